This is an optimization exercise on Yosys and OpenROAD, whose aim is a short achievable clock period and few clock cycles per item, not a production implementation.
Only simulation tests tie the RTL to the original design; equivalence was not proved.
Order is by start time. A run may have started before the one above it ended, and the first run may already hold edits.
The series may have gaps, and a smaller design here may also do less where the tests do not look.

===== run.sh =====
#!/bin/bash
# synth_recipe.tcl (not shown) runs the flow's synth.tcl, then flattens the netlist and writes it again
# the make line also repeats each setting of config.mk as NAME=value (left out here)
make -C /OpenROAD-flow-scripts/flow DESIGN_CONFIG=/design/flow/config.mk WORK_HOME=/design/flow/orfs CLKGATE_MAP_FILE= SYNTH_SCRIPT=/design/flow/synth_recipe.tcl finish

===== design.v =====
package rv_isa_pkg;
    localparam int xlen       = 32;
    localparam int reg_addr_w = 5;
    localparam logic [6:0] op_load   = 7'b0000011;   
    localparam logic [6:0] op_store  = 7'b0100011;   
    localparam logic [6:0] op_reg    = 7'b0110011;   
    localparam logic [6:0] op_imm    = 7'b0010011;   
    localparam logic [6:0] op_branch = 7'b1100011;   
    localparam logic [6:0] op_jal    = 7'b1101111;
    localparam logic [6:0] op_jalr   = 7'b1100111;
    localparam logic [2:0] f3_add_sub = 3'b000;
    localparam logic [2:0] f3_sll     = 3'b001;
    localparam logic [2:0] f3_slt     = 3'b010;
    localparam logic [2:0] f3_sltu    = 3'b011;
    localparam logic [2:0] f3_xor     = 3'b100;
    localparam logic [2:0] f3_srl_sra = 3'b101;
    localparam logic [2:0] f3_or      = 3'b110;
    localparam logic [2:0] f3_and     = 3'b111;
    localparam logic [2:0] f3_beq = 3'b000;
    localparam logic [2:0] f3_bne = 3'b001;
    localparam logic [2:0] f3_lw_sw = 3'b010;
    localparam logic [6:0] f7_alt = 7'b0100000;
endpackage
package core_ctrl_pkg;
    typedef enum logic [3:0] {
        ac_add  = 4'd0,
        ac_sub  = 4'd1,
        ac_and  = 4'd2,
        ac_or   = 4'd3,
        ac_slt  = 4'd4,
        ac_xor  = 4'd5,
        ac_sltu = 4'd6,
        ac_sll  = 4'd7,
        ac_srl  = 4'd8,
        ac_sra  = 4'd9
    } alu_ctrl_t;
    typedef enum logic [1:0] {
        pc_plus4  = 2'd0,
        pc_branch = 2'd1,   
        pc_reg    = 2'd2    
    } pc_src_t;
    typedef enum logic [1:0] {imm_i, imm_s, imm_b, imm_j} imm_sel_t;
    typedef enum logic [1:0] {
        res_alu  = 2'd0,
        res_mem  = 2'd1,
        res_link = 2'd2    
    } result_src_t;
    typedef enum logic [1:0] {alu_add, alu_sub, alu_func, alu_cmp} alu_op_t;
endpackage
module controller (
    input  logic [6:0] opcode,
    input  logic [2:0] funct3,
    input  logic [6:0] funct7,
    input  logic                       alu_zero,
    output logic                       alu_src,
    output logic                       memwrite,
    output logic                       memread,
    output logic                       regwrite,
    output core_ctrl_pkg::alu_ctrl_t   alu_control,
    output core_ctrl_pkg::pc_src_t     pc_src,
    output core_ctrl_pkg::imm_sel_t    imm_sel,
    output core_ctrl_pkg::result_src_t result_src
);
    typedef enum logic [1:0] {cls_none, cls_branch, cls_jal, cls_jalr} ctrl_class_t;
    core_ctrl_pkg::alu_op_t alu_op;
    ctrl_class_t            ctrl_class;
    logic                   is_rtype;
    assign is_rtype = (opcode == rv_isa_pkg::op_reg);
    always_comb begin
        alu_src    = 1'b0;
        memwrite   = 1'b0;
        memread    = 1'b0;
        regwrite   = 1'b0;
        imm_sel    = core_ctrl_pkg::imm_i;
        result_src = core_ctrl_pkg::res_alu;
        alu_op          = core_ctrl_pkg::alu_add;
        ctrl_class      = cls_none;
        case (opcode)
            rv_isa_pkg::op_load: begin
                if (funct3 == rv_isa_pkg::f3_lw_sw) begin   
                    memread    = 1'b1;
                    regwrite   = 1'b1;
                    alu_src    = 1'b1;
                    result_src = core_ctrl_pkg::res_mem;
                end
            end
            rv_isa_pkg::op_store: begin
                if (funct3 == rv_isa_pkg::f3_lw_sw) begin
                    memwrite = 1'b1;
                    alu_src  = 1'b1;
                    imm_sel  = core_ctrl_pkg::imm_s;
                end
            end
            rv_isa_pkg::op_reg: begin
                regwrite = 1'b1;
                alu_op        = core_ctrl_pkg::alu_func;
            end
            rv_isa_pkg::op_imm: begin
                regwrite = 1'b1;
                alu_src  = 1'b1;
                alu_op        = core_ctrl_pkg::alu_func;
            end
            rv_isa_pkg::op_branch: begin
                imm_sel = core_ctrl_pkg::imm_b;
                alu_op       = core_ctrl_pkg::alu_cmp;
                ctrl_class   = cls_branch;
            end
            rv_isa_pkg::op_jal: begin
                regwrite   = 1'b1;
                imm_sel    = core_ctrl_pkg::imm_j;
                result_src = core_ctrl_pkg::res_link;
                ctrl_class      = cls_jal;
            end
            rv_isa_pkg::op_jalr: begin
                regwrite   = 1'b1;
                alu_src    = 1'b1;   
                result_src = core_ctrl_pkg::res_link;
                ctrl_class      = cls_jalr;
            end
            default: ;   
        endcase
    end
    always_comb begin
        alu_control = core_ctrl_pkg::ac_add;
        case (alu_op)
            core_ctrl_pkg::alu_cmp: alu_control = core_ctrl_pkg::ac_xor;   
            core_ctrl_pkg::alu_func: begin
                case (funct3)
                    rv_isa_pkg::f3_add_sub: begin
                        if (is_rtype && funct7 == rv_isa_pkg::f7_alt)
                            alu_control = core_ctrl_pkg::ac_sub;
                    end
                    rv_isa_pkg::f3_sll:  alu_control = core_ctrl_pkg::ac_sll;
                    rv_isa_pkg::f3_slt:  alu_control = core_ctrl_pkg::ac_slt;
                    rv_isa_pkg::f3_sltu: alu_control = core_ctrl_pkg::ac_sltu;
                    rv_isa_pkg::f3_xor:  alu_control = core_ctrl_pkg::ac_xor;
                    rv_isa_pkg::f3_srl_sra: begin
                        alu_control = funct7[5] ? core_ctrl_pkg::ac_sra
                                                     : core_ctrl_pkg::ac_srl;
                    end
                    rv_isa_pkg::f3_or:   alu_control = core_ctrl_pkg::ac_or;
                    rv_isa_pkg::f3_and:  alu_control = core_ctrl_pkg::ac_and;
                    default: ;
                endcase
            end
            default: ;   
        endcase
    end
    always_comb begin
        pc_src = core_ctrl_pkg::pc_plus4;
        case (ctrl_class)
            cls_branch: begin
                if (funct3 == rv_isa_pkg::f3_beq && alu_zero)
                    pc_src = core_ctrl_pkg::pc_branch;
                else if (funct3 == rv_isa_pkg::f3_bne && !alu_zero)
                    pc_src = core_ctrl_pkg::pc_branch;
            end
            cls_jal:  pc_src = core_ctrl_pkg::pc_branch;   
            cls_jalr: pc_src = core_ctrl_pkg::pc_reg;
            default: ;
        endcase
    end
endmodule
module alu (
    input  logic [rv_isa_pkg::xlen-1:0] a,
    input  logic [rv_isa_pkg::xlen-1:0] b,
    input  core_ctrl_pkg::alu_ctrl_t    op,
    output logic [rv_isa_pkg::xlen-1:0] y,
    output logic                        zero
);
    logic [4:0] shamt;
    logic       lt_signed;
    logic       lt_unsigned;
    assign shamt       = b[4:0];   
    assign lt_signed   = ($signed(a) < $signed(b));
    assign lt_unsigned = (a < b);
    always_comb begin
        case (op)
            core_ctrl_pkg::ac_add:  y = a + b;
            core_ctrl_pkg::ac_sub:  y = a - b;
            core_ctrl_pkg::ac_and:  y = a & b;
            core_ctrl_pkg::ac_or:   y = a | b;
            core_ctrl_pkg::ac_xor:  y = a ^ b;
            core_ctrl_pkg::ac_slt: begin
                y = {{(rv_isa_pkg::xlen-1){1'b0}}, lt_signed};
            end
            core_ctrl_pkg::ac_sltu: begin
                y = {{(rv_isa_pkg::xlen-1){1'b0}}, lt_unsigned};
            end
            core_ctrl_pkg::ac_sll:  y = a << shamt;
            core_ctrl_pkg::ac_srl:  y = a >> shamt;
            core_ctrl_pkg::ac_sra:  y = $unsigned($signed(a) >>> shamt);
            default:                y = '0;
        endcase
    end
    assign zero = (y == '0);
endmodule
module reg_file (
    input  logic                              clk,
    input  logic                              arst_n,
    input  logic                              we,
    input  logic [rv_isa_pkg::reg_addr_w-1:0] waddr,
    input  logic [rv_isa_pkg::xlen-1:0]       wdata,
    input  logic [rv_isa_pkg::reg_addr_w-1:0] raddr1,
    input  logic [rv_isa_pkg::reg_addr_w-1:0] raddr2,
    output logic [rv_isa_pkg::xlen-1:0]       rdata1,
    output logic [rv_isa_pkg::xlen-1:0]       rdata2
);
    logic [rv_isa_pkg::xlen-1:0] regs [32];
    always_ff @(posedge clk or negedge arst_n) begin
        if (!arst_n) begin
            for (int i = 0; i < 32; i++) begin
                regs[i] <= '0;
            end
        end else if (we && waddr != '0) begin   
            regs[waddr] <= wdata;
        end
    end
    assign rdata1 = (raddr1 == '0) ? '0 : regs[raddr1];
    assign rdata2 = (raddr2 == '0) ? '0 : regs[raddr2];
endmodule
module datapath (
    input  logic                              clk,
    input  logic                              arst_n,
    input  logic                              alu_src,
    input  logic                              memwrite,
    input  logic                              memread,
    input  logic                              regwrite,
    input  core_ctrl_pkg::alu_ctrl_t          alu_control,
    input  core_ctrl_pkg::pc_src_t            pc_src,
    input  core_ctrl_pkg::imm_sel_t           imm_sel,
    input  core_ctrl_pkg::result_src_t        result_src,
    output logic                              alu_zero,
    output logic [rv_isa_pkg::xlen-1:0]       imem_addr,
    input  logic [rv_isa_pkg::xlen-1:0]       imem_instr,
    output logic                              dmem_valid,
    output logic                              dmem_write,
    output logic [rv_isa_pkg::xlen-1:0]       dmem_addr,
    output logic [rv_isa_pkg::xlen-1:0]       dmem_wdata,
    input  logic                              dmem_ready,
    input  logic [rv_isa_pkg::xlen-1:0]       dmem_rdata,
    output logic                              retire_valid,
    output logic [rv_isa_pkg::xlen-1:0]       retire_pc,
    output logic                              retire_we,
    output logic [rv_isa_pkg::reg_addr_w-1:0] retire_rd,
    output logic [rv_isa_pkg::xlen-1:0]       retire_wdata
);
    logic [rv_isa_pkg::xlen-1:0]       pc;
    logic [rv_isa_pkg::xlen-1:0]       pc_plus4;
    logic [rv_isa_pkg::xlen-1:0]       pc_next;
    logic                              started;
    logic [rv_isa_pkg::reg_addr_w-1:0] rs1;
    logic [rv_isa_pkg::reg_addr_w-1:0] rs2;
    logic [rv_isa_pkg::reg_addr_w-1:0] rd;
    logic [rv_isa_pkg::xlen-1:0]       imm;
    logic [rv_isa_pkg::xlen-1:0]       rdata1;
    logic [rv_isa_pkg::xlen-1:0]       rdata2;
    logic [rv_isa_pkg::xlen-1:0]       alu_b;
    logic [rv_isa_pkg::xlen-1:0]       alu_y;
    logic [rv_isa_pkg::xlen-1:0]       wb_data;
    logic                              mem_access;
    logic                              stall;
    logic                              advance;
    logic                              rf_we;
    assign imem_addr = pc;
    assign rs1       = imem_instr[19:15];
    assign rs2       = imem_instr[24:20];
    assign rd        = imem_instr[11:7];
    always_comb begin
        case (imm_sel)
            core_ctrl_pkg::imm_s: begin
                imm = {{20{imem_instr[31]}}, imem_instr[31:25], imem_instr[11:7]};
            end
            core_ctrl_pkg::imm_b: begin
                imm = {{19{imem_instr[31]}}, imem_instr[31], imem_instr[7],
                       imem_instr[30:25], imem_instr[11:8], 1'b0};
            end
            core_ctrl_pkg::imm_j: begin
                imm = {{11{imem_instr[31]}}, imem_instr[31], imem_instr[19:12],
                       imem_instr[20], imem_instr[30:21], 1'b0};
            end
            default: imm = {{20{imem_instr[31]}}, imem_instr[31:20]};   
        endcase
    end
    reg_file u_reg_file (
        .clk    (clk),
        .arst_n (arst_n),
        .we     (rf_we),
        .waddr  (rd),
        .wdata  (wb_data),
        .raddr1 (rs1),
        .raddr2 (rs2),
        .rdata1 (rdata1),
        .rdata2 (rdata2)
    );
    assign alu_b = alu_src ? imm : rdata2;
    alu u_alu (
        .a    (rdata1),
        .b    (alu_b),
        .op   (alu_control),
        .y    (alu_y),
        .zero (alu_zero)
    );
    assign mem_access = started && (memread || memwrite);
    assign dmem_valid = mem_access;
    assign dmem_write = memwrite;
    assign dmem_addr  = alu_y;
    assign dmem_wdata = rdata2;
    assign stall   = mem_access && !dmem_ready;
    assign advance = started && !stall;   
    assign pc_plus4 = pc + 32'd4;
    always_comb begin
        case (result_src)
            core_ctrl_pkg::res_mem:  wb_data = dmem_rdata;
            core_ctrl_pkg::res_link: wb_data = pc_plus4;
            default:                 wb_data = alu_y;
        endcase
    end
    always_comb begin
        case (pc_src)
            core_ctrl_pkg::pc_branch: pc_next = pc + imm;
            core_ctrl_pkg::pc_reg:    pc_next = {alu_y[rv_isa_pkg::xlen-1:1], 1'b0};
            default:                  pc_next = pc_plus4;
        endcase
    end
    assign rf_we = regwrite && advance;
    always_ff @(posedge clk or negedge arst_n) begin
        if (!arst_n) begin
            pc      <= '0;
            started <= 1'b0;
        end else begin
            started <= 1'b1;   
            if (advance) begin
                pc <= pc_next;
            end
        end
    end
    assign retire_valid = advance;
    assign retire_pc    = pc;
    assign retire_we    = rf_we;
    assign retire_rd    = rd;
    assign retire_wdata = wb_data;
endmodule
module rv_core_top (
    input  logic                              clk,
    input  logic                              arst_n,
    output logic [rv_isa_pkg::xlen-1:0]       imem_addr,
    input  logic [rv_isa_pkg::xlen-1:0]       imem_instr,
    output logic                              dmem_valid,
    output logic                              dmem_write,
    output logic [rv_isa_pkg::xlen-1:0]       dmem_addr,
    output logic [rv_isa_pkg::xlen-1:0]       dmem_wdata,
    input  logic                              dmem_ready,
    input  logic [rv_isa_pkg::xlen-1:0]       dmem_rdata,
    output logic                              retire_valid,
    output logic [rv_isa_pkg::xlen-1:0]       retire_pc,
    output logic                              retire_we,
    output logic [rv_isa_pkg::reg_addr_w-1:0] retire_rd,
    output logic [rv_isa_pkg::xlen-1:0]       retire_wdata
);
    logic                       alu_src;
    logic                       memwrite;
    logic                       memread;
    logic                       regwrite;
    core_ctrl_pkg::alu_ctrl_t   alu_control;
    core_ctrl_pkg::pc_src_t     pc_src;
    core_ctrl_pkg::imm_sel_t    imm_sel;
    core_ctrl_pkg::result_src_t result_src;
    logic                       alu_zero;
    controller u_controller (
        .opcode (imem_instr[6:0]),
        .funct3 (imem_instr[14:12]),
        .funct7 (imem_instr[31:25]),
        .alu_zero    (alu_zero),
        .alu_src     (alu_src),
        .memwrite    (memwrite),
        .memread     (memread),
        .regwrite    (regwrite),
        .alu_control (alu_control),
        .pc_src      (pc_src),
        .imm_sel     (imm_sel),
        .result_src  (result_src)
    );
    datapath u_datapath (
        .clk          (clk),
        .arst_n       (arst_n),
        .alu_src      (alu_src),
        .memwrite     (memwrite),
        .memread      (memread),
        .regwrite     (regwrite),
        .alu_control  (alu_control),
        .pc_src       (pc_src),
        .imm_sel      (imm_sel),
        .result_src   (result_src),
        .alu_zero     (alu_zero),
        .imem_addr    (imem_addr),
        .imem_instr   (imem_instr),
        .dmem_valid   (dmem_valid),
        .dmem_write   (dmem_write),
        .dmem_addr    (dmem_addr),
        .dmem_wdata   (dmem_wdata),
        .dmem_ready   (dmem_ready),
        .dmem_rdata   (dmem_rdata),
        .retire_valid (retire_valid),
        .retire_pc    (retire_pc),
        .retire_we    (retire_we),
        .retire_rd    (retire_rd),
        .retire_wdata (retire_wdata)
    );
endmodule

===== config.mk =====
export PLATFORM = sky130hd
export DESIGN_NAME = rv_core_top
export DESIGN_NICKNAME = rv_core_top
export VERILOG_FILES = /design/flow/design.v
export SDC_FILE = /design/flow/constraint.sdc
export NUM_CORES = 4
export LEC_CHECK = 0
export CAP_MARGIN = 20
export CORE_MARGIN = 2
export CORE_UTILIZATION = 30
export SETUP_SLACK_MARGIN = 2.5
export SLEW_MARGIN = 20

===== constraint.sdc =====
create_clock -name core_clock -period 10.5 [get_ports {clk}]
set_input_delay 2.1000 -clock core_clock [delete_from_list [all_inputs] [get_ports {clk}]]
set_output_delay 2.1000 -clock core_clock [all_outputs]
set_load 0.01 [all_outputs]

==> results by group, run 1 <==
Status
  • Status: finished clean

Yosys
  • Sequential-to-total area share from yosys stat: between 40% and 50%
  • Yosys top cell area share: between 40 and 50%
  • Synth Instances: around 7400
  • Leading cell types by total area after synthesis: dfrtp_1 42%, a22oi_1 9.0%, nand2_1 8.1%, o21ai_0 7.9%, clkbuf_1 3.6%
  • EDFF count, synth: 0
  • Main synth FF type: dfrtp_1
  • Area leader, netlist: dfrtp_1
  • Yosys warnings: 5
  • #FFs+latches synth: 1025
  • Avg Inst Size Synth: 8.35 µm²
  • Synth top cells by count: 1337 x nand2_1, 1025 x dfrtp_1, 978 x o21ai_0
  • Netlist Area Pre-Place: 61700 µm²
  • Most common cell in the synthesized netlist: nand2_1
  • Distinct cell type count after synthesis: 90
  • Async SR Flop Fraction: 100%

Worst setup path
  • Largest stage delay on the critical path: 510 ps
  • FF-to-FF Start: u_datapath.u_reg_file.regs[28][1]$_DFFE_PN0P_
  • Reg2reg end: u_datapath.pc[19]$_DFFE_PN0P_
  • Flop2flop setup slack: 2240 ps
  • CP startpoint kind: input port
  • Slowest CP cell: buf_4
  • Worst Setup Path Type: input port to primary output
  • Worst setup EP type: primary output
  • Worst EP required: 8400 ps
  • Peak fanout along the critical path: 16
  • Reg2Reg Depth: 43
  • Crit path DAT: 8110 ps

Worst hold path
  • Worst Hold Class: flip-flop to flip-flop
  • Hold wc startpoint: u_datapath.u_reg_file.regs[5][24]$_DFFE_PN0P_
  • Hold endpoint: u_datapath.u_reg_file.regs[5][24]$_DFFE_PN0P_
  • Hold path depth: 2

Cells and area
  • Final Util: approximately two fifths
  • Layout cell share with drive strength beyond 1: a little over a quarter
  • Largest register FFs: approximately 1000
  • Synthesis-to-layout area growth: 38.7%
  • Cell area after layout: 85600 µm²
  • Nets@finish: 8627
  • Non-Filler Instances: about 11000

CTS
  • Root buf cell: clkbuf_16
  • Worst-path clk slew: 60 ps
  • CTS Hold Bufs: 0
  • H-tree level count: 3
  • Skew-Pair Late Insertion Delay: 810 ps
  • CTS tree: done
  • Longest Clk Path Bufs: 3
  • # clock sinks: 1025
  • TritonCTS Buffers: 114

Routing
  • WL per Instance: 37.0 µm
  • Vias: 71880
  • Routed wire length: 415000 µm
  • Drc violations: 0
  • Vias per cell: 6.41
  • Antenna viol nets, final: 0
  • Drt first pass iters: 12
  • Iter 0 DRT Violations: around 13000

Die
  • Die W: 457 µm
  • Core Region: 205000 µm²
  • # IOs: 236
  • Total die area: 209000 µm²
  • Starting density of the core: 30.2%
  • Die Span Y: between 400 and 500 µm
  • Rows: 166

Timing
  • Worst slew margin: 26.3%
  • # setup viols final: 0
  • Peak Freq: roughly 98 MHz
  • Layout Skew: between 80 and 90 ps
  • RSZ-0062 raised after global routing: true
  • Fin. Hold Viols: 0
  • Tcrit/Tclk final: 97.2%
  • Tmin final: 10210 ps
  • Hold_ws: 513 ps
  • Final Max Tran Viols: 0
  • Least-Margin Pin Slew: 1100 ps

Job
  • Max cap viols: 0

Placed design
  • DPL Wire Length: approximately 290000 µm
  • RePlAce Congestion: roughly 1.1
  • IO buf count: around 240
  • Post-DP Area: 75600 µm²
  • Inst Count DP: 10737

GRT
  • Initial antenna violation count: 21
  • GRT Total Usage: 38.0%
  • Number of global-route vias before repair: 66912
  • Total congestion overflow: 0
  • Pin count of the biggest net entering global routing: ~170
  • First-pass GRT wire length: around 560000 µm
==> metal layers <==
metal	track usage (%)	wire length (µm)
met1	50.0	161000
met2	52.0	163000
met3	13.6	56400
met4	24.5	34200
met5	0.390	261
==> layout by cell type, fill, tap and decap left out, types with 139 or more instances in the layout <==
cell | synthesis | routed
nand2_1 | 1337 | 1303
buf_4 | 38 | 1084
buf_12 | 0 | 139
nor2_1 | 280 | 209
dfrtp_1 | 1025 | 1025
a21oi_1 | 304 | 256
buf_6 | 5 | 186
nand3_1 | 210 | 195
o21ai_0 | 978 | 918
a22oi_1 | 743 | 730
clkdlybuf4s50_1 | 0 | 161
==> through the flow <==
step           setup TNS, ps  setup slack [ps]
2_1_floorplan              0               980
3_3_place_gp          -39780             -1200
3_5_place_dp          -38990             -1050
4_1_cts                    0               434
5_1_grt                    0               220
6_report                   0               289
==> kinds of logic after synthesis <==
logic type,Yosys count,synth area share (%)
XOR/XNOR,76,1.08
multiplexers,160,2.82
AO/OA/AOI/OAI,2754,29.1
other,1,0.00608
adder cells (fa/ha/maj),139,2.86
buffers and inverters,872,5.67
AND/OR/NAND/NOR,2365,16.9
flip-flops,1025,41.6
==> area by class of cell <==
cell class | instances | area [µm²]
inverters | 151 | 618
clock buffers | 158 | 3320
multi-input cells | 5495 | 36300
fillers | 20142 | 119000
well taps | 2688 | 3360
repair buffers | 1634 | 15500
flip-flops and latches | 1025 | 25600
clock inverters | 55 | 741
diodes | 12 | 30.0
==> worst max-delay path by stage <==
stage | from | end | slack, ps | depth (start not counted)
after floorplan | imem_instr[22] | retire_wdata[30] | 980 | 30
after global placement | imem_instr[23] | retire_wdata[31] | -1200 | 30
after detailed placement | imem_instr[23] | retire_wdata[31] | -1050 | 31
after CTS | imem_instr[23] | retire_wdata[24] | 430 | 36
after global routing | imem_instr[17] | retire_wdata[30] | 220 | 31
final | imem_instr[22] | retire_wdata[30] | 290 | 28
==> worst max-delay path: cells and delay by family <==
kind / cells / cell delay [ps]
AO/OA/AOI/OAI: 11 / 2020
buffers and inverters: 8 / 1860
AND/OR/NAND/NOR: 7 / 1390
adder cells (fa/ha/maj): 1 / 430
multiplexers: 1 / 260
==> what timing repair did <==
item,in CTS,in global routing
setup endpoints to repair,780,216
pin swaps,183,192
setup buffers,149,96
cloned,2,8
gates resized for setup,543,509
Testbench counts, summed over its fixed seeds: cycles 20,582, instructions 19,284.
Power of run 1 is not shown: the default activity estimate is doubtful for this run.
==> inputs of run 2 (changes only) <==
==> design.v (replaced) <==
package rv_isa_pkg;
    localparam int xlen       = 32;
    localparam int reg_addr_w = 5;
    localparam logic [6:0] op_load   = 7'b0000011;   
    localparam logic [6:0] op_store  = 7'b0100011;   
    localparam logic [6:0] op_reg    = 7'b0110011;   
    localparam logic [6:0] op_imm    = 7'b0010011;   
    localparam logic [6:0] op_branch = 7'b1100011;   
    localparam logic [6:0] op_jal    = 7'b1101111;
    localparam logic [6:0] op_jalr   = 7'b1100111;
    localparam logic [2:0] f3_add_sub = 3'b000;
    localparam logic [2:0] f3_sll     = 3'b001;
    localparam logic [2:0] f3_slt     = 3'b010;
    localparam logic [2:0] f3_sltu    = 3'b011;
    localparam logic [2:0] f3_xor     = 3'b100;
    localparam logic [2:0] f3_srl_sra = 3'b101;
    localparam logic [2:0] f3_or      = 3'b110;
    localparam logic [2:0] f3_and     = 3'b111;
    localparam logic [2:0] f3_beq = 3'b000;
    localparam logic [2:0] f3_bne = 3'b001;
    localparam logic [2:0] f3_lw_sw = 3'b010;
    localparam logic [6:0] f7_alt = 7'b0100000;
endpackage
package core_ctrl_pkg;
    typedef struct packed {
        logic add;    
        logic slt;    
        logic sltu;   
        logic lxor;
        logic lor;
        logic land;
        logic sll;
        logic srl;    
    } alu_sel_t;
endpackage
module controller (
    input  logic [31:0]             instr,
    output logic                    is_load,     
    output logic                    is_store,    
    output logic                    is_branch,   
    output logic                    is_bne,
    output logic                    is_jal,
    output logic                    is_jalr,
    output logic                    uses_rs1,
    output logic                    uses_rs2,
    output logic                    reg_we,      
    output logic                    use_imm,
    output logic                    sub,
    output logic                    arith,
    output core_ctrl_pkg::alu_sel_t sel,
    output logic [31:0]             imm,         
    output logic [31:0]             imm_bj       
);
    logic [6:0] opcode;
    logic [2:0] funct3;
    logic       is_op;
    logic       is_opimm;
    logic       alu_fn;
    assign opcode = instr[6:0];
    assign funct3 = instr[14:12];
    assign is_op     = (opcode == rv_isa_pkg::op_reg);
    assign is_opimm  = (opcode == rv_isa_pkg::op_imm);
    assign is_load   = (opcode == rv_isa_pkg::op_load)  && (funct3 == rv_isa_pkg::f3_lw_sw);
    assign is_store  = (opcode == rv_isa_pkg::op_store) && (funct3 == rv_isa_pkg::f3_lw_sw);
    assign is_branch = (opcode == rv_isa_pkg::op_branch) && (funct3[2:1] == 2'b00);
    assign is_bne    = funct3[0];
    assign is_jal    = (opcode == rv_isa_pkg::op_jal);
    assign is_jalr   = (opcode == rv_isa_pkg::op_jalr);
    assign uses_rs1 = is_op || is_opimm || is_load || is_store || is_branch || is_jalr;
    assign uses_rs2 = is_op || is_store || is_branch;
    assign reg_we   = is_op || is_opimm || is_load || is_jal || is_jalr;
    assign use_imm  = is_opimm || is_load || is_store || is_jalr;
    assign alu_fn = is_op || is_opimm;
    assign sub    = is_op && (funct3 == rv_isa_pkg::f3_add_sub)
                    && (instr[31:25] == rv_isa_pkg::f7_alt)
                 || alu_fn && (funct3 == rv_isa_pkg::f3_slt || funct3 == rv_isa_pkg::f3_sltu);
    assign arith  = instr[30];
    always_comb begin
        sel = '0;
        if (alu_fn) begin
            case (funct3)
                rv_isa_pkg::f3_add_sub: sel.add  = 1'b1;
                rv_isa_pkg::f3_sll:     sel.sll  = 1'b1;
                rv_isa_pkg::f3_slt:     sel.slt  = 1'b1;
                rv_isa_pkg::f3_sltu:    sel.sltu = 1'b1;
                rv_isa_pkg::f3_xor:     sel.lxor = 1'b1;
                rv_isa_pkg::f3_srl_sra: sel.srl  = 1'b1;
                rv_isa_pkg::f3_or:      sel.lor  = 1'b1;
                default:                sel.land = 1'b1;
            endcase
        end else begin
            sel.add = 1'b1;   
        end
    end
    assign imm = is_store ? {{20{instr[31]}}, instr[31:25], instr[11:7]}
                          : {{20{instr[31]}}, instr[31:20]};
    assign imm_bj = is_jal ? {{11{instr[31]}}, instr[31], instr[19:12], instr[20], instr[30:21], 1'b0}
                           : {{19{instr[31]}}, instr[31], instr[7], instr[30:25], instr[11:8], 1'b0};
endmodule
module alu (
    input  logic [rv_isa_pkg::xlen-1:0] a,
    input  logic [rv_isa_pkg::xlen-1:0] b,
    input  logic                        sub,     
    input  logic                        arith,   
    input  core_ctrl_pkg::alu_sel_t     sel,
    output logic [rv_isa_pkg::xlen-1:0] sum,     
    output logic [rv_isa_pkg::xlen-1:0] y
);
    logic [rv_isa_pkg::xlen:0]   diff;
    logic [4:0]                  shamt;
    logic                        lt_signed;
    logic                        lt_unsigned;
    logic [rv_isa_pkg::xlen-1:0] sll_y;
    logic [rv_isa_pkg::xlen-1:0] srl_y;
    assign diff        = {1'b0, a} + {1'b0, (sub ? ~b : b)} + {32'b0, sub};
    assign sum         = diff[rv_isa_pkg::xlen-1:0];
    assign lt_unsigned = ~diff[rv_isa_pkg::xlen];
    assign lt_signed   = (a[31] ^ b[31]) ? a[31] : diff[31];
    assign shamt = b[4:0];
    assign sll_y = a << shamt;
    assign srl_y = rv_isa_pkg::xlen'($signed({arith & a[31], a}) >>> shamt);
    always_comb begin
        y = '0;
        if (sel.add)  y = y | sum;
        if (sel.slt)  y = y | {31'b0, lt_signed};
        if (sel.sltu) y = y | {31'b0, lt_unsigned};
        if (sel.lxor) y = y | (a ^ b);
        if (sel.lor)  y = y | (a | b);
        if (sel.land) y = y | (a & b);
        if (sel.sll)  y = y | sll_y;
        if (sel.srl)  y = y | srl_y;
    end
endmodule
module reg_file (
    input  logic                              clk,
    input  logic                              arst_n,
    input  logic                              we,
    input  logic [rv_isa_pkg::reg_addr_w-1:0] waddr,
    input  logic [rv_isa_pkg::xlen-1:0]       wdata,
    input  logic [rv_isa_pkg::reg_addr_w-1:0] raddr1,
    input  logic [rv_isa_pkg::reg_addr_w-1:0] raddr2,
    output logic [rv_isa_pkg::xlen-1:0]       rdata1,
    output logic [rv_isa_pkg::xlen-1:0]       rdata2
);
    logic [rv_isa_pkg::xlen-1:0] regs [32];
    always_ff @(posedge clk or negedge arst_n) begin
        if (!arst_n) begin
            for (int i = 0; i < 32; i++) begin
                regs[i] <= '0;
            end
        end else if (we && waddr != '0) begin   
            regs[waddr] <= wdata;
        end
    end
    assign rdata1 = (raddr1 == '0) ? '0 : regs[raddr1];
    assign rdata2 = (raddr2 == '0) ? '0 : regs[raddr2];
endmodule
module datapath (
    input  logic        clk,
    input  logic        arst_n,
    output logic [31:0] imem_addr,
    input  logic [31:0] imem_instr,
    output logic        dmem_valid,
    output logic        dmem_write,
    output logic [31:0] dmem_addr,
    output logic [31:0] dmem_wdata,
    input  logic        dmem_ready,
    input  logic [31:0] dmem_rdata,
    output logic        retire_valid,
    output logic [31:0] retire_pc,
    output logic        retire_we,
    output logic [4:0]  retire_rd,
    output logic [31:0] retire_wdata
);
    logic [31:0] pc;
    logic        d_valid;
    logic [31:0] d_ir;
    logic [31:0] d_pc;
    logic        e_valid;
    logic [31:0] e_pc;
    logic [31:0] e_a;          
    logic [31:0] e_b;          
    logic [31:0] e_s;          
    logic        e_fa_m, e_fa_w, e_fb_m, e_fb_w, e_fs_m, e_fs_w;
    logic [31:0] e_alt;        
    logic [31:0] e_link;       
    logic [4:0]  e_rd;
    logic        e_we;         
    logic        e_wb;         
    logic        e_load, e_store, e_branch, e_bne, e_pred, e_jalr, e_link_sel;
    logic        e_sub, e_arith;
    core_ctrl_pkg::alu_sel_t e_sel;
    logic        m_valid;
    logic [31:0] m_pc;
    logic [31:0] m_res;        
    logic [31:0] m_wdata;
    logic [4:0]  m_rd;
    logic        m_we, m_wb, m_req, m_write, m_load;
    logic        w_valid;
    logic [31:0] w_pc;
    logic [31:0] w_res;
    logic [4:0]  w_rd;
    logic        w_we, w_wb;
    logic        stall;        
    logic        load_use;     
    logic        redir_e;
    logic        redir_d;
    logic [31:0] tgt_e;
    logic [31:0] tgt_d;
    assign stall = m_req && !dmem_ready;
    assign imem_addr = pc;
    always_ff @(posedge clk or negedge arst_n) begin
        if (!arst_n) begin
            pc <= '0;
        end else if (!stall) begin
            if (redir_e)
                pc <= tgt_e;
            else if (redir_d)
                pc <= tgt_d;
            else if (!load_use)
                pc <= pc + 32'd4;
        end
    end
    always_ff @(posedge clk or negedge arst_n) begin
        if (!arst_n) begin
            d_valid <= 1'b0;
        end else if (!stall) begin
            if (redir_e || redir_d)
                d_valid <= 1'b0;
            else if (!load_use)
                d_valid <= 1'b1;
        end
    end
    always_ff @(posedge clk) begin
        if (!stall && !load_use) begin
            d_ir <= imem_instr;
            d_pc <= pc;
        end
    end
    logic        d_load, d_store, d_branch, d_bne, d_jal, d_jalr;
    logic        d_use1, d_use2, d_we, d_use_imm, d_sub, d_arith;
    core_ctrl_pkg::alu_sel_t d_sel;
    logic [31:0] d_imm, d_imm_bj;
    logic [4:0]  d_rs1, d_rs2, d_rd;
    logic [31:0] rf1, rf2;
    logic [31:0] d_v1, d_v2;
    logic        d_pred;
    controller u_dec (
        .instr     (d_ir),
        .is_load   (d_load),
        .is_store  (d_store),
        .is_branch (d_branch),
        .is_bne    (d_bne),
        .is_jal    (d_jal),
        .is_jalr   (d_jalr),
        .uses_rs1  (d_use1),
        .uses_rs2  (d_use2),
        .reg_we    (d_we),
        .use_imm   (d_use_imm),
        .sub       (d_sub),
        .arith     (d_arith),
        .sel       (d_sel),
        .imm       (d_imm),
        .imm_bj    (d_imm_bj)
    );
    assign d_rs1 = d_ir[19:15];
    assign d_rs2 = d_ir[24:20];
    assign d_rd  = d_ir[11:7];
    reg_file u_rf (
        .clk    (clk),
        .arst_n (arst_n),
        .we     (w_valid && w_wb),
        .waddr  (w_rd),
        .wdata  (w_res),
        .raddr1 (d_rs1),
        .raddr2 (d_rs2),
        .rdata1 (rf1),
        .rdata2 (rf2)
    );
    assign d_v1 = (w_valid && w_wb && w_rd == d_rs1) ? w_res : rf1;
    assign d_v2 = (w_valid && w_wb && w_rd == d_rs2) ? w_res : rf2;
    assign tgt_d  = d_pc + d_imm_bj;
    assign d_pred = d_branch && d_imm_bj[31];   
    assign load_use = d_valid && e_valid && e_load && e_wb
                      && ((d_use1 && d_rs1 == e_rd) || (d_use2 && d_rs2 == e_rd));
    assign redir_d = d_valid && !load_use && (d_jal || d_pred) && !redir_e;
    logic d_fm1, d_fw1, d_fm2, d_fw2;
    assign d_fm1 = e_valid && e_wb && e_rd == d_rs1;
    assign d_fw1 = m_valid && m_wb && m_rd == d_rs1;
    assign d_fm2 = e_valid && e_wb && e_rd == d_rs2;
    assign d_fw2 = m_valid && m_wb && m_rd == d_rs2;
    logic [31:0] a, b, s, sum, alu_y, e_res;
    logic        eq, taken;
    assign a = e_fa_m ? m_res : (e_fa_w ? w_res : e_a);
    assign b = e_fb_m ? m_res : (e_fb_w ? w_res : e_b);
    assign s = e_fs_m ? m_res : (e_fs_w ? w_res : e_s);
    alu u_alu (
        .a     (a),
        .b     (b),
        .sub   (e_sub),
        .arith (e_arith),
        .sel   (e_sel),
        .sum   (sum),
        .y     (alu_y)
    );
    assign e_res = e_link_sel ? e_link : alu_y;
    assign eq    = (a == s);
    assign taken = e_bne ? !eq : eq;
    assign redir_e = e_valid && (e_jalr || (e_branch && (taken != e_pred)));
    assign tgt_e   = e_jalr ? {sum[31:1], 1'b0} : e_alt;
    always_ff @(posedge clk or negedge arst_n) begin
        if (!arst_n) begin
            e_valid <= 1'b0;
        end else if (!stall) begin
            e_valid <= d_valid && !load_use && !redir_e;
        end
    end
    always_ff @(posedge clk) begin
        if (stall) begin
            if (e_fa_w) e_a <= w_res;
            if (e_fb_w) e_b <= w_res;
            if (e_fs_w) e_s <= w_res;
            e_fa_w <= 1'b0;
            e_fb_w <= 1'b0;
            e_fs_w <= 1'b0;
        end else begin
            e_pc       <= d_pc;
            e_a        <= d_v1;
            e_b        <= d_use_imm ? d_imm : d_v2;
            e_s        <= d_v2;
            e_fa_m     <= d_fm1;
            e_fa_w     <= d_fw1;
            e_fb_m     <= d_fm2 && !d_use_imm;
            e_fb_w     <= d_fw2 && !d_use_imm;
            e_fs_m     <= d_fm2;
            e_fs_w     <= d_fw2;
            e_alt      <= d_pred ? d_pc + 32'd4 : tgt_d;
            e_link     <= d_pc + 32'd4;
            e_rd       <= d_rd;
            e_we       <= d_we;
            e_wb       <= d_we && d_rd != 5'd0;
            e_load     <= d_load;
            e_store    <= d_store;
            e_branch   <= d_branch;
            e_bne      <= d_bne;
            e_pred     <= d_pred;
            e_jalr     <= d_jalr;
            e_link_sel <= d_jal || d_jalr;
            e_sub      <= d_sub;
            e_arith    <= d_arith;
            e_sel      <= d_sel;
        end
    end
    assign dmem_valid = m_req;
    assign dmem_write = m_write;
    assign dmem_addr  = m_res;
    assign dmem_wdata = m_wdata;
    always_ff @(posedge clk or negedge arst_n) begin
        if (!arst_n) begin
            m_valid <= 1'b0;
            m_req   <= 1'b0;
        end else if (!stall) begin
            m_valid <= e_valid;
            m_req   <= e_valid && (e_load || e_store);
        end
    end
    always_ff @(posedge clk) begin
        if (!stall) begin
            m_pc    <= e_pc;
            m_res   <= e_res;
            m_wdata <= s;
            m_rd    <= e_rd;
            m_we    <= e_we;
            m_wb    <= e_wb;
            m_write <= e_store;
            m_load  <= e_load;
        end
    end
    always_ff @(posedge clk or negedge arst_n) begin
        if (!arst_n) begin
            w_valid <= 1'b0;
        end else begin
            w_valid <= m_valid && !stall;
        end
    end
    always_ff @(posedge clk) begin
        w_pc  <= m_pc;
        w_res <= m_load ? dmem_rdata : m_res;
        w_rd  <= m_rd;
        w_we  <= m_we;
        w_wb  <= m_wb;
    end
    assign retire_valid = w_valid;
    assign retire_pc    = w_pc;
    assign retire_we    = w_we;
    assign retire_rd    = w_rd;
    assign retire_wdata = w_res;
endmodule
module rv_core_top (
    input  logic                              clk,
    input  logic                              arst_n,
    output logic [rv_isa_pkg::xlen-1:0]       imem_addr,
    input  logic [rv_isa_pkg::xlen-1:0]       imem_instr,
    output logic                              dmem_valid,
    output logic                              dmem_write,
    output logic [rv_isa_pkg::xlen-1:0]       dmem_addr,
    output logic [rv_isa_pkg::xlen-1:0]       dmem_wdata,
    input  logic                              dmem_ready,
    input  logic [rv_isa_pkg::xlen-1:0]       dmem_rdata,
    output logic                              retire_valid,
    output logic [rv_isa_pkg::xlen-1:0]       retire_pc,
    output logic                              retire_we,
    output logic [rv_isa_pkg::reg_addr_w-1:0] retire_rd,
    output logic [rv_isa_pkg::xlen-1:0]       retire_wdata
);
    datapath u_datapath (
        .clk          (clk),
        .arst_n       (arst_n),
        .imem_addr    (imem_addr),
        .imem_instr   (imem_instr),
        .dmem_valid   (dmem_valid),
        .dmem_write   (dmem_write),
        .dmem_addr    (dmem_addr),
        .dmem_wdata   (dmem_wdata),
        .dmem_ready   (dmem_ready),
        .dmem_rdata   (dmem_rdata),
        .retire_valid (retire_valid),
        .retire_pc    (retire_pc),
        .retire_we    (retire_we),
        .retire_rd    (retire_rd),
        .retire_wdata (retire_wdata)
    );
endmodule
--- a/config.mk
+++ b/config.mk
@@ -5,8 +5,9 @@
 export SDC_FILE = /design/flow/constraint.sdc
 export NUM_CORES = 4
 export LEC_CHECK = 0
+export ABC_CLOCK_PERIOD_IN_PS = 3000
 export CAP_MARGIN = 20
 export CORE_MARGIN = 2
 export CORE_UTILIZATION = 30
-export SETUP_SLACK_MARGIN = 2.5
+export SETUP_SLACK_MARGIN = 5
 export SLEW_MARGIN = 20
==> run 2 against run 1 <==
Still clean on timing, DRC and antenna. Register-to-register slack better by 2800 ps. Cell count down 6.2%. Core utilization down 7.0 points. Clock skew down 25 ps. Area after synthesis up 26%. Worst hold slack worse by 170 ps. Clock-buffer cell count up 65. Flip-flop and latch count up 463. Non-clock buffer count down 1180. Critical path depth down 15. Die area up 26%.
==> results by group, run 2 <==
Worst setup path
  • Reg2Reg Depth: 13
  • CP startpoint kind: flip-flop
  • Worst Setup Path Type: flip-flop to flip-flop
  • Worst EP required: 11270 ps
  • Crit path DAT: 6270 ps
  • Peak fanout along the critical path: 27
  • Worst setup EP type: flip-flop

Routing
  • Vias: 68553
  • Drc violations: 0
  • WL per Instance: approximately 35 µm
  • Drt first pass iters: 12
  • Vias per cell: 6.51
  • Iter 0 DRT Violations: 12932
  • Antenna viol nets, final: 0
  • Routed wire length: 373000 µm

Die
  • Starting density of the core: 30.1%
  • Core Region: 259000 µm²
  • Rows: 187
  • # IOs: about 240
  • Total die area: around 260000 µm²
  • Die Span Y: 514 µm
  • Die W: 514 µm

Yosys
  • Yosys warnings: 5
  • Netlist Area Pre-Place: 77900 µm²
  • Main synth FF type: dfrtp_1
  • Synth Instances: 6990
  • Distinct cell type count after synthesis: 85
  • Async SR Flop Fraction: 69.2%
  • #FFs+latches synth: 1488
  • EDFF count, synth: 289
  • Synth top cells by count: 1120 x mux2_2, 1029 x dfrtp_1, 630 x a22oi_1
  • Avg Inst Size Synth: 11.1 µm²
  • Sequential-to-total area share from yosys stat: 48.6%
  • Area leader, netlist: dfrtp_1
  • Leading cell types by total area after synthesis: dfrtp_1 33%, mux2_2 16%, edfxtp_1 11%, a22oi_1 6.1%, dfxtp_1 4.4%
  • Most common cell in the synthesized netlist: mux2_2
  • Yosys top cell area share: between 30 and 40%

Worst hold path
  • Worst Hold Class: flip-flop to flip-flop
  • Hold path depth: 0

Cells and area
  • Layout cell share with drive strength beyond 1: 24.5%
  • Synthesis-to-layout area growth: 15.8%
  • Most frequent cells in the layout: 1120 x mux2_2, 1029 x dfrtp_1, 630 x a22oi_1, 394 x nand2_1, 289 x edfxtp_1
  • Largest register FFs: between 900 and 1000
  • Nets@finish: 7179
  • Largest Register: u_datapath.u_rf.regs
  • Commonest non-fill, non-tap cell in the layout: mux2_2

Timing
  • Peak Freq: ~180 MHz
  • RSZ-0062 raised after global routing: false
  • Least-Margin Pin Slew: 1260 ps
  • Tcrit/Tclk final: 52.4%
  • Layout Skew: 57.9 ps
  • # setup viols final: 0
  • Tmin final: between 5000 and 6000 ps
  • Fin. Hold Viols: 0
  • TNS Setup: 0 ps
  • Final Max Tran Viols: 0
  • Worst slew margin: 16.0%

Job
  • Max cap viols: 0

GRT
  • Pin count of the biggest net entering global routing: 163
  • First-pass GRT wire length: 514000 µm
  • Total congestion overflow: 0
  • GRT Total Usage: a little over a quarter
  • Initial antenna violation count: 17
  • Number of global-route vias before repair: 65876

CTS
  • Setup bufs post-CTS: 0
  • CTS Hold Bufs: 0
  • Longest Clk Path Bufs: 3
  • Worst-path clk slew: 60 ps
  • CTS tree: done
  • H-tree level count: 4
  • TritonCTS Buffers: ~160
  • # clock sinks: 1488
  • Skew-Pair Late Insertion Delay: 840 ps
  • Root buf cell: clkbuf_16

Status
  • Status: finished clean

Placed design
  • DPL Wire Length: 221000 µm
  • RePlAce Congestion: 0.954
  • IO buf count: 235
==> run 2: layout make-up <==
class / count / area [µm²]
sequential: 1488 / 37800
clock inverter: 67 / 967
fill: 25436 / 169000
tap: 3402 / 4260
inverter: 111 / 429
clock buffer: 223 / 4660
timing repair buffer: 454 / 4080
multi-input combinational: 4769 / 38000
antenna: 13 / 32.5
==> run 2: stage by stage <==
stage	utilization [%]	hold slack, ps	cells	setup slack [ps]	cell area, µm²
6_report	34.8	339	10527	5000	90200
5_1_grt	34.8	337	10515	5050	90200
4_1_cts	34.8	338	10513	5070	90200
3_5_place_dp	32.6	327	10223	4270	84500
3_3_place_gp	32.6	330	10222	4200	84500
2_1_floorplan	-	323	6990	5630	77900
==> run 2: worst paths after layout <==
| kind | from | endpoint | slack, ps |
|---|---|---|---|
| worst max register to register | u_datapath.d_ir[20]$_DFFE_PP_ | u_datapath.e_b[27]$_DFF_P_ | 5000 |
| worst max-delay path | u_datapath.d_ir[20]$_DFFE_PP_ | u_datapath.e_b[27]$_DFF_P_ | 5000 |
| max in group asynchronous | arst_n | u_datapath.u_rf.regs[24][29]$_DFFE_PN0P_ | 7020 |
| worst min-delay path | u_datapath.m_pc[3]$_DFFE_PN_ | u_datapath.w_pc[3]$_DFF_P_ | 340 |
| worst min register to register | u_datapath.m_pc[3]$_DFFE_PN_ | u_datapath.w_pc[3]$_DFF_P_ | 340 |
| min in group asynchronous | arst_n | u_datapath.u_rf.regs[10][10]$_DFFE_PN0P_ | 1340 |
==> run 2: kinds of logic after synthesis <==
| family | Yosys count | synth area share, % |
|---|---|---|
| xor gates and xnor gates | 185 | 2.08 |
| adders and majority gates | 130 | 2.11 |
| buffers and inverters | 733 | 3.62 |
| DFF | 1488 | 48.6 |
| and+or+nand+nor | 1304 | 7.91 |
| AOI/OAI and AO/OA | 1841 | 17.1 |
| muxes | 1309 | 18.7 |
==> run 2: per-layer routing <==
metal  share of wire [%]  wire length [µm]  vias up  GRT usage [%]
met5               0.067               248        -          0.384
met3                  15             54400     1743           12.1
met2                  41            154000     5889           39.2
li1                    -                 -    26552              -
met4                 7.5             28000       24           16.4
met1                  36            136000    34345           33.0
==> run 2: repair_timing <==
item                                    in CTS  in global routing
endpoints found under the setup margin      18                  5
gates resized for setup                      7                  3
hold endpoints to repair                     0                  0
==> run 2: worst max-delay path, stage by stage, from the launching register on <==
cell      delay (ps)
edfxtp_1         320
buf_4            350
buf_4            530
nand2_1          470
nor2_4          1100
buf_4            630
a22oi_1          130
nand2_1          100
nor3_1            50
nor3b_1          220
a211oi_1         830
a21oi_1          170
a211oi_1         320
a21o_1           130
Testbench counts for the RTL of run 2, summed over its fixed seeds: cycles 25,845, instructions 19,284.
Power of run 2 is not shown: the default activity estimate is doubtful for this run.
==> inputs of run 3 (changes only) <==
--- a/design.v
+++ b/design.v
@@ -89,7 +89,7 @@
                 default:                sel.land = 1'b1;
             endcase
         end else begin
-            sel.add = 1'b1;   
+            sel.add = !(is_jal || is_jalr);   
         end
     end
     assign imm = is_store ? {{20{instr[31]}}, instr[31:25], instr[11:7]}
@@ -97,38 +97,55 @@
     assign imm_bj = is_jal ? {{11{instr[31]}}, instr[31], instr[19:12], instr[20], instr[30:21], 1'b0}
                            : {{19{instr[31]}}, instr[31], instr[7], instr[30:25], instr[11:8], 1'b0};
 endmodule
-module alu (
-    input  logic [rv_isa_pkg::xlen-1:0] a,
-    input  logic [rv_isa_pkg::xlen-1:0] b,
-    input  logic                        sub,     
-    input  logic                        arith,   
-    input  core_ctrl_pkg::alu_sel_t     sel,
-    output logic [rv_isa_pkg::xlen-1:0] sum,     
-    output logic [rv_isa_pkg::xlen-1:0] y
+module ks_add #(
+    parameter int W = 32
+) (
+    input  logic [W-1:0] a,
+    input  logic [W-1:0] b,
+    input  logic         cin,
+    output logic [W-1:0] s,
+    output logic         cout
 );
-    logic [rv_isa_pkg::xlen:0]   diff;
-    logic [4:0]                  shamt;
-    logic                        lt_signed;
-    logic                        lt_unsigned;
-    logic [rv_isa_pkg::xlen-1:0] sll_y;
-    logic [rv_isa_pkg::xlen-1:0] srl_y;
-    assign diff        = {1'b0, a} + {1'b0, (sub ? ~b : b)} + {32'b0, sub};
-    assign sum         = diff[rv_isa_pkg::xlen-1:0];
-    assign lt_unsigned = ~diff[rv_isa_pkg::xlen];
-    assign lt_signed   = (a[31] ^ b[31]) ? a[31] : diff[31];
-    assign shamt = b[4:0];
-    assign sll_y = a << shamt;
-    assign srl_y = rv_isa_pkg::xlen'($signed({arith & a[31], a}) >>> shamt);
+    localparam int L = (W > 16) ? 5 : (W > 8) ? 4 : (W > 4) ? 3 : (W > 2) ? 2 : 1;   
+    logic [W-1:0] g [L+1];
+    logic [W-1:0] p [L+1];
+    logic [W-1:0] x;
+    assign x    = a ^ b;
+    assign g[0] = (a & b) | {{(W-1){1'b0}}, x[0] & cin};
+    assign p[0] = x;
+    for (genvar k = 0; k < L; k++) begin : g_lvl
+        for (genvar i = 0; i < W; i++) begin : g_bit
+            if (i >= (1 << k)) begin : g_op
+                assign g[k+1][i] = g[k][i] | (p[k][i] & g[k][i-(1<<k)]);
+                assign p[k+1][i] = p[k][i] & p[k][i-(1<<k)];
+            end else begin : g_pass
+                assign g[k+1][i] = g[k][i];
+                assign p[k+1][i] = p[k][i];
+            end
+        end
+    end
+    assign s    = x ^ {g[L][W-2:0], cin};
+    assign cout = g[L][W-1];
+endmodule
+module pc_add_imm #(
+    parameter int L = 13
+) (
+    input  logic [31:0]  pc,
+    input  logic [L-1:0] imm,
+    output logic [31:0]  s
+);
+    logic [L:0]    lo;
+    logic [31-L:0] hi_p, hi_m;
+    logic          co_p, co_m;
+    ks_add #(.W(L)) u_lo (.a(pc[L-1:0]), .b(imm), .cin(1'b0), .s(lo[L-1:0]), .cout(lo[L]));
+    ks_add #(.W(32-L)) u_inc (.a(pc[31:L]), .b('0), .cin(1'b1), .s(hi_p), .cout(co_p));
+    ks_add #(.W(32-L)) u_dec (.a(pc[31:L]), .b('1), .cin(1'b0), .s(hi_m), .cout(co_m));
     always_comb begin
-        y = '0;
-        if (sel.add)  y = y | sum;
-        if (sel.slt)  y = y | {31'b0, lt_signed};
-        if (sel.sltu) y = y | {31'b0, lt_unsigned};
-        if (sel.lxor) y = y | (a ^ b);
-        if (sel.lor)  y = y | (a | b);
-        if (sel.land) y = y | (a & b);
-        if (sel.sll)  y = y | sll_y;
-        if (sel.srl)  y = y | srl_y;
+        case ({imm[L-1], lo[L]})
+            2'b01:   s = {hi_p, lo[L-1:0]};
+            2'b10:   s = {hi_m, lo[L-1:0]};
+            default: s = {pc[31:L], lo[L-1:0]};
+        endcase
     end
 endmodule
 module reg_file (
@@ -155,6 +172,132 @@
     assign rdata1 = (raddr1 == '0) ? '0 : regs[raddr1];
     assign rdata2 = (raddr2 == '0) ? '0 : regs[raddr2];
 endmodule
+module fetch #(
+    parameter int BIW = 6,             
+    parameter int JIW = 5,             
+    parameter int JTW = 2,             
+    parameter int JLB = 16             
+) (
+    input  logic        clk,
+    input  logic        arst_n,
+    output logic [31:0] imem_addr,
+    input  logic [31:0] imem_instr,
+    input  logic        stall,         
+    input  logic        load_use,      
+    input  logic        redir_e,
+    input  logic [31:0] tgt_e,
+    input  logic        redir_m,
+    input  logic [31:0] tgt_m,
+    input  logic        up_bh,
+    input  logic        up_jt,
+    input  logic [31:0] up_pc,
+    input  logic [1:0]  up_cnt,
+    input  logic [31:0] up_tgt,
+    output logic [31:0] pc,
+    output logic        take,          
+    output logic        jt_hit,        
+    output logic [31:0] jt_pred,
+    output logic [31:0] tgt_b,         
+    output logic        bh_hit,
+    output logic [1:0]  bh_ctr
+);
+    localparam int BN = 1 << BIW;
+    localparam int JN = 1 << JIW;
+    logic [31:0] pc_n;
+    logic [31:0] pc_o;
+    logic           bh_valid [BN];
+    logic [1:0]     bh_cnt   [BN];
+    logic           jt_valid [JN];
+    logic [JTW-1:0] jt_tag   [JN];
+    logic [JLB-1:1] jt_tgt   [JN];
+    logic           u_bh_we, u_jt_we;
+    logic [BIW-1:0] u_bidx;
+    logic [JIW-1:0] u_jidx;
+    logic [JTW-1:0] u_tag;
+    logic [1:0]     u_cnt;
+    logic [JLB-1:1] u_tgt;
+    logic [BIW-1:0] bidx;
+    logic [JIW-1:0] jidx;
+    logic [31:0]    ir;
+    logic           is_jal, is_br, is_jalr, same;
+    logic [31:0]    immj, immb;
+    logic [31:0]    tgt_j, npc, pc_nxt;
+    assign pc        = ~pc_n;
+    assign imem_addr = pc_o;
+    assign bidx    = pc[BIW+1:2];
+    assign jidx    = pc[JIW+1:2];
+    assign ir      = imem_instr;
+    assign is_jal  = ir[6:0] == rv_isa_pkg::op_jal;
+    assign is_br   = ir[6:0] == rv_isa_pkg::op_branch && ir[14:13] == 2'b00;
+    assign is_jalr = ir[6:0] == rv_isa_pkg::op_jalr;
+    assign same    = ir[19:15] == ir[24:20];   
+    assign bh_hit  = bh_valid[bidx];
+    assign bh_ctr  = bh_cnt[bidx];
+    assign take    = is_jal || is_br && (same ? !ir[12] : (bh_hit ? bh_ctr[1] : ir[31]));
+    assign jt_hit  = is_jalr && jt_valid[jidx] && jt_tag[jidx] == pc[JIW+JTW+1:JIW+2];
+    assign jt_pred = {pc[31:JLB], jt_tgt[jidx], 1'b0};
+    assign immj    = {{11{ir[31]}}, ir[31], ir[19:12], ir[20], ir[30:21], 1'b0};
+    assign immb    = {{19{ir[31]}}, ir[31], ir[7], ir[30:25], ir[11:8], 1'b0};
+    pc_add_imm #(.L(21)) u_add_j (.pc(pc), .imm(immj[20:0]), .s(tgt_j));
+    pc_add_imm #(.L(13)) u_add_b (.pc(pc), .imm(immb[12:0]), .s(tgt_b));
+    assign npc = take ? (is_jal ? tgt_j : tgt_b) : (jt_hit ? jt_pred : pc + 32'd4);
+    always_comb begin
+        if (redir_m)
+            pc_nxt = tgt_m;
+        else if (redir_e)
+            pc_nxt = tgt_e;
+        else if (load_use)
+            pc_nxt = pc;
+        else
+            pc_nxt = npc;
+    end
+    always_ff @(posedge clk or negedge arst_n) begin
+        if (!arst_n) begin
+            pc_n <= '1;
+            pc_o <= '0;
+        end else if (!stall) begin
+            pc_n <= ~pc_nxt;
+            pc_o <= pc_nxt;
+        end
+    end
+    always_ff @(posedge clk or negedge arst_n) begin
+        if (!arst_n) begin
+            u_bh_we <= 1'b0;
+            u_jt_we <= 1'b0;
+        end else begin
+            u_bh_we <= up_bh;
+            u_jt_we <= up_jt;
+        end
+    end
+    always_ff @(posedge clk) begin
+        u_bidx <= up_pc[BIW+1:2];
+        u_jidx <= up_pc[JIW+1:2];
+        u_tag  <= up_pc[JIW+JTW+1:JIW+2];
+        u_cnt  <= up_cnt;
+        u_tgt  <= up_tgt[JLB-1:1];
+    end
+    always_ff @(posedge clk or negedge arst_n) begin
+        if (!arst_n) begin
+            for (int i = 0; i < BN; i++)
+                bh_valid[i] <= 1'b0;
+            for (int i = 0; i < JN; i++)
+                jt_valid[i] <= 1'b0;
+        end else begin
+            if (u_bh_we)
+                bh_valid[u_bidx] <= 1'b1;
+            if (u_jt_we)
+                jt_valid[u_jidx] <= 1'b1;
+        end
+    end
+    always_ff @(posedge clk) begin
+        if (u_bh_we)
+            bh_cnt[u_bidx] <= u_cnt;
+        if (u_jt_we) begin
+            jt_tag[u_jidx] <= u_tag;
+            jt_tgt[u_jidx] <= u_tgt;
+        end
+    end
+endmodule
 module datapath (
     input  logic        clk,
     input  logic        arst_n,
@@ -172,71 +315,77 @@
     output logic [4:0]  retire_rd,
     output logic [31:0] retire_wdata
 );
-    logic [31:0] pc;
-    logic        d_valid;
-    logic [31:0] d_ir;
-    logic [31:0] d_pc;
     logic        e_valid;
     logic [31:0] e_pc;
     logic [31:0] e_a;          
     logic [31:0] e_b;          
     logic [31:0] e_s;          
-    logic        e_fa_m, e_fa_w, e_fb_m, e_fb_w, e_fs_m, e_fs_w;
-    logic [31:0] e_alt;        
+    logic        e_fa_m, e_fb_m, e_fs_m;
+    logic [31:0] e_tb;         
+    logic [31:0] e_jtgt;       
     logic [31:0] e_link;       
     logic [4:0]  e_rd;
     logic        e_we;         
     logic        e_wb;         
-    logic        e_load, e_store, e_branch, e_bne, e_pred, e_jalr, e_link_sel;
+    logic        e_load, e_store, e_branch, e_bne, e_pred, e_jalr, e_pjt, e_link_sel;
+    logic        e_bhv;        
+    logic [1:0]  e_cnt;
     logic        e_sub, e_arith;
     core_ctrl_pkg::alu_sel_t e_sel;
     logic        m_valid;
     logic [31:0] m_pc;
     logic [31:0] m_res;        
+    logic [31:0] m_addr_o;     
     logic [31:0] m_wdata;
+    logic [31:0] m_jtgt;       
+    logic [31:0] m_jtgt_d;     
+    logic [31:0] m_jpred;      
+    logic        m_jchk;       
+    logic        m_pjt;        
     logic [4:0]  m_rd;
     logic        m_we, m_wb, m_req, m_write, m_load;
+    logic [31:0] m_out;        
     logic        w_valid;
     logic [31:0] w_pc;
     logic [31:0] w_res;
     logic [4:0]  w_rd;
-    logic        w_we, w_wb;
+    logic        w_we;
     logic        stall;        
     logic        load_use;     
     logic        redir_e;
-    logic        redir_d;
+    logic        redir_m;
     logic [31:0] tgt_e;
-    logic [31:0] tgt_d;
     assign stall = m_req && !dmem_ready;
-    assign imem_addr = pc;
-    always_ff @(posedge clk or negedge arst_n) begin
-        if (!arst_n) begin
-            pc <= '0;
-        end else if (!stall) begin
-            if (redir_e)
-                pc <= tgt_e;
-            else if (redir_d)
-                pc <= tgt_d;
-            else if (!load_use)
-                pc <= pc + 32'd4;
-        end
-    end
-    always_ff @(posedge clk or negedge arst_n) begin
-        if (!arst_n) begin
-            d_valid <= 1'b0;
-        end else if (!stall) begin
-            if (redir_e || redir_d)
-                d_valid <= 1'b0;
-            else if (!load_use)
-                d_valid <= 1'b1;
-        end
-    end
-    always_ff @(posedge clk) begin
-        if (!stall && !load_use) begin
-            d_ir <= imem_instr;
-            d_pc <= pc;
-        end
-    end
+    logic [31:0] pc;
+    logic        f_take, f_jt, f_bhv;
+    logic [31:0] f_jpred, f_tb;
+    logic [1:0]  f_cnt;
+    logic        up_bh, up_jt;
+    logic [1:0]  cnt_next;
+    fetch u_fetch (
+        .clk        (clk),
+        .arst_n     (arst_n),
+        .imem_addr  (imem_addr),
+        .imem_instr (imem_instr),
+        .stall      (stall),
+        .load_use   (load_use),
+        .redir_e    (redir_e),
+        .tgt_e      (tgt_e),
+        .redir_m    (redir_m),
+        .tgt_m      (m_jtgt),
+        .up_bh      (up_bh),
+        .up_jt      (up_jt),
+        .up_pc      (e_pc),
+        .up_cnt     (cnt_next),
+        .up_tgt     (m_jtgt_d),
+        .pc         (pc),
+        .take       (f_take),
+        .jt_hit     (f_jt),
+        .jt_pred    (f_jpred),
+        .tgt_b      (f_tb),
+        .bh_hit     (f_bhv),
+        .bh_ctr     (f_cnt)
+    );
     logic        d_load, d_store, d_branch, d_bne, d_jal, d_jalr;
     logic        d_use1, d_use2, d_we, d_use_imm, d_sub, d_arith;
     core_ctrl_pkg::alu_sel_t d_sel;
@@ -244,9 +393,9 @@
     logic [4:0]  d_rs1, d_rs2, d_rd;
     logic [31:0] rf1, rf2;
     logic [31:0] d_v1, d_v2;
-    logic        d_pred;
+    logic        d_fw1, d_fw2, d_fm1, d_fm2;
     controller u_dec (
-        .instr     (d_ir),
+        .instr     (imem_instr),
         .is_load   (d_load),
         .is_store  (d_store),
         .is_branch (d_branch),
@@ -263,79 +412,90 @@
         .imm       (d_imm),
         .imm_bj    (d_imm_bj)
     );
-    assign d_rs1 = d_ir[19:15];
-    assign d_rs2 = d_ir[24:20];
-    assign d_rd  = d_ir[11:7];
+    assign d_rs1 = imem_instr[19:15];
+    assign d_rs2 = imem_instr[24:20];
+    assign d_rd  = imem_instr[11:7];
     reg_file u_rf (
         .clk    (clk),
         .arst_n (arst_n),
-        .we     (w_valid && w_wb),
-        .waddr  (w_rd),
-        .wdata  (w_res),
+        .we     (m_valid && m_wb),
+        .waddr  (m_rd),
+        .wdata  (m_out),
         .raddr1 (d_rs1),
         .raddr2 (d_rs2),
         .rdata1 (rf1),
         .rdata2 (rf2)
     );
-    assign d_v1 = (w_valid && w_wb && w_rd == d_rs1) ? w_res : rf1;
-    assign d_v2 = (w_valid && w_wb && w_rd == d_rs2) ? w_res : rf2;
-    assign tgt_d  = d_pc + d_imm_bj;
-    assign d_pred = d_branch && d_imm_bj[31];   
-    assign load_use = d_valid && e_valid && e_load && e_wb
-                      && ((d_use1 && d_rs1 == e_rd) || (d_use2 && d_rs2 == e_rd));
-    assign redir_d = d_valid && !load_use && (d_jal || d_pred) && !redir_e;
-    logic d_fm1, d_fw1, d_fm2, d_fw2;
-    assign d_fm1 = e_valid && e_wb && e_rd == d_rs1;
     assign d_fw1 = m_valid && m_wb && m_rd == d_rs1;
-    assign d_fm2 = e_valid && e_wb && e_rd == d_rs2;
     assign d_fw2 = m_valid && m_wb && m_rd == d_rs2;
-    logic [31:0] a, b, s, sum, alu_y, e_res;
-    logic        eq, taken;
-    assign a = e_fa_m ? m_res : (e_fa_w ? w_res : e_a);
-    assign b = e_fb_m ? m_res : (e_fb_w ? w_res : e_b);
-    assign s = e_fs_m ? m_res : (e_fs_w ? w_res : e_s);
-    alu u_alu (
-        .a     (a),
-        .b     (b),
-        .sub   (e_sub),
-        .arith (e_arith),
-        .sel   (e_sel),
-        .sum   (sum),
-        .y     (alu_y)
-    );
-    assign e_res = e_link_sel ? e_link : alu_y;
+    assign d_fm1 = e_valid && e_wb && e_rd == d_rs1;
+    assign d_fm2 = e_valid && e_wb && e_rd == d_rs2;
+    assign d_v1  = d_fw1 ? m_out : rf1;
+    assign d_v2  = d_fw2 ? m_out : rf2;
+    assign load_use = e_valid && e_load && e_wb
+                      && ((d_use1 && d_rs1 == e_rd) || (d_use2 && d_rs2 == e_rd));
+    logic [31:0] a, b, s, bx, sum, alu_y, e_res, sll_y, srl_y;
+    logic [32:0] add_y;
+    logic        eq, taken, lt_signed, lt_unsigned;
+    assign a = e_fa_m ? m_res : e_a;
+    assign b = e_fb_m ? m_res : e_b;
+    assign s = e_fs_m ? m_res : e_s;
+    assign bx          = e_sub ? ~b : b;
+    assign add_y       = {1'b0, a} + {1'b0, bx} + {32'b0, e_sub};
+    assign sum         = add_y[31:0];
+    assign lt_unsigned = ~add_y[32];
+    assign lt_signed   = (a[31] ^ b[31]) ? a[31] : sum[31];
+    assign sll_y       = a << b[4:0];
+    assign srl_y       = 32'($signed({e_arith & a[31], a}) >>> b[4:0]);
+    always_comb begin
+        alu_y = '0;
+        if (e_sel.add)  alu_y = alu_y | sum;
+        if (e_sel.slt)  alu_y = alu_y | {31'b0, lt_signed};
+        if (e_sel.sltu) alu_y = alu_y | {31'b0, lt_unsigned};
+        if (e_sel.lxor) alu_y = alu_y | (a ^ b);
+        if (e_sel.lor)  alu_y = alu_y | (a | b);
+        if (e_sel.land) alu_y = alu_y | (a & b);
+        if (e_sel.sll)  alu_y = alu_y | sll_y;
+        if (e_sel.srl)  alu_y = alu_y | srl_y;
+    end
+    assign e_res = alu_y | (e_link & {32{e_link_sel}});   
     assign eq    = (a == s);
     assign taken = e_bne ? !eq : eq;
-    assign redir_e = e_valid && (e_jalr || (e_branch && (taken != e_pred)));
-    assign tgt_e   = e_jalr ? {sum[31:1], 1'b0} : e_alt;
+    assign redir_e = e_valid && e_branch && (taken != e_pred);
+    assign tgt_e   = e_pred ? e_link : e_tb;
+    logic [1:0] cnt_now;
+    assign cnt_now = e_cnt;
+    always_comb begin
+        cnt_next = cnt_now;
+        if (!e_bhv)
+            cnt_next = taken ? 2'b10 : 2'b01;   
+        else if (taken && cnt_now != 2'b11)
+            cnt_next = cnt_now + 2'd1;
+        else if (!taken && cnt_now != 2'b00)
+            cnt_next = cnt_now - 2'd1;
+    end
+    assign m_jtgt_d = {sum[31:1], 1'b0};
+    assign up_bh    = e_valid && !stall && !redir_m && e_branch;
+    assign up_jt    = e_valid && !stall && !redir_m && e_jalr;
     always_ff @(posedge clk or negedge arst_n) begin
         if (!arst_n) begin
             e_valid <= 1'b0;
         end else if (!stall) begin
-            e_valid <= d_valid && !load_use && !redir_e;
+            e_valid <= !load_use && !redir_e && !redir_m;
         end
     end
     always_ff @(posedge clk) begin
-        if (stall) begin
-            if (e_fa_w) e_a <= w_res;
-            if (e_fb_w) e_b <= w_res;
-            if (e_fs_w) e_s <= w_res;
-            e_fa_w <= 1'b0;
-            e_fb_w <= 1'b0;
-            e_fs_w <= 1'b0;
-        end else begin
-            e_pc       <= d_pc;
+        if (!stall) begin
+            e_pc       <= pc;
             e_a        <= d_v1;
             e_b        <= d_use_imm ? d_imm : d_v2;
             e_s        <= d_v2;
             e_fa_m     <= d_fm1;
-            e_fa_w     <= d_fw1;
             e_fb_m     <= d_fm2 && !d_use_imm;
-            e_fb_w     <= d_fw2 && !d_use_imm;
             e_fs_m     <= d_fm2;
-            e_fs_w     <= d_fw2;
-            e_alt      <= d_pred ? d_pc + 32'd4 : tgt_d;
-            e_link     <= d_pc + 32'd4;
+            e_tb       <= f_tb;
+            e_jtgt     <= f_jpred;
+            e_link     <= pc + 32'd4;
             e_rd       <= d_rd;
             e_we       <= d_we;
             e_wb       <= d_we && d_rd != 5'd0;
@@ -343,8 +503,11 @@
             e_store    <= d_store;
             e_branch   <= d_branch;
             e_bne      <= d_bne;
-            e_pred     <= d_pred;
+            e_pred     <= f_take;
             e_jalr     <= d_jalr;
+            e_pjt      <= f_jt;
+            e_bhv      <= f_bhv;
+            e_cnt      <= f_cnt;
             e_link_sel <= d_jal || d_jalr;
             e_sub      <= d_sub;
             e_arith    <= d_arith;
@@ -353,22 +516,31 @@
     end
     assign dmem_valid = m_req;
     assign dmem_write = m_write;
-    assign dmem_addr  = m_res;
+    assign dmem_addr  = m_addr_o;
     assign dmem_wdata = m_wdata;
+    assign redir_m = m_valid && m_jchk && (!m_pjt || m_jtgt[31:1] != m_jpred[31:1]);
     always_ff @(posedge clk or negedge arst_n) begin
         if (!arst_n) begin
-            m_valid <= 1'b0;
-            m_req   <= 1'b0;
+            m_valid  <= 1'b0;
+            m_req    <= 1'b0;
+            m_addr_o <= '0;
         end else if (!stall) begin
-            m_valid <= e_valid;
-            m_req   <= e_valid && (e_load || e_store);
+            m_valid  <= e_valid && !redir_m;
+            m_req    <= e_valid && !redir_m && (e_load || e_store);
+            m_addr_o <= sum;
         end
     end
     always_ff @(posedge clk) begin
+        m_res <= e_res;
+    end
+    always_ff @(posedge clk) begin
         if (!stall) begin
             m_pc    <= e_pc;
-            m_res   <= e_res;
             m_wdata <= s;
+            m_jtgt  <= m_jtgt_d;
+            m_jpred <= e_jtgt;
+            m_jchk  <= e_jalr;
+            m_pjt   <= e_pjt;
             m_rd    <= e_rd;
             m_we    <= e_we;
             m_wb    <= e_wb;
@@ -376,6 +548,7 @@
             m_load  <= e_load;
         end
     end
+    assign m_out = m_load ? dmem_rdata : m_res;
     always_ff @(posedge clk or negedge arst_n) begin
         if (!arst_n) begin
             w_valid <= 1'b0;
@@ -385,10 +558,9 @@
     end
     always_ff @(posedge clk) begin
         w_pc  <= m_pc;
-        w_res <= m_load ? dmem_rdata : m_res;
+        w_res <= m_out;
         w_rd  <= m_rd;
         w_we  <= m_we;
-        w_wb  <= m_wb;
     end
     assign retire_valid = w_valid;
     assign retire_pc    = w_pc;
==> flow/run.sh (new file) <==
#!/bin/bash
set -euo pipefail
MARGIN=${REPAIR_SETUP_MARGIN:-7}
export BUFFER_PORTS_ARGS="-buffer_cell sky130_fd_sc_hd__buf_6"
sed -E "s/SETUP_SLACK_MARGIN=[0-9.]+/SETUP_SLACK_MARGIN=${MARGIN}/" standard.sh > standard_margin.sh
grep -q "SETUP_SLACK_MARGIN=${MARGIN}" standard_margin.sh
bash standard_margin.sh > standard_margin.log 2>&1
==> standard.sh (new file) <==
#!/bin/bash
# synth_recipe.tcl (not shown) runs the flow's synth.tcl, then flattens the netlist and writes it again
# the make line also repeats each setting of config.mk as NAME=value (left out here)
make -C /OpenROAD-flow-scripts/flow DESIGN_CONFIG=/design/flow/config.mk WORK_HOME=/design/flow/orfs CLKGATE_MAP_FILE= SYNTH_SCRIPT=/design/flow/synth_recipe.tcl "${@:-finish}"
--- a/config.mk
+++ b/config.mk
@@ -5,9 +5,13 @@
 export SDC_FILE = /design/flow/constraint.sdc
 export NUM_CORES = 4
 export LEC_CHECK = 0
-export ABC_CLOCK_PERIOD_IN_PS = 3000
 export CAP_MARGIN = 20
+export CELL_PAD_IN_SITES_DETAIL_PLACEMENT = 1
+export CELL_PAD_IN_SITES_GLOBAL_PLACEMENT = 1
 export CORE_MARGIN = 2
-export CORE_UTILIZATION = 30
+export CORE_UTILIZATION = 35
 export SETUP_SLACK_MARGIN = 5
 export SLEW_MARGIN = 20
+export SYNTH_HIERARCHICAL = 1
+export SYNTH_MINIMUM_KEEP_SIZE = 0
+export TNS_END_PERCENT = 10
removed: run.sh
==> run 3 against run 2 <==
The flow now stops in 5_2_route. Synthesized cell count increased by 50%. Global-route usage increased by 7.8 points. Area after synthesis increased by 58%.
==> results by group, run 3 <==
GRT
  • GRT Total Usage: 34.9%
  • Total congestion overflow: 0
  • Initial antenna violation count: 81
  • Pin count of the biggest net entering global routing: 164
  • Number of global-route vias before repair: 103154
  • First-pass GRT wire length: 873000 µm

Status
  • Last stage: 5_2_route
  • Status: stopped before the end
  • Stop err: Error: net758 4 pin not visited #guides = 270

Timing
  • Last worst endpoint in the global-route repair_timing: _11024_/D
  • Worst EP kind: register data pin

CTS
  • TritonCTS Buffers: 275
  • # clock sinks: 2377
  • Longest Clk Path Bufs: 4
  • H-tree level count: 5
  • Root buf cell: clkbuf_16
  • CTS Hold Bufs: 0

Placed design
  • IO buf count: 235
  • DPL Wire Length: slightly below 400000 µm
  • Pre-CTS WS: a little under 4000 ps
  • RePlAce Congestion: about 0.99
  • Post-DP Area: 130000 µm²

Yosys
  • Avg Inst Size Synth: around 12 µm²
  • Synth Instances: 10452
  • Yosys warnings: 27
  • Netlist Area Pre-Place: roughly 120000 µm²

Die
  • Die W: 597 µm
  • Rows: around 220
  • Starting density of the core: 35.2%
  • Die Span Y: around 600 µm
  • # IOs: 236
==> run 3: through the flow <==
| stage | util [%] | cells |
|---|---|---|
| detailed placement | 37.3 | 14734 |
| global placement | 37.3 | 14728 |
| CTS | 42.2 | 15535 |
| floorplan | - | 10520 |
| global route | 44.3 | 15943 |
==> run 3: per-layer routing <==
metal,global-route usage (%)
met1,46.1
met5,0
met4,20.9
met2,48.3
met3,13.3
==> run 3: worst max path at each step <==
| stage | startpoint | endpoint | slack [ps] | cells past startpoint |
|---|---|---|---|---|
| after floorplan | imem_instr[27] | u_datapath.u_fetch.pc_o[18]$_DFFE_PN0N_ | 5710 | 17 |
| after global placement | imem_instr[15] | flip-flop | 3890 | 16 |
| after detailed placement | imem_instr[15] | flip-flop | 3850 | 16 |
| after CTS | imem_instr[8] | flip-flop | 6230 | 16 |
| after global routing | imem_instr[8] | flip-flop | 6070 | 16 |
==> run 3: what timing repair did <==
| item | 4_1_cts | 5_1_grt |
|---|---|---|
| resized for setup | 808 | 755 |
| setup buffers | 225 | 322 |
| pin swaps | 161 | 206 |
| gates cloned | 75 | 55 |
| setup endpoints to repair | 872 | 1304 |
Testbench counts for the RTL of run 3, summed over its fixed seeds: cycles 21,808, instructions 19,284.
==> inputs of run 4 (changes only) <==
--- a/design.v
+++ b/design.v
@@ -193,6 +193,9 @@
     input  logic [31:0] up_pc,
     input  logic [1:0]  up_cnt,
     input  logic [31:0] up_tgt,
+    input  logic        k_valid,
+    input  logic [4:0]  k_rd,
+    input  logic [31:0] k_val,
     output logic [31:0] pc,
     output logic        take,          
     output logic        jt_hit,        
@@ -234,8 +237,10 @@
     assign bh_hit  = bh_valid[bidx];
     assign bh_ctr  = bh_cnt[bidx];
     assign take    = is_jal || is_br && (same ? !ir[12] : (bh_hit ? bh_ctr[1] : ir[31]));
-    assign jt_hit  = is_jalr && jt_valid[jidx] && jt_tag[jidx] == pc[JIW+JTW+1:JIW+2];
-    assign jt_pred = {pc[31:JLB], jt_tgt[jidx], 1'b0};
+    logic        k_hit;
+    assign k_hit   = k_valid && k_rd == ir[19:15] && ir[31:21] == 11'd0;
+    assign jt_hit  = is_jalr && (k_hit || jt_valid[jidx] && jt_tag[jidx] == pc[JIW+JTW+1:JIW+2]);
+    assign jt_pred = k_hit ? {k_val[31:1], 1'b0} : {pc[31:JLB], jt_tgt[jidx], 1'b0};
     assign immj    = {{11{ir[31]}}, ir[31], ir[19:12], ir[20], ir[30:21], 1'b0};
     assign immb    = {{19{ir[31]}}, ir[31], ir[7], ir[30:25], ir[11:8], 1'b0};
     pc_add_imm #(.L(21)) u_add_j (.pc(pc), .imm(immj[20:0]), .s(tgt_j));
@@ -331,6 +336,7 @@
     logic        e_bhv;        
     logic [1:0]  e_cnt;
     logic        e_sub, e_arith;
+    logic        e_const;      
     core_ctrl_pkg::alu_sel_t e_sel;
     logic        m_valid;
     logic [31:0] m_pc;
@@ -378,6 +384,9 @@
         .up_pc      (e_pc),
         .up_cnt     (cnt_next),
         .up_tgt     (m_jtgt_d),
+        .k_valid    (e_valid && e_const),
+        .k_rd       (e_rd),
+        .k_val      (e_b),
         .pc         (pc),
         .take       (f_take),
         .jt_hit     (f_jt),
@@ -412,6 +421,9 @@
         .imm       (d_imm),
         .imm_bj    (d_imm_bj)
     );
+    logic d_const;
+    assign d_const = imem_instr[6:0] == rv_isa_pkg::op_imm && imem_instr[14:12] == 3'b000
+                     && imem_instr[19:15] == 5'd0 && imem_instr[11:7] != 5'd0;
     assign d_rs1 = imem_instr[19:15];
     assign d_rs2 = imem_instr[24:20];
     assign d_rd  = imem_instr[11:7];
@@ -512,6 +524,7 @@
             e_sub      <= d_sub;
             e_arith    <= d_arith;
             e_sel      <= d_sel;
+            e_const    <= d_const;
         end
     end
     assign dmem_valid = m_req;
--- a/config.mk
+++ b/config.mk
@@ -6,10 +6,8 @@
 export NUM_CORES = 4
 export LEC_CHECK = 0
 export CAP_MARGIN = 20
-export CELL_PAD_IN_SITES_DETAIL_PLACEMENT = 1
-export CELL_PAD_IN_SITES_GLOBAL_PLACEMENT = 1
 export CORE_MARGIN = 2
-export CORE_UTILIZATION = 35
+export CORE_UTILIZATION = 55
 export SETUP_SLACK_MARGIN = 5
 export SLEW_MARGIN = 20
 export SYNTH_HIERARCHICAL = 1
==> run 4 against run 3 <==
The run fails in 5_1_grt. Area after synthesis grew 0.80%. Synthesized cell count grew 2.3%.
==> results by group, run 4 <==
Die
  • Starting density of the core: 55.2%
  • Die W: 479 µm
  • Die Span Y: 479 µm
  • # IOs: 236
  • Rows: 174

CTS
  • Root buf cell: clkbuf_16
  • # clock sinks: between 2000 and 2500
  • Longest Clk Path Bufs: 4
  • H-tree level count: 5
  • CTS Hold Bufs: 0
  • TritonCTS Buffers: 278

GRT
  • Pin count of the biggest net entering global routing: 188
  • GRT Total Usage: 52.4%
  • Total congestion overflow: 3

Yosys
  • Netlist Area Pre-Place: 124000 µm²
  • Avg Inst Size Synth: 11.6 µm²
  • Yosys warnings: 27
  • Synth Instances: around 11000

Status
  • Stop err: [ERROR GRT-0232] Routing congestion too high. Check the congestion heatmap in the GUI.
  • Last stage: 5_1_grt
  • Status: stopped before the end

Placed design
  • Pre-CTS WS: 3830 ps
  • DPL Wire Length: 348000 µm
  • Post-DP Area: 129000 µm²
  • RePlAce Congestion: around 1.0
  • IO buf count: 235
[run 4: metal layers]
| metal | overflow | track usage, % |
|---|---|---|
| met2 | 1 | 66.9 |
| met5 | 0 | 11.8 |
| met3 | 2 | 29.8 |
| met1 | 0 | 64.0 |
| met4 | 0 | 38.9 |
[run 4: how the worst min path moves through the flow]
stage | endpoint
after detailed placement | u_datapath.w_pc[13]$_DFF_P_
after global placement | u_datapath.w_pc[31]$_DFF_P_
after CTS | u_datapath.w_pc[13]$_DFF_P_
after floorplan | u_datapath.w_pc[0]$_DFF_P_
[run 4: timing repair]
item / in CTS
setup buffers: 202
endpoints found under the setup margin: 632
cloned: 57
pin swaps: 147
gates resized for setup: 689
[run 4: per-stage QoR]
stage          utilization (%)  cells
2_1_floorplan                -  10762
3_3_place_gp              57.6  13356
3_5_place_dp              57.6  13362
4_1_cts                   64.6  14101
Testbench counts for the RTL of run 4, summed over its fixed seeds: cycles 21,375, instructions 19,284.

## separate check: timing with driven ports
The flow's constraints put no driver on any port. The routed layouts listed below were extracted and timed again, unchanged, in two steps. Step 1 sets driving cells, clkbuf_16 on the clock port and buf_2 on the other inputs (assumed; they add their load-dependent delay and slew). Step 2 also shifts input and output timing later by t, the mid clock arrival at the registers, as if the neighbouring blocks saw the same clock. Slacks: ideal / step 1 / step 2; pairs: ideal / step 1.
| run | shift t [ns] | setup WS [ns] | worst setup path after step 2 | clock arrival spread, ns |
|---|---|---|---|---|
| run 1 | 0.853 | 0.289 / 0.242 / 0.177 | input to register | 0.083 / 0.082 |
| run 2 | 0.899 | 4.999 / 4.999 / 4.896 | input to register | 0.065 / 0.065 |
After both steps every run listed still meets setup and hold. The setup slack of run 1, which loses most, moves by -0.047 ns with the drivers and by -0.112 ns with both steps.
